What follows belongs to an exercise in optimizing a design on an open flow for small area; a production flow would make more cautious choices.
Only simulation tests tie the RTL to the original design; equivalence was not proved.
The runs stand in the order in which they began. Some may have run side by side, so a run need not build on the results above it, and the first need not be the original design.
The series may have gaps, and a smaller design here may also do less where the tests do not look.
Power figures rest on the tool's default switching activity, not on a simulated workload.

--- design.v ---
`default_nettype none
package mstore_pkg;
    localparam int MAX_DIM      = 5;
    localparam int MAX_ELEMS    = MAX_DIM * MAX_DIM;      
    localparam int NUM_SLOTS    = 16;
    localparam int ID_W         = 8;                      
    localparam int RES_W        = 2 * 4 + MAX_ELEMS * 8;  
    localparam int NUM_GRP      = 8;
    localparam int PMAT_W       = NUM_GRP * 10 + 4;       
    localparam int SHAPE_W      = 5;
    localparam int ENT_W        = SHAPE_W + PMAT_W;       
    localparam int SLOT_W       = $clog2(NUM_SLOTS);
endpackage
`default_nettype wire
`default_nettype none
module entry_decoder (
    input  logic                              clk,
    input  logic                              rst,
    input  logic                              wen_i,
    input  logic                              flush_i,
    input  logic [1:0]                        mode_i,
    input  logic [7:0]                        data_i,
    output logic                              commit_valid_o,
    output logic [mstore_pkg::SHAPE_W-1:0]    commit_shape_o,
    output logic [mstore_pkg::PMAT_W-1:0]     commit_data_o,
    output logic                              input_done_o,
    output logic                              error_o
);
    localparam int NUM_GRP = mstore_pkg::NUM_GRP;
    logic       st_getn_q, st_data_q, st_done_q, st_err_q;
    logic       valid_q;
    logic [2:0] rows_q, cols_q;
    logic [3:0] grp_q;                  
    logic [1:0] pos_q;
    logic [3:0] cur0_q, cur1_q;         
    logic [9:0] buf_q [NUM_GRP];        
    logic [3:0] last_q;                 
    logic [3:0] nv_q;                   
    logic       st_idle;
    logic       is_input, is_ack, dim_ok, elem_ok;
    logic       take_rows, take_cols, take_elem, last_elem;
    logic [3:0] last_grp;
    logic [1:0] last_pos;
    logic [4:0] shape;
    logic [3:0] w0, w1, w2;
    logic [9:0] grp_word;
    assign st_idle  = !(st_getn_q || st_data_q || st_done_q || st_err_q);
    assign is_input = (mode_i == 2'b00);
    assign is_ack   = mode_i[1];
    assign dim_ok   = (data_i >= 8'd1) && (data_i <= 8'd5);
    assign elem_ok  = (data_i <= 8'd9);
    assign take_rows = st_idle && wen_i && is_input;
    assign take_cols = st_getn_q && wen_i && is_input;
    assign take_elem = st_data_q && !flush_i && wen_i && elem_ok;
    always_comb begin
        shape    = '0;
        last_grp = '0;
        last_pos = '0;
        case ({rows_q, cols_q})
            6'd9:  begin shape = 5'd1;  last_grp = 4'd0; last_pos = 2'd0; end
            6'd10: begin shape = 5'd2;  last_grp = 4'd0; last_pos = 2'd1; end
            6'd11: begin shape = 5'd3;  last_grp = 4'd0; last_pos = 2'd2; end
            6'd12: begin shape = 5'd4;  last_grp = 4'd1; last_pos = 2'd0; end
            6'd13: begin shape = 5'd5;  last_grp = 4'd1; last_pos = 2'd1; end
            6'd17: begin shape = 5'd6;  last_grp = 4'd0; last_pos = 2'd1; end
            6'd18: begin shape = 5'd7;  last_grp = 4'd1; last_pos = 2'd0; end
            6'd19: begin shape = 5'd8;  last_grp = 4'd1; last_pos = 2'd2; end
            6'd20: begin shape = 5'd9;  last_grp = 4'd2; last_pos = 2'd1; end
            6'd21: begin shape = 5'd10; last_grp = 4'd3; last_pos = 2'd0; end
            6'd25: begin shape = 5'd11; last_grp = 4'd0; last_pos = 2'd2; end
            6'd26: begin shape = 5'd12; last_grp = 4'd1; last_pos = 2'd2; end
            6'd27: begin shape = 5'd13; last_grp = 4'd2; last_pos = 2'd2; end
            6'd28: begin shape = 5'd14; last_grp = 4'd3; last_pos = 2'd2; end
            6'd29: begin shape = 5'd15; last_grp = 4'd4; last_pos = 2'd2; end
            6'd33: begin shape = 5'd16; last_grp = 4'd1; last_pos = 2'd0; end
            6'd34: begin shape = 5'd17; last_grp = 4'd2; last_pos = 2'd1; end
            6'd35: begin shape = 5'd18; last_grp = 4'd3; last_pos = 2'd2; end
            6'd36: begin shape = 5'd19; last_grp = 4'd5; last_pos = 2'd0; end
            6'd37: begin shape = 5'd20; last_grp = 4'd6; last_pos = 2'd1; end
            6'd41: begin shape = 5'd21; last_grp = 4'd1; last_pos = 2'd1; end
            6'd42: begin shape = 5'd22; last_grp = 4'd3; last_pos = 2'd0; end
            6'd43: begin shape = 5'd23; last_grp = 4'd4; last_pos = 2'd2; end
            6'd44: begin shape = 5'd24; last_grp = 4'd6; last_pos = 2'd1; end
            6'd45: begin shape = 5'd25; last_grp = 4'd8; last_pos = 2'd0; end
            default: ;
        endcase
    end
    assign last_elem = (grp_q == last_grp) && (pos_q == last_pos);
    assign w0 = (pos_q == 2'd0) ? data_i[3:0] : cur0_q;
    assign w1 = (pos_q == 2'd1) ? data_i[3:0] : ((pos_q == 2'd2) ? cur1_q : 4'd0);
    assign w2 = (pos_q == 2'd2) ? data_i[3:0] : 4'd0;
    always_comb begin
        case ({w2[3], w1[3], w0[3]})
            3'b000: grp_word = {w2[2:0], w1[2:0], 1'b0, w0[2:0]};
            3'b001: grp_word = {w2[2:0], w1[2:0], 1'b1, 2'b00, w0[0]};
            3'b010: grp_word = {w2[2:0], w0[2:1], w1[0], 1'b1, 2'b01, w0[0]};
            3'b100: grp_word = {w0[2:1], w2[0], w1[2:0], 1'b1, 2'b10, w0[0]};
            3'b110: grp_word = {w0[2:1], w2[0], 2'b00, w1[0], 1'b1, 2'b11, w0[0]};
            3'b101: grp_word = {w1[2:1], w2[0], 2'b01, w1[0], 1'b1, 2'b11, w0[0]};
            3'b011: grp_word = {w2[2:0], 2'b10, w1[0], 1'b1, 2'b11, w0[0]};
            default: grp_word = {2'b00, w2[0], 2'b11, w1[0], 1'b1, 2'b11, w0[0]};
        endcase
    end
    always_ff @(posedge clk or posedge rst) begin
        if (rst) begin
            st_getn_q <= 1'b0;
            st_data_q <= 1'b0;
            st_done_q <= 1'b0;
            st_err_q  <= 1'b0;
            valid_q   <= 1'b0;
        end else begin
            valid_q <= 1'b0;
            if (st_idle) begin
                if (take_rows) begin
                    st_getn_q <= dim_ok;
                    st_err_q  <= !dim_ok;
                end
            end
            if (st_getn_q) begin
                if (take_cols) begin
                    st_getn_q <= 1'b0;
                    st_data_q <= dim_ok;
                    st_err_q  <= !dim_ok;
                end
            end
            if (st_data_q) begin
                if (flush_i) begin
                    st_data_q <= 1'b0;
                    st_done_q <= 1'b1;
                    valid_q   <= 1'b1;
                end else if (wen_i) begin
                    if (!elem_ok) begin
                        st_data_q <= 1'b0;
                        st_err_q  <= 1'b1;
                    end else if (last_elem) begin
                        st_data_q <= 1'b0;
                        st_done_q <= 1'b1;
                        valid_q   <= 1'b1;
                    end
                end
            end
            if (st_done_q && is_ack) st_done_q <= 1'b0;
            if (st_err_q && is_ack)  st_err_q  <= 1'b0;
        end
    end
    always_ff @(posedge clk) begin
        if (take_rows) begin
            rows_q <= data_i[2:0];
        end
        if (take_cols) begin
            cols_q <= data_i[2:0];
            grp_q  <= '0;
            pos_q  <= '0;
        end
        if (take_elem && !last_elem) begin
            if (pos_q == 2'd2) begin
                pos_q <= '0;
                grp_q <= grp_q + 1'b1;
            end else begin
                pos_q <= pos_q + 1'b1;
            end
        end
        if (take_elem && pos_q == 2'd0) cur0_q <= data_i[3:0];
        if (take_elem && pos_q == 2'd1) cur1_q <= data_i[3:0];
        for (int k = 0; k < NUM_GRP; k++) begin
            if (take_elem && grp_q == 4'(k)) begin
                buf_q[k] <= grp_word;
            end
        end
        if (take_elem && grp_q == 4'(NUM_GRP)) begin
            last_q <= data_i[3:0];
        end
        if (st_data_q && flush_i) begin
            nv_q <= (pos_q == 2'd0) ? grp_q : grp_q + 1'b1;
        end else if (take_elem && last_elem) begin
            nv_q <= grp_q + 1'b1;
        end
    end
    assign commit_valid_o = valid_q;
    assign commit_shape_o = shape;
    for (genvar k = 0; k < NUM_GRP; k++) begin : g_buf
        assign commit_data_o[k*10 +: 10] = (nv_q > 4'(k)) ? buf_q[k] : 10'd0;
    end
    assign commit_data_o[mstore_pkg::PMAT_W-1 -: 4] = (nv_q > 4'(NUM_GRP)) ? last_q : 4'd0;
    assign input_done_o = st_done_q;
    assign error_o      = st_err_q;
endmodule
`default_nettype wire
`default_nettype none
module slot_store (
    input  logic                                                  clk,
    input  logic                                                  rst,
    input  logic                                                  commit_valid_i,
    input  logic [mstore_pkg::SHAPE_W-1:0]                        commit_shape_i,
    input  logic [mstore_pkg::PMAT_W-1:0]                         commit_data_i,
    output logic [mstore_pkg::NUM_SLOTS-1:0]                      used_o,
    output logic [mstore_pkg::NUM_SLOTS*mstore_pkg::ID_W-1:0]     id_o,
    output logic [mstore_pkg::NUM_SLOTS*mstore_pkg::SHAPE_W-1:0]  shape_o,
    output logic [mstore_pkg::NUM_SLOTS*mstore_pkg::PMAT_W-1:0]   ring_o,
    output logic [mstore_pkg::SLOT_W-1:0]                         phase_o,
    output logic                                                  pend_o,
    output logic [mstore_pkg::SLOT_W-1:0]                         pend_slot_o
);
    localparam int NUM_SLOTS = mstore_pkg::NUM_SLOTS;
    localparam int ID_W      = mstore_pkg::ID_W;
    localparam int SHAPE_W   = mstore_pkg::SHAPE_W;
    localparam int PMAT_W    = mstore_pkg::PMAT_W;
    localparam int SLOT_W    = mstore_pkg::SLOT_W;
    localparam logic [NUM_SLOTS-1:0] INS_POS = 16'b1001_0010_0100_1001;
    logic                 commit_q;      
    logic [NUM_SLOTS-1:0] used_q;
    logic [NUM_SLOTS-1:0] age_q;         
    logic [ID_W-1:0]      next_id_q;
    logic [SLOT_W-1:0]    rr_ptr_q;
    logic [SLOT_W-1:0]    phase_q;
    logic                 pend_q;        
    logic [SLOT_W-1:0]    pend_slot_q;
    logic [ID_W-1:0]      id_q    [NUM_SLOTS];
    logic [SHAPE_W-1:0]   shape_q [NUM_SLOTS];
    logic [PMAT_W-1:0]    ring_q  [NUM_SLOTS];
    logic [NUM_SLOTS-1:0] same_type;
    logic [NUM_SLOTS-1:0] free_oh, old_oh, rr_oh, wr_oh;
    logic                 free_found, old_found, same_one, same_two;
    logic                 use_rr;
    logic [SLOT_W-1:0]    wr_idx;
    logic                 ins_req;
    logic [SLOT_W-1:0]    ins_slot, ins_pos;
    logic                 ins_ok;
    always_comb begin
        free_found = 1'b0;
        old_found  = 1'b0;
        same_one   = 1'b0;
        same_two   = 1'b0;
        for (int i = 0; i < NUM_SLOTS; i++) begin
            same_type[i] = used_q[i] && (shape_q[i] == commit_shape_i);
            free_oh[i]   = !used_q[i] && !free_found;
            old_oh[i]    = same_type[i] && age_q[i] && !old_found;
            rr_oh[i]     = (rr_ptr_q == SLOT_W'(i));
            free_found   = free_found || !used_q[i];
            old_found    = old_found || (same_type[i] && age_q[i]);
            same_two     = same_two || (same_one && same_type[i]);
            same_one     = same_one || same_type[i];
        end
    end
    always_comb begin
        if (!same_two) begin
            use_rr = !free_found;            
            wr_oh  = free_found ? free_oh : rr_oh;
        end else begin
            use_rr = !old_found;
            wr_oh  = old_found ? old_oh : rr_oh;
        end
        wr_idx = '0;
        for (int i = 0; i < NUM_SLOTS; i++) begin
            if (wr_oh[i]) wr_idx = wr_idx | SLOT_W'(i);
        end
    end
    always_ff @(posedge clk or posedge rst) begin
        if (rst) begin
            commit_q  <= 1'b0;
            used_q    <= '0;
            next_id_q <= ID_W'(1);
            rr_ptr_q  <= '0;
        end else begin
            commit_q  <= commit_valid_i;
            if (commit_q) begin
                used_q    <= used_q | wr_oh;
                next_id_q <= (next_id_q == '1) ? ID_W'(1) : next_id_q + 1'b1;
                if (use_rr) begin
                    rr_ptr_q <= rr_ptr_q + 1'b1;
                end
            end
        end
    end
    always_ff @(posedge clk) begin
        for (int i = 0; i < NUM_SLOTS; i++) begin
            if (commit_q && wr_oh[i]) begin
                age_q[i]   <= 1'b0;
                id_q[i]    <= next_id_q;
                shape_q[i] <= commit_shape_i;
            end else if (commit_q && same_type[i]) begin
                age_q[i]   <= 1'b1;
            end
        end
    end
    assign ins_req  = commit_q || pend_q;
    assign ins_slot = commit_q ? wr_idx : pend_slot_q;
    assign ins_pos  = ins_slot + phase_q + 1'b1;    
    assign ins_ok   = INS_POS[ins_pos];
    always_ff @(posedge clk or posedge rst) begin
        if (rst) begin
            phase_q <= '0;
            pend_q  <= 1'b0;
        end else begin
            phase_q <= phase_q + 1'b1;
            pend_q  <= ins_req && !ins_ok;
        end
    end
    always_ff @(posedge clk) begin
        if (commit_q) begin
            pend_slot_q <= wr_idx;
        end
    end
    always_ff @(posedge clk) begin
        for (int k = 0; k < NUM_SLOTS; k++) begin
            if (INS_POS[k] && ins_req && ins_pos == SLOT_W'(k)) begin
                ring_q[k] <= commit_data_i;
            end else begin
                ring_q[k] <= ring_q[(k + NUM_SLOTS - 1) % NUM_SLOTS];
            end
        end
    end
    for (genvar g = 0; g < NUM_SLOTS; g++) begin : g_table
        assign used_o[g]                      = used_q[g];
        assign id_o[g*ID_W +: ID_W]           = id_q[g];
        assign shape_o[g*SHAPE_W +: SHAPE_W]  = shape_q[g];
        assign ring_o[g*PMAT_W +: PMAT_W]     = ring_q[g];
    end
    assign phase_o     = phase_q;
    assign pend_o      = pend_q;
    assign pend_slot_o = pend_slot_q;
endmodule
`default_nettype wire
`default_nettype none
module id_lookup (
    input  logic                                                  clk,
    input  logic                                                  rst,
    input  logic [mstore_pkg::NUM_SLOTS-1:0]                      used_i,
    input  logic [mstore_pkg::NUM_SLOTS*mstore_pkg::ID_W-1:0]     id_i,
    input  logic [mstore_pkg::NUM_SLOTS*mstore_pkg::SHAPE_W-1:0]  shape_i,
    input  logic [mstore_pkg::NUM_SLOTS*mstore_pkg::PMAT_W-1:0]   ring_i,
    input  logic [mstore_pkg::SLOT_W-1:0]                         phase_i,
    input  logic                                                  pend_i,
    input  logic [mstore_pkg::SLOT_W-1:0]                         pend_slot_i,
    input  logic [mstore_pkg::PMAT_W-1:0]                         pend_data_i,
    input  logic [mstore_pkg::ID_W-1:0]                           read_id_a_i,
    input  logic [mstore_pkg::ID_W-1:0]                           read_id_b_i,
    output logic [mstore_pkg::RES_W-1:0]                          mat_a_o,    
    output logic [mstore_pkg::RES_W-1:0]                          mat_b_o
);
    localparam int NUM_SLOTS = mstore_pkg::NUM_SLOTS;
    localparam int ID_W      = mstore_pkg::ID_W;
    localparam int ENT_W     = mstore_pkg::ENT_W;
    localparam int SLOT_W    = mstore_pkg::SLOT_W;
    localparam int SHAPE_W   = mstore_pkg::SHAPE_W;
    localparam int PMAT_W    = mstore_pkg::PMAT_W;
    logic [ID_W-1:0]   rid_a_q,   rid_b_q;
    logic              found_a_q, found_b_q;
    logic [SLOT_W-1:0] idx_a_q,   idx_b_q;
    logic              find_a,    find_b;
    logic [SLOT_W-1:0] fidx_a,    fidx_b;
    logic [ENT_W-1:0]  fetch_a,   fetch_b;
    always_ff @(posedge clk) begin
        rid_a_q <= read_id_a_i;
        rid_b_q <= read_id_b_i;
    end
    always_comb begin
        find_a = 1'b0;
        find_b = 1'b0;
        fidx_a = '0;
        fidx_b = '0;
        for (int i = 0; i < NUM_SLOTS; i++) begin
            if (used_i[i] && id_i[i*ID_W +: ID_W] == rid_a_q) begin
                find_a = 1'b1;
                fidx_a = SLOT_W'(i);
            end
            if (used_i[i] && id_i[i*ID_W +: ID_W] == rid_b_q) begin
                find_b = 1'b1;
                fidx_b = SLOT_W'(i);
            end
        end
    end
    always_ff @(posedge clk or posedge rst) begin
        if (rst) begin
            found_a_q <= 1'b0;
            found_b_q <= 1'b0;
        end else begin
            found_a_q <= find_a;
            found_b_q <= find_b;
        end
    end
    always_ff @(posedge clk) begin
        idx_a_q <= fidx_a;
        idx_b_q <= fidx_b;
    end
    logic              byp_a,  byp_b;
    logic [SLOT_W-1:0] pos_a,  pos_b;
    logic [SHAPE_W-1:0] fshape_a, fshape_b;
    logic [PMAT_W-1:0]  fdata_a,  fdata_b;
    assign byp_a = found_a_q && pend_i && (idx_a_q == pend_slot_i);
    assign byp_b = found_b_q && pend_i && (idx_b_q == pend_slot_i);
    assign pos_a = idx_a_q + phase_i;
    assign pos_b = idx_b_q + phase_i;
    always_comb begin
        fshape_a = '0;
        fshape_b = '0;
        fdata_a  = {PMAT_W{byp_a}} & pend_data_i;
        fdata_b  = {PMAT_W{byp_b}} & pend_data_i;
        for (int i = 0; i < NUM_SLOTS; i++) begin
            fshape_a = fshape_a | ({SHAPE_W{found_a_q && idx_a_q == SLOT_W'(i)}} & shape_i[i*SHAPE_W +: SHAPE_W]);
            fshape_b = fshape_b | ({SHAPE_W{found_b_q && idx_b_q == SLOT_W'(i)}} & shape_i[i*SHAPE_W +: SHAPE_W]);
            fdata_a  = fdata_a | ({PMAT_W{found_a_q && !byp_a && pos_a == SLOT_W'(i)}} & ring_i[i*PMAT_W +: PMAT_W]);
            fdata_b  = fdata_b | ({PMAT_W{found_b_q && !byp_b && pos_b == SLOT_W'(i)}} & ring_i[i*PMAT_W +: PMAT_W]);
        end
    end
    assign fetch_a = {fshape_a, fdata_a};
    assign fetch_b = {fshape_b, fdata_b};
    entry_unpack u_unpack_a (.ent_i(fetch_a), .mat_o(mat_a_o));
    entry_unpack u_unpack_b (.ent_i(fetch_b), .mat_o(mat_b_o));
endmodule
module entry_unpack (
    input  logic [mstore_pkg::ENT_W-1:0]  ent_i,
    output logic [mstore_pkg::RES_W-1:0]  mat_o
);
    localparam int NUM_GRP = mstore_pkg::NUM_GRP;
    localparam int PMAT_W  = mstore_pkg::PMAT_W;
    logic [2:0]   rows, cols;
    logic [199:0] data;
    always_comb begin
        rows = '0;
        cols = '0;
        case (ent_i[PMAT_W +: mstore_pkg::SHAPE_W])
            5'd1:  begin rows = 3'd1; cols = 3'd1; end
            5'd2:  begin rows = 3'd1; cols = 3'd2; end
            5'd3:  begin rows = 3'd1; cols = 3'd3; end
            5'd4:  begin rows = 3'd1; cols = 3'd4; end
            5'd5:  begin rows = 3'd1; cols = 3'd5; end
            5'd6:  begin rows = 3'd2; cols = 3'd1; end
            5'd7:  begin rows = 3'd2; cols = 3'd2; end
            5'd8:  begin rows = 3'd2; cols = 3'd3; end
            5'd9:  begin rows = 3'd2; cols = 3'd4; end
            5'd10: begin rows = 3'd2; cols = 3'd5; end
            5'd11: begin rows = 3'd3; cols = 3'd1; end
            5'd12: begin rows = 3'd3; cols = 3'd2; end
            5'd13: begin rows = 3'd3; cols = 3'd3; end
            5'd14: begin rows = 3'd3; cols = 3'd4; end
            5'd15: begin rows = 3'd3; cols = 3'd5; end
            5'd16: begin rows = 3'd4; cols = 3'd1; end
            5'd17: begin rows = 3'd4; cols = 3'd2; end
            5'd18: begin rows = 3'd4; cols = 3'd3; end
            5'd19: begin rows = 3'd4; cols = 3'd4; end
            5'd20: begin rows = 3'd4; cols = 3'd5; end
            5'd21: begin rows = 3'd5; cols = 3'd1; end
            5'd22: begin rows = 3'd5; cols = 3'd2; end
            5'd23: begin rows = 3'd5; cols = 3'd3; end
            5'd24: begin rows = 3'd5; cols = 3'd4; end
            5'd25: begin rows = 3'd5; cols = 3'd5; end
            default: ;
        endcase
    end
    for (genvar k = 0; k < NUM_GRP; k++) begin : g_dpd
        logic [9:0] c;
        logic [3:0] d2, d1, d0;
        assign c = ent_i[k*10 +: 10];
        always_comb begin
            if (!c[3]) begin
                d2 = {1'b0, c[9:7]}; d1 = {1'b0, c[6:4]}; d0 = {1'b0, c[2:0]};
            end else begin
                case (c[2:1])
                    2'b00: begin d2 = {1'b0, c[9:7]}; d1 = {1'b0, c[6:4]}; d0 = {3'b100, c[0]}; end
                    2'b01: begin d2 = {1'b0, c[9:7]}; d1 = {3'b100, c[4]}; d0 = {1'b0, c[6:5], c[0]}; end
                    2'b10: begin d2 = {3'b100, c[7]}; d1 = {1'b0, c[6:4]}; d0 = {1'b0, c[9:8], c[0]}; end
                    default: begin
                        case (c[6:5])
                            2'b00: begin d2 = {3'b100, c[7]}; d1 = {3'b100, c[4]}; d0 = {1'b0, c[9:8], c[0]}; end
                            2'b01: begin d2 = {3'b100, c[7]}; d1 = {1'b0, c[9:8], c[4]}; d0 = {3'b100, c[0]}; end
                            2'b10: begin d2 = {1'b0, c[9:7]}; d1 = {3'b100, c[4]}; d0 = {3'b100, c[0]}; end
                            default: begin d2 = {3'b100, c[7]}; d1 = {3'b100, c[4]}; d0 = {3'b100, c[0]}; end
                        endcase
                    end
                endcase
            end
        end
        assign data[(3*k)*8 +: 8]   = {4'd0, d0};
        assign data[(3*k+1)*8 +: 8] = {4'd0, d1};
        assign data[(3*k+2)*8 +: 8] = {4'd0, d2};
    end
    assign data[199:192] = {4'd0, ent_i[PMAT_W-1 -: 4]};
    assign mat_o = {1'b0, rows, 1'b0, cols, data};
endmodule
`default_nettype wire
`default_nettype none
module matrix_store_top (
    input  logic                            clk,
    input  logic                            rst,
    input  logic                            wen_i,
    input  logic                            flush_i,
    input  logic [1:0]                      mode_i,
    input  logic [7:0]                      data_i,
    input  logic [7:0]                      read_id_a_i,
    input  logic [7:0]                      read_id_b_i,
    output logic [207:0]                    mat_a_o,    
    output logic [207:0]                    mat_b_o,
    output logic                            input_done_o,
    output logic                            error_o
);
    localparam int NUM_SLOTS = mstore_pkg::NUM_SLOTS;
    logic                                      commit_valid;
    logic [mstore_pkg::SHAPE_W-1:0]            commit_shape;
    logic [mstore_pkg::PMAT_W-1:0]             commit_data;
    logic [NUM_SLOTS-1:0]                      tbl_used;
    logic [NUM_SLOTS*mstore_pkg::ID_W-1:0]     tbl_id;
    logic [NUM_SLOTS*mstore_pkg::SHAPE_W-1:0]  tbl_shape;
    logic [NUM_SLOTS*mstore_pkg::PMAT_W-1:0]   tbl_ring;
    logic [mstore_pkg::SLOT_W-1:0]             tbl_phase;
    logic                                      tbl_pend;
    logic [mstore_pkg::SLOT_W-1:0]             tbl_pend_slot;
    entry_decoder u_entry_decoder (
        .clk            (clk),
        .rst            (rst),
        .wen_i          (wen_i),
        .flush_i        (flush_i),
        .mode_i         (mode_i),
        .data_i         (data_i),
        .commit_valid_o (commit_valid),
        .commit_shape_o (commit_shape),
        .commit_data_o  (commit_data),
        .input_done_o   (input_done_o),
        .error_o        (error_o)
    );
    slot_store u_slot_store (
        .clk            (clk),
        .rst            (rst),
        .commit_valid_i (commit_valid),
        .commit_shape_i (commit_shape),
        .commit_data_i  (commit_data),
        .used_o         (tbl_used),
        .id_o           (tbl_id),
        .shape_o        (tbl_shape),
        .ring_o         (tbl_ring),
        .phase_o        (tbl_phase),
        .pend_o         (tbl_pend),
        .pend_slot_o    (tbl_pend_slot)
    );
    id_lookup u_id_lookup (
        .clk         (clk),
        .rst         (rst),
        .used_i      (tbl_used),
        .id_i        (tbl_id),
        .shape_i     (tbl_shape),
        .ring_i      (tbl_ring),
        .phase_i     (tbl_phase),
        .pend_i      (tbl_pend),
        .pend_slot_i (tbl_pend_slot),
        .pend_data_i (commit_data),
        .read_id_a_i (read_id_a_i),
        .read_id_b_i (read_id_b_i),
        .mat_a_o     (mat_a_o),
        .mat_b_o     (mat_b_o)
    );
endmodule
`default_nettype wire
--- run.sh ---
#!/bin/bash
# synth_recipe.tcl (not shown) runs the flow's synth.tcl, then flattens the netlist and writes it again
# the make line also repeats each setting of config.mk as NAME=value (left out here)
make -C /OpenROAD-flow-scripts/flow DESIGN_CONFIG=/design/flow/config.mk WORK_HOME=/design/flow/orfs CLKGATE_MAP_FILE= SYNTH_SCRIPT=/design/flow/synth_recipe.tcl finish
--- config.mk ---
export PLATFORM = sky130hd
export DESIGN_NAME = matrix_store_top
export DESIGN_NICKNAME = matrix_store_top
export VERILOG_FILES = /design/flow/design.v
export SDC_FILE = /design/flow/constraint.sdc
export NUM_CORES = 4
export LEC_CHECK = 0
export CAP_MARGIN = 20
export CORE_MARGIN = 2
export CORE_UTILIZATION = 45
export SLEW_MARGIN = 20
--- constraint.sdc ---
create_clock -name core_clock -period 14.0 [get_ports {clk}]
set_input_delay 2.8000 -clock core_clock [delete_from_list [all_inputs] [get_ports {clk}]]
set_output_delay 2.8000 -clock core_clock [all_outputs]
set_load 0.01 [all_outputs]
==> results of run 1 <==
-- cells by family (layout without fill, tap and decap cells) --
logic type / after synthesis / after routing / share of synthesized area
AOI/OAI and AO/OA: 1798 / 1798 / 0.185
DFF: 1745 / 1745 / 0.504
and+or+nand+nor: 1516 / 1516 / 0.104
buffers and inverters: 786 / 809 / 0.0574
muxes: 559 / 559 / 0.100
xor gates and xnor gates: 362 / 362 / 0.0418
adders and majority gates: 46 / 46 / 0.00782
other: 1 / 210 / 0.0000494
-- worst paths after layout --
check,cells past startpoint,startpoint,to
max,15,u_id_lookup.idx_b_q[2],mat_b_o[3]
min,0,u_slot_store.ring_q[9][3],u_slot_store.ring_q[10][3]
min in group asynchronous,2,rst,u_slot_store.commit_q
min reg2reg,0,u_slot_store.ring_q[9][3],u_slot_store.ring_q[10][3]
max reg2reg,26,u_entry_decoder.rows_q[1],u_slot_store.ring_q[9][6]
max in group asynchronous,2,rst,u_entry_decoder.st_data_q
-- layer usage --
| layer | share of wire | vias up | global-route usage |
|---|---|---|---|
| li1 | - | 25800 | - |
| met1 | 0.38 | 30300 | 0.418 |
| met2 | 0.44 | 4912 | 0.499 |
| met3 | 0.12 | 1147 | 0.0703 |
| met4 | 0.062 | 0 | 0.179 |
| met5 | 0 | - | 0 |
-- area by class of cell --
type                            instances  area (sq um)
Tap cell                             2204          2760
Sequential cell                      1745         38300
Clock inverter                         65           927
Multi-Input combinational cell       4485         34400
Fill cell                           14600         81700
Antenna cell                            6          15.0
Timing Repair Buffer                  380          3620
Clock buffer                          269          5260
Inverter                               95           358
-- report_power, final --
part           total (mW)  switching [mW]  internal (mW)  leakage [nW]
Sequential           5.49           0.190           5.30          14.6
Clock                5.00            2.12           2.88          3.01
Combinational       0.402           0.233          0.169          14.0
Total                10.9            2.54           8.35          31.6
-- worst register-to-register path, cell delays in order, from the launching register on --
cell      delay, ns
edfxtp_1       0.79
nand2b_1       0.43
or2_1          0.85
xor2_1         0.21
o211ai_1       0.12
nor4_1         0.90
maj3_1         0.36
o21a_1         0.12
o32ai_1        0.09
nand4_2        0.12
buf_4          0.41
nand2_1        0.11
a31oi_1        0.34
a22o_1         0.27
a41oi_1        0.19
ha_1           0.33
nor2b_1        0.12
o21ai_0        0.14
nand2b_1       0.12
xor2_1         0.18
nand2_1        0.10
nor2_1         0.05
mux2i_1        0.23
nand4_4        0.33
nand4_4        0.72
buf_4          0.97
mux2_2         0.47
-- metrics by stage --
stage          setup slack [ns]  cell area (sq um)  std cells  power, mW  hold WS (ns)
2_1_floorplan              7.35              76600       7016       5.86         0.331
3_3_place_gp               4.86              79300       8906       5.97         0.354
3_5_place_dp               4.90              79300       8908       5.98         0.357
4_1_cts                    4.03              85500       9242       10.9         0.342
5_1_grt                    3.82              85500       9244       11.2         0.356
6_report                   3.91              85500       9249       10.9         0.333
-- synth_stat cells, types with 20 or more instances --
cell type	count
dfxtp_1	1392
a22oi_1	716
nand2_1	408
mux2_4	361
clkbuf_1	323
edfxtp_1	312
a221oi_1	273
nor2_1	239
buf_4	214
a222oi_1	211
nand3_1	188
xnor2_1	181
xor2_1	181
a22o_1	160
mux2_2	157
and3_1	142
a21oi_1	140
nand4_1	116
o21ai_0	111
and2_1	110
inv_1	92
buf_1	91
nor2b_1	74
nor3_1	54
nor4_1	48
ha_1	41
mux2i_1	41
dfrtp_1	40
a31oi_1	36
and4_1	28
or2_2	24
buf_8	21
nand2b_1	21
o211ai_1	20
o22ai_1	20
-- sequential cells by signal (all words and copies together) (netlist names), 8 cells and up --
| register | cells |
|---|---|
| u_slot_store.ring_q | 1344 |
| u_slot_store.id_q | 128 |
| u_entry_decoder.buf_q | 80 |
| u_slot_store.shape_q | 80 |
| u_slot_store.age_q | 16 |
| u_slot_store.used_q | 16 |
| u_id_lookup.rid_a_q | 8 |
| u_id_lookup.rid_b_q | 8 |
| u_slot_store.next_id_q | 8 |
==> flow_summary.json, run 1 <==
{
  "grt_usage": 0.322,
  "grt_pass1_vias": 59700,
  "ir_worst_vdd_mv": 0.135,
  "worstPathRequired_ns": 11.20,
  "drt_iter0_markers": 10800,
  "setup_viol": 0,
  "cts.htree.levels": 4,
  "end_kind": "primary output",
  "powerDensity_mw_per_mm2": 127,
  "drv_slew": 0,
  "path_class": "reg2out",
  "cts_made_buffers": 181,
  "fin_crit_ns": 10.09,
  "ys_types": 99,
  "final_common_cell": "dfxtp_1",
  "grt_max_degree": 85,
  "finalNetCount": 6962,
  "cp_num_buf_inv": 3,
  "clock_path_buffers": 3,
  "place.gp.congestion": 0.981,
  "rsz0062_at_grt": "false",
  "cpPeakStageDelay_ns": 0.90,
  "postCtsHoldBufs": 0,
  "grt_remaining_overflow": 0,
  "wl_per_cell_um": 31.6,
  "place.port_buffers": 243,
  "worst_path_dominant_cell_family": "simple AND/OR/NAND/NOR gates",
  "final_cell_mix": "dfxtp_1 (1392), a22oi_1 (716), nand2_1 (408)",
  "first_pass_iters": 10,
  "fin_skew_ns": 0.0784,
  "fp.dieArea_sq_mm": 0.172,
  "dp_hpwl_mm": 165,
  "path_cells": "ha_1, a21oi_1, xor2_2, buf_4, nand2_1, nor2_4, buf_4, a22oi_1, nand4_1, nor2_1, nand2_1, o21ai_0, mux2_2, nor2_1, clkdlybuf4s50_1",
  "post-route-util": 0.512,
  "area_delta_synth_final_pct": 12.8,
  "rows": 150,
  "yosys_warnings": 8,
  "worstMarginPinSlew_ns": 1.24,
  "post_cts_resized": 0,
  "final-hold-violation-count": 0,
  "critPathLaunchType": "register",
  "start_util": 0.454,
  "synth_area_leader_cell": "dfxtp_1",
  "routed_wl_mm": 293,
  "antenna_found_initial": 7,
  "vias": 62100,
  "p_leak_nw": 31.6,
  "io_pins": 448,
  "grt_pass1_wl_mm": 415,
  "synth-edff-count": 312,
  "insertion_delay_ns": 0.86,
  "run_status": "timing/DRC/antenna clean",
  "max_cap_violations": 0,
  "ys_top_cells_by_area": "dfxtp_1 (37%), edfxtp_1 (12%), mux2_4 (7.1%)",
  "slowest_stage": "nor2_4",
  "avgSynthCellArea_sq_um": 11.1,
  "arrival_ns": 7.29,
  "max_freq_ghz": 0.0991,
  "period_share": 0.721,
  "drive_gt1_frac": 0.147,
  "vias_per_cell": 6.72,
  "clkSinkCount": 1745,
  "synth_top_flop_cell": "dfxtp_1",
  "die_w_um": 415,
  "hp-class": "reg2reg",
  "slew_headroom": 0.173,
  "netlist_area_sq_mm": 0.0759,
  "dieHeight_um": 415,
  "fp.coreArea_sq_mm": 0.167,
  "ys_async_sr_fraction": 0.0235,
  "drc_errors": 0,
  "syn_inst": 6813,
  "synth.yosys.seq_area_share": 0.504,
  "clk_pin_slew_ns": 0.06,
  "finalSetupTns_ns": 0,
  "r2r_slack_ns": 4.88,
  "cp_max_fo": 34,
  "yosysTopAreaCellShare": 0.367,
  "tritoncts": "done",
  "ys_ff_latch": 1745,
  "drtAntennaViolNets": 0,
  "cts_setup_buffers": 0,
  "cts_root_buf": "clkbuf_16"
}
==> run 2, diff against run 1 <==
--- a/design.v
+++ b/design.v
@@ -37,3 +37,2 @@
     logic [3:0] last_q;                 
-    logic [3:0] nv_q;                   
     logic       st_idle;
@@ -41,2 +40,3 @@
     logic       take_rows, take_cols, take_elem, last_elem;
+    logic       clear_buf;
     logic [3:0] last_grp;
@@ -88,2 +88,3 @@
     assign last_elem = (grp_q == last_grp) && (pos_q == last_pos);
+    assign clear_buf = st_data_q && (flush_i || take_elem) && (grp_q == 4'd0) && (pos_q == 2'd0);
     assign w0 = (pos_q == 2'd0) ? data_i[3:0] : cur0_q;
@@ -167,2 +168,4 @@
                 buf_q[k] <= grp_word;
+            end else if (clear_buf) begin
+                buf_q[k] <= '0;
             end
@@ -171,7 +174,4 @@
             last_q <= data_i[3:0];
-        end
-        if (st_data_q && flush_i) begin
-            nv_q <= (pos_q == 2'd0) ? grp_q : grp_q + 1'b1;
-        end else if (take_elem && last_elem) begin
-            nv_q <= grp_q + 1'b1;
+        end else if (clear_buf) begin
+            last_q <= '0;
         end
@@ -181,5 +181,5 @@
     for (genvar k = 0; k < NUM_GRP; k++) begin : g_buf
-        assign commit_data_o[k*10 +: 10] = (nv_q > 4'(k)) ? buf_q[k] : 10'd0;
+        assign commit_data_o[k*10 +: 10] = buf_q[k];
     end
-    assign commit_data_o[mstore_pkg::PMAT_W-1 -: 4] = (nv_q > 4'(NUM_GRP)) ? last_q : 4'd0;
+    assign commit_data_o[mstore_pkg::PMAT_W-1 -: 4] = last_q;
     assign input_done_o = st_done_q;
@@ -393,13 +393,50 @@
     assign pos_b = idx_b_q + phase_i;
+    logic [NUM_SLOTS:0] dsel_a, dsel_b;
+    logic [NUM_SLOTS-1:0] ssel_a, ssel_b;
     always_comb begin
-        fshape_a = '0;
-        fshape_b = '0;
-        fdata_a  = {PMAT_W{byp_a}} & pend_data_i;
-        fdata_b  = {PMAT_W{byp_b}} & pend_data_i;
         for (int i = 0; i < NUM_SLOTS; i++) begin
-            fshape_a = fshape_a | ({SHAPE_W{found_a_q && idx_a_q == SLOT_W'(i)}} & shape_i[i*SHAPE_W +: SHAPE_W]);
-            fshape_b = fshape_b | ({SHAPE_W{found_b_q && idx_b_q == SLOT_W'(i)}} & shape_i[i*SHAPE_W +: SHAPE_W]);
-            fdata_a  = fdata_a | ({PMAT_W{found_a_q && !byp_a && pos_a == SLOT_W'(i)}} & ring_i[i*PMAT_W +: PMAT_W]);
-            fdata_b  = fdata_b | ({PMAT_W{found_b_q && !byp_b && pos_b == SLOT_W'(i)}} & ring_i[i*PMAT_W +: PMAT_W]);
+            dsel_a[i] = found_a_q && !byp_a && pos_a == SLOT_W'(i);
+            dsel_b[i] = found_b_q && !byp_b && pos_b == SLOT_W'(i);
+            ssel_a[i] = found_a_q && idx_a_q == SLOT_W'(i);
+            ssel_b[i] = found_b_q && idx_b_q == SLOT_W'(i);
+        end
+        dsel_a[NUM_SLOTS] = byp_a;
+        dsel_b[NUM_SLOTS] = byp_b;
+    end
+    function automatic logic ao17(input logic [NUM_SLOTS:0] s, input logic [NUM_SLOTS:0] d);
+        logic [5:0] g;
+        for (int j = 0; j < 6; j++) begin
+            g[j] = 1'b0;
+            for (int k = 0; k < 3; k++) begin
+                if (3*j + k <= NUM_SLOTS) g[j] = g[j] | (s[3*j+k] & d[3*j+k]);
+            end
+        end
+        ao17 = |g;
+    endfunction
+    function automatic logic ao16(input logic [NUM_SLOTS-1:0] s, input logic [NUM_SLOTS-1:0] d);
+        logic [5:0] g;
+        for (int j = 0; j < 6; j++) begin
+            g[j] = 1'b0;
+            for (int k = 0; k < 3; k++) begin
+                if (3*j + k < NUM_SLOTS) g[j] = g[j] | (s[3*j+k] & d[3*j+k]);
+            end
+        end
+        ao16 = |g;
+    endfunction
+    for (genvar b = 0; b < PMAT_W; b++) begin : g_dbit
+        logic [NUM_SLOTS:0] col;
+        for (genvar i = 0; i < NUM_SLOTS; i++) begin : g_c
+            assign col[i] = ring_i[i*PMAT_W + b];
+        end
+        assign col[NUM_SLOTS] = pend_data_i[b];
+        assign fdata_a[b] = ao17(dsel_a, col);
+        assign fdata_b[b] = ao17(dsel_b, col);
+    end
+    for (genvar b = 0; b < SHAPE_W; b++) begin : g_sbit
+        logic [NUM_SLOTS-1:0] col;
+        for (genvar i = 0; i < NUM_SLOTS; i++) begin : g_c
+            assign col[i] = shape_i[i*SHAPE_W + b];
         end
+        assign fshape_a[b] = ao16(ssel_a, col);
+        assign fshape_b[b] = ao16(ssel_b, col);
     end
==> flow/run.sh (new file) <==
#!/bin/bash
# The standard layout (standard.sh: the ORFS flow, standard synthesis),
# with three changes to how the layout is made, passed to ORFS through its
# own environment variables:
#  - the port buffers are the smallest buffer cell (buf_1) instead of the
#    default pick, every port still gets one;
#  - the clock tree uses clkbuf_8 and no dummy loads;
#  - after global routing, cells on paths with positive slack are sized down
#    (ORFS power recovery), which mostly undoes synthesis's upsizing.
# All tool output goes to logs in this folder (make's in flow_make.log, each
# ORFS step's in orfs/logs/).
set -euo pipefail
export BUFFER_PORTS_ARGS="-buffer_cell sky130_fd_sc_hd__buf_1"
export CTS_ARGS="-sink_clustering_enable -repair_clock_nets -dont_use_dummy_load -buf_list sky130_fd_sc_hd__clkbuf_8"
export RECOVER_POWER=100
bash standard.sh > flow_make.log 2>&1
==> standard.sh (new file) <==
#!/bin/bash
# synth_recipe.tcl (not shown) runs the flow's synth.tcl, then flattens the netlist and writes it again
# the make line also repeats each setting of config.mk as NAME=value (left out here)
make -C /OpenROAD-flow-scripts/flow DESIGN_CONFIG=/design/flow/config.mk WORK_HOME=/design/flow/orfs CLKGATE_MAP_FILE= SYNTH_SCRIPT=/design/flow/synth_recipe.tcl "${@:-finish}"
removed: run.sh
==> flow_summary.json, run 2 <==
{
  "run_status": "finished with violations",
  "check-failures": "max-capacitance violations, max-slew violations",
  "finalSetupTns_ns": 0,
  "ys_ff_latch": 1741,
  "ir_worst_vdd_mv": 0.109,
  "tritoncts": "done",
  "arrival_ns": 9.27,
  "wl_met3_mm": 38.5,
  "stdcell_area_sq_mm": 0.0802,
  "place.port_buffers": 243,
  "dpl_cell_area_sq_mm": 0.0761,
  "fp.coreArea_sq_mm": 0.164,
  "netlist_area_sq_mm": 0.0743,
  "insertion_delay_ns": 1.08,
  "dieHeight_um": 410,
  "grt_remaining_overflow": 0,
  "cp_max_fo": 46,
  "worst_slack_ns": 1.93,
  "ys_types": 92,
  "r2r_end": "u_slot_store.ring_q[9][20]",
  "slew_headroom": -1.42,
  "rows": 149,
  "hp-class": "reg2reg",
  "path_cells": "ha_1, a21o_1, a21oi_1, xnor2_2, buf_4, nand2_1, nor2_1, buf_4, clkbuf_1, a22oi_1, nand4_1, o21ai_0, mux2_2, a21oi_1, buf_1",
  "syn_inst": 6863,
  "met1_length_mm": 109,
  "yosysTopAreaCellShare": 0.375,
  "rsz0062_at_grt": "false",
  "path_class": "reg2out",
  "fin_skew_ns": 0.124,
  "end_kind": "primary output",
  "synth_area_leader_cell": "dfxtp_1",
  "final-hold-violation-count": 0,
  "area_delta_synth_final_pct": 8.00,
  "reg_top3": "u_slot_store.ring_q: 1344 flops, u_slot_store.id_q: 128 flops",
  "largest_reg_flops": 1344,
  "wl_met2_mm": 130,
  "dp_hpwl_mm": 171,
  "cts_setup_buffers": 0,
  "fin_crit_ns": 12.07,
  "final_cell_mix": "dfxtp_1 (1392), a22oi_1 (657), nand2_1 (385)",
  "yosys_warnings": 8,
  "yosysMostFrequentCell": "dfxtp_1",
  "fp.dieArea_sq_mm": 0.168,
  "post-route-util": 0.488,
  "cpPeakStageDelay_ns": 2.02,
  "wl_per_cell_um": 32.1,
  "worstPathRequired_ns": 11.20,
  "worstMarginPinSlew_ns": 3.62,
  "place.gp.congestion": 0.969,
  "regMostFlops": "u_slot_store.ring_q",
  "whs_path_depth": 0,
  "ys_async_sr_fraction": 0.0235,
  "synth_commonest_cells": "dfxtp_1 (1392), a22oi_1 (657), nand2_1 (385)",
  "setup_viol": 0,
  "cts_root_buf": "clkbuf_8",
  "clkSinkCount": 1741,
  "vias": 62600,
  "synth.yosys.seq_area_share": 0.514,
  "routed.top_layer": "met5",
  "drv_slew": 381,
  "vias_per_cell": 6.79,
  "grt_pass1_wl_mm": 419,
  "final_common_cell": "dfxtp_1",
  "grt_max_degree": 85,
  "min_from": "u_slot_store.ring_q[4][0]",
  "period_share": 0.862,
  "grt_usage": 0.335,
  "r2r_slack_ns": 2.77,
  "max_freq_ghz": 0.0828,
  "cp_num_buf_inv": 4,
  "post_cts_resized": 0,
  "reg2reg_depth": 24,
  "worst_path_dominant_cell_family": "buffers and inverters",
  "slowest_stage": "clkbuf_1",
  "synth-edff-count": 308,
  "postCtsHoldBufs": 0,
  "cts_made_buffers": 305,
  "avgSynthCellArea_sq_um": 10.8,
  "cts.htree.levels": 5,
  "drc_errors": 0,
  "die_w_um": 410,
  "max_cap_violations": 18,
  "r2r-start": "u_entry_decoder.rows_q[1]",
  "startpoint": "u_id_lookup.idx_b_q[1]",
  "powerDensity_mw_per_mm2": 113,
  "grt_pass1_vias": 60900,
  "clock_path_buffers": 4,
  "io_pins": 448,
  "antenna_found_initial": 2,
  "synth_top_flop_cell": "dfxtp_1",
  "routed_wl_mm": 295,
  "critPathLaunchType": "register",
  "first_pass_iters": 10,
  "ys_top_cells_by_area": "dfxtp_1 (38%), edfxtp_1 (12%), a22oi_1 (6.6%)",
  "drtAntennaViolNets": 0,
  "start_util": 0.452,
  "holdPathEnd": "u_slot_store.ring_q[5][0]",
  "drt_iter0_markers": 11500,
  "place_ws_ns": 4.51,
  "clk_pin_slew_ns": 0.06,
  "p_leak_nw": 29.8,
  "drive_gt1_frac": 0.0977,
  "finalNetCount": 7097
}
[run 2: cell types whose count changed in the layout (fill, tap and decap cells not counted), sizes merged, moves of 64 or more]
cell,change
a221oi,-103
a222oi,+66
and3,-64
buf,+223
clkdlybuf4s50,-243
nor2,+114
[run 2: how the worst max path moves through the flow]
stage,endpoint,cells after the start
after global placement,u_slot_store.ring_q[9][20],24
after floorplan,u_slot_store.ring_q[12][23],29
final,mat_b_o[99],15
after detailed placement,u_slot_store.ring_q[9][4],24
after global routing,mat_b_o[99],15
after CTS,mat_b_o[99],16
[run 2: routing by layer]
layer  up-vias  GRT usage
li1      26000          -
met1     30100      0.424
met2      5266      0.517
met3      1242     0.0878
met4         2      0.194
met5         -          0
[run 2: worst reg2reg max path, delay by kind of cell (launching register included)]
family	cells	cell delay (ns)
mux	2	0.88
simple gates	7	4.14
xor+xnor	3	0.73
fa+ha+maj	2	0.66
buf+inv	4	2.41
compound gates	6	1.26
flops	1	1.03
[run 2: layout make-up]
type                            instances  area [sq um]
Fill cell                           14900         84200
Sequential cell                      1741         38100
Multi-Input combinational cell       4500         32800
Clock buffer                          305          4200
Tap cell                             2189          2740
Timing Repair Buffer                  380          1950
Inverter                               95           357
Antenna cell                            3          7.51
[run 2: kinds of logic after synthesis]
kind of cell | count (synthesis) | share of synthesized area
AOI/OAI and AO/OA | 1785 | 0.187
DFF | 1741 | 0.514
and+or+nand+nor | 1507 | 0.100
buffers and inverters | 825 | 0.0584
muxes | 603 | 0.0909
xor gates and xnor gates | 356 | 0.0422
adders and majority gates | 45 | 0.00785
other | 1 | 0.0000505
[run 2: report_power, final]
part           internal, mW  switching (mW)
registers              5.10          0.0143
clock network          1.92            1.90
logic                0.0428           0.103
total                  7.06            2.02
[run 2: stage by stage]
step                cells  power, mW  hold slack [ns]
global route         9212       9.33            0.289
global placement     8903       5.36            0.337
CTS                  9208       9.11            0.280
floorplan            7066       5.36            0.331
detailed placement   8903       5.36            0.336
finish               9213       9.08            0.276
==> run 3, diff against run 2 <==
--- a/design.v
+++ b/design.v
@@ -7,4 +7,6 @@
     localparam int RES_W        = 2 * 4 + MAX_ELEMS * 8;  
-    localparam int NUM_GRP      = 8;
-    localparam int PMAT_W       = NUM_GRP * 10 + 4;       
+    localparam int NUM_GRP      = 9;
+    localparam int PMAT_W       = 84;                     
+    localparam int RING_W       = 67;                     
+    localparam int X_W          = PMAT_W - RING_W;        
     localparam int SHAPE_W      = 5;
@@ -12,2 +14,3 @@
     localparam int SLOT_W       = $clog2(NUM_SLOTS);
+    localparam int HEAD_W       = 10;
 endpackage
@@ -25,2 +28,3 @@
     output logic [mstore_pkg::PMAT_W-1:0]     commit_data_o,
+    output logic                              commit_long_o,    
     output logic                              input_done_o,
@@ -36,3 +40,3 @@
     logic [9:0] buf_q [NUM_GRP];        
-    logic [3:0] last_q;                 
+    logic       grp_end;                
     logic       st_idle;
@@ -40,3 +44,4 @@
     logic       take_rows, take_cols, take_elem, last_elem;
-    logic       clear_buf;
+    logic       clear_head, clear_tail;
+    logic       long_q;
     logic [3:0] last_grp;
@@ -83,3 +88,3 @@
             6'd44: begin shape = 5'd24; last_grp = 4'd6; last_pos = 2'd1; end
-            6'd45: begin shape = 5'd25; last_grp = 4'd8; last_pos = 2'd0; end
+            6'd45: begin shape = 5'd25; last_grp = 4'd8; last_pos = 2'd1; end
             default: ;
@@ -88,3 +93,5 @@
     assign last_elem = (grp_q == last_grp) && (pos_q == last_pos);
-    assign clear_buf = st_data_q && (flush_i || take_elem) && (grp_q == 4'd0) && (pos_q == 2'd0);
+    assign grp_end   = (grp_q == 4'd6 || grp_q == 4'd8) ? (pos_q == 2'd1) : (pos_q == 2'd2);
+    assign clear_head = st_data_q && flush_i && (grp_q == 4'd0) && (pos_q == 2'd0);
+    assign clear_tail = take_elem && (grp_q == 4'd1) && (pos_q == 2'd0);
     assign w0 = (pos_q == 2'd0) ? data_i[3:0] : cur0_q;
@@ -156,3 +163,3 @@
         if (take_elem && !last_elem) begin
-            if (pos_q == 2'd2) begin
+            if (grp_end) begin
                 pos_q <= '0;
@@ -168,3 +175,3 @@
                 buf_q[k] <= grp_word;
-            end else if (clear_buf) begin
+            end else if ((k == 0) ? clear_head : clear_tail) begin
                 buf_q[k] <= '0;
@@ -172,6 +179,8 @@
         end
-        if (take_elem && grp_q == 4'(NUM_GRP)) begin
-            last_q <= data_i[3:0];
-        end else if (clear_buf) begin
-            last_q <= '0;
+        if (take_elem && grp_q == 4'd0 && pos_q == 2'd0) begin
+            long_q <= 1'b0;
+        end else if (clear_tail) begin
+            long_q <= 1'b1;
+        end else if (clear_head) begin
+            long_q <= 1'b0;
         end
@@ -180,6 +189,5 @@
     assign commit_shape_o = shape;
-    for (genvar k = 0; k < NUM_GRP; k++) begin : g_buf
-        assign commit_data_o[k*10 +: 10] = buf_q[k];
-    end
-    assign commit_data_o[mstore_pkg::PMAT_W-1 -: 4] = last_q;
+    assign commit_long_o  = long_q;
+    assign commit_data_o = {buf_q[8][6:0], buf_q[7], buf_q[6][6:0], buf_q[5], buf_q[4],
+                            buf_q[3], buf_q[2], buf_q[1], buf_q[0]};
     assign input_done_o = st_done_q;
@@ -195,2 +203,3 @@
     input  logic [mstore_pkg::PMAT_W-1:0]                         commit_data_i,
+    input  logic                                                  commit_long_i,
     output logic [mstore_pkg::NUM_SLOTS-1:0]                      used_o,
@@ -198,6 +207,12 @@
     output logic [mstore_pkg::NUM_SLOTS*mstore_pkg::SHAPE_W-1:0]  shape_o,
-    output logic [mstore_pkg::NUM_SLOTS*mstore_pkg::PMAT_W-1:0]   ring_o,
+    output logic [mstore_pkg::NUM_SLOTS*mstore_pkg::RING_W-1:0]   ring_o,
+    output logic [1:0]                                            x_valid_o,
+    output logic [2*mstore_pkg::SLOT_W-1:0]                       x_slot_o,
+    output logic [2*mstore_pkg::X_W-1:0]                          x_data_o,
     output logic [mstore_pkg::SLOT_W-1:0]                         phase_o,
-    output logic                                                  pend_o,
-    output logic [mstore_pkg::SLOT_W-1:0]                         pend_slot_o
+    output logic [mstore_pkg::NUM_SLOTS-1:0]                      long_o,
+    output logic                                                  pend_head_o,
+    output logic [mstore_pkg::SLOT_W-1:0]                         pend_head_slot_o,
+    output logic                                                  pend_tail_o,
+    output logic [mstore_pkg::SLOT_W-1:0]                         pend_tail_slot_o
 );
@@ -208,5 +223,11 @@
     localparam int SLOT_W    = mstore_pkg::SLOT_W;
-    localparam logic [NUM_SLOTS-1:0] INS_POS = 16'b1001_0010_0100_1001;
+    localparam int HEAD_W    = mstore_pkg::HEAD_W;
+    localparam int RING_W    = mstore_pkg::RING_W;
+    localparam int X_W       = mstore_pkg::X_W;
+    localparam logic [SHAPE_W-1:0] SHAPE_5X5 = 5'd25;
+    localparam logic [NUM_SLOTS-1:0] INS_HEAD = 16'b1001_0010_0100_1001;
+    localparam logic [NUM_SLOTS-1:0] INS_TAIL = 16'b0000_1000_0100_0001;
     logic                 commit_q;      
-    logic [NUM_SLOTS-1:0] used_q;
+    logic [SLOT_W:0]      n_used_q;
+    logic [NUM_SLOTS-1:0] used;
     logic [NUM_SLOTS-1:0] age_q;         
@@ -215,7 +236,16 @@
     logic [SLOT_W-1:0]    phase_q;
-    logic                 pend_q;        
-    logic [SLOT_W-1:0]    pend_slot_q;
+    logic [NUM_SLOTS-1:0] long_q;        
+    logic                 pend_h_q;      
+    logic [SLOT_W-1:0]    pend_h_slot_q;
+    logic                 pend_t_q;      
+    logic [SLOT_W-1:0]    pend_t_slot_q;
     logic [ID_W-1:0]      id_q    [NUM_SLOTS];
     logic [SHAPE_W-1:0]   shape_q [NUM_SLOTS];
-    logic [PMAT_W-1:0]    ring_q  [NUM_SLOTS];
+    logic [RING_W-1:0]    ring_q  [NUM_SLOTS];
+    logic [1:0]           x_valid_q;
+    logic [SLOT_W-1:0]    x_slot_q [2];
+    logic [X_W-1:0]       x_data_q [2];
+    logic [1:0]           x_hit;
+    logic                 is_5x5;
+    logic [X_W-1:0]       x_wdata;
     logic [NUM_SLOTS-1:0] same_type;
@@ -225,7 +255,9 @@
     logic [SLOT_W-1:0]    wr_idx;
-    logic                 ins_req;
-    logic [SLOT_W-1:0]    ins_slot, ins_pos;
-    logic                 ins_ok;
+    logic                 ins_h_req,  ins_t_req;
+    logic [SLOT_W-1:0]    ins_h_slot, ins_t_slot;
+    logic [SLOT_W-1:0]    ins_h_pos,  ins_t_pos;
+    logic                 ins_h_ok,   ins_t_ok;
+    logic                 t_cancel;
     always_comb begin
-        free_found = 1'b0;
+        free_found = !n_used_q[SLOT_W];
         old_found  = 1'b0;
@@ -234,7 +266,7 @@
         for (int i = 0; i < NUM_SLOTS; i++) begin
-            same_type[i] = used_q[i] && (shape_q[i] == commit_shape_i);
-            free_oh[i]   = !used_q[i] && !free_found;
+            used[i]      = (n_used_q > (SLOT_W+1)'(i));
+            same_type[i] = used[i] && (shape_q[i] == commit_shape_i);
+            free_oh[i]   = (n_used_q == (SLOT_W+1)'(i));
             old_oh[i]    = same_type[i] && age_q[i] && !old_found;
             rr_oh[i]     = (rr_ptr_q == SLOT_W'(i));
-            free_found   = free_found || !used_q[i];
             old_found    = old_found || (same_type[i] && age_q[i]);
@@ -260,3 +292,3 @@
             commit_q  <= 1'b0;
-            used_q    <= '0;
+            n_used_q  <= '0;
             next_id_q <= ID_W'(1);
@@ -266,3 +298,5 @@
             if (commit_q) begin
-                used_q    <= used_q | wr_oh;
+                if (!same_two && free_found) begin
+                    n_used_q <= n_used_q + 1'b1;
+                end
                 next_id_q <= (next_id_q == '1) ? ID_W'(1) : next_id_q + 1'b1;
@@ -278,2 +312,3 @@
                 age_q[i]   <= 1'b0;
+                long_q[i]  <= commit_long_i;
                 id_q[i]    <= next_id_q;
@@ -285,13 +320,20 @@
     end
-    assign ins_req  = commit_q || pend_q;
-    assign ins_slot = commit_q ? wr_idx : pend_slot_q;
-    assign ins_pos  = ins_slot + phase_q + 1'b1;    
-    assign ins_ok   = INS_POS[ins_pos];
+    assign ins_h_req  = commit_q || pend_h_q;
+    assign ins_h_slot = commit_q ? wr_idx : pend_h_slot_q;
+    assign ins_h_pos  = ins_h_slot + phase_q + 1'b1;    
+    assign ins_h_ok   = INS_HEAD[ins_h_pos];
+    assign ins_t_req  = (commit_q && commit_long_i) || pend_t_q;
+    assign ins_t_slot = (commit_q && commit_long_i) ? wr_idx : pend_t_slot_q;
+    assign ins_t_pos  = ins_t_slot + phase_q + 1'b1;
+    assign ins_t_ok   = INS_TAIL[ins_t_pos];
+    assign t_cancel   = commit_q && !commit_long_i && (wr_idx == pend_t_slot_q);
     always_ff @(posedge clk or posedge rst) begin
         if (rst) begin
-            phase_q <= '0;
-            pend_q  <= 1'b0;
+            phase_q  <= '0;
+            pend_h_q <= 1'b0;
+            pend_t_q <= 1'b0;
         end else begin
-            phase_q <= phase_q + 1'b1;
-            pend_q  <= ins_req && !ins_ok;
+            phase_q  <= phase_q + 1'b1;
+            pend_h_q <= ins_h_req && !ins_h_ok;
+            pend_t_q <= ins_t_req && !ins_t_ok && !t_cancel;
         end
@@ -300,3 +342,6 @@
         if (commit_q) begin
-            pend_slot_q <= wr_idx;
+            pend_h_slot_q <= wr_idx;
+        end
+        if (commit_q && commit_long_i) begin
+            pend_t_slot_q <= wr_idx;
         end
@@ -305,6 +350,11 @@
         for (int k = 0; k < NUM_SLOTS; k++) begin
-            if (INS_POS[k] && ins_req && ins_pos == SLOT_W'(k)) begin
-                ring_q[k] <= commit_data_i;
+            if (INS_HEAD[k] && ins_h_req && ins_h_pos == SLOT_W'(k)) begin
+                ring_q[k][HEAD_W-1:0] <= commit_data_i[HEAD_W-1:0];
             end else begin
-                ring_q[k] <= ring_q[(k + NUM_SLOTS - 1) % NUM_SLOTS];
+                ring_q[k][HEAD_W-1:0] <= ring_q[(k + NUM_SLOTS - 1) % NUM_SLOTS][HEAD_W-1:0];
+            end
+            if (INS_TAIL[k] && ins_t_req && ins_t_pos == SLOT_W'(k)) begin
+                ring_q[k][RING_W-1:HEAD_W] <= commit_data_i[RING_W-1:HEAD_W];
+            end else begin
+                ring_q[k][RING_W-1:HEAD_W] <= ring_q[(k + NUM_SLOTS - 1) % NUM_SLOTS][RING_W-1:HEAD_W];
             end
@@ -312,11 +362,45 @@
     end
+    assign is_5x5  = (commit_shape_i == SHAPE_5X5);
+    assign x_wdata = commit_long_i ? commit_data_i[PMAT_W-1:RING_W] : '0;
+    assign x_hit   = {x_valid_q[1] && x_slot_q[1] == wr_idx, x_valid_q[0] && x_slot_q[0] == wr_idx};
+    always_ff @(posedge clk or posedge rst) begin
+        if (rst) begin
+            x_valid_q <= '0;
+        end else if (commit_q) begin
+            if (x_hit[0] && !is_5x5) x_valid_q[0] <= 1'b0;
+            if (x_hit[1] && !is_5x5) x_valid_q[1] <= 1'b0;
+            if (!x_hit[0] && !x_hit[1] && is_5x5) begin
+                if (!x_valid_q[0]) x_valid_q[0] <= 1'b1;
+                else               x_valid_q[1] <= 1'b1;
+            end
+        end
+    end
+    always_ff @(posedge clk) begin
+        if (commit_q && is_5x5) begin
+            if (x_hit[0] || (!x_hit[1] && !x_valid_q[0])) begin
+                x_slot_q[0] <= wr_idx;
+                x_data_q[0] <= x_wdata;
+            end else if (x_hit[1] || !x_valid_q[1]) begin
+                x_slot_q[1] <= wr_idx;
+                x_data_q[1] <= x_wdata;
+            end
+        end
+    end
+    for (genvar j = 0; j < 2; j++) begin : g_x
+        assign x_slot_o[j*SLOT_W +: SLOT_W] = x_slot_q[j];
+        assign x_data_o[j*X_W +: X_W]       = x_data_q[j];
+    end
+    assign x_valid_o = x_valid_q;
     for (genvar g = 0; g < NUM_SLOTS; g++) begin : g_table
-        assign used_o[g]                      = used_q[g];
+        assign used_o[g]                      = used[g];
         assign id_o[g*ID_W +: ID_W]           = id_q[g];
         assign shape_o[g*SHAPE_W +: SHAPE_W]  = shape_q[g];
-        assign ring_o[g*PMAT_W +: PMAT_W]     = ring_q[g];
+        assign ring_o[g*RING_W +: RING_W]     = ring_q[g];
     end
     assign phase_o     = phase_q;
-    assign pend_o      = pend_q;
-    assign pend_slot_o = pend_slot_q;
+    assign long_o           = long_q;
+    assign pend_head_o      = pend_h_q;
+    assign pend_head_slot_o = pend_h_slot_q;
+    assign pend_tail_o      = pend_t_q;
+    assign pend_tail_slot_o = pend_t_slot_q;
 endmodule
@@ -330,6 +414,12 @@
     input  logic [mstore_pkg::NUM_SLOTS*mstore_pkg::SHAPE_W-1:0]  shape_i,
-    input  logic [mstore_pkg::NUM_SLOTS*mstore_pkg::PMAT_W-1:0]   ring_i,
+    input  logic [mstore_pkg::NUM_SLOTS*mstore_pkg::RING_W-1:0]   ring_i,
+    input  logic [1:0]                                            x_valid_i,
+    input  logic [2*mstore_pkg::SLOT_W-1:0]                       x_slot_i,
+    input  logic [2*mstore_pkg::X_W-1:0]                          x_data_i,
     input  logic [mstore_pkg::SLOT_W-1:0]                         phase_i,
-    input  logic                                                  pend_i,
-    input  logic [mstore_pkg::SLOT_W-1:0]                         pend_slot_i,
+    input  logic [mstore_pkg::NUM_SLOTS-1:0]                      long_i,
+    input  logic                                                  pend_head_i,
+    input  logic [mstore_pkg::SLOT_W-1:0]                         pend_head_slot_i,
+    input  logic                                                  pend_tail_i,
+    input  logic [mstore_pkg::SLOT_W-1:0]                         pend_tail_slot_i,
     input  logic [mstore_pkg::PMAT_W-1:0]                         pend_data_i,
@@ -346,2 +436,5 @@
     localparam int PMAT_W    = mstore_pkg::PMAT_W;
+    localparam int RING_W    = mstore_pkg::RING_W;
+    localparam int X_W       = mstore_pkg::X_W;
+    localparam int HEAD_W    = mstore_pkg::HEAD_W;
     logic [ID_W-1:0]   rid_a_q,   rid_b_q;
@@ -385,11 +478,16 @@
     end
-    logic              byp_a,  byp_b;
-    logic [SLOT_W-1:0] pos_a,  pos_b;
+    logic               byp_h_a, byp_h_b, byp_t_a, byp_t_b;
+    logic               tail_a,  tail_b;
+    logic [SLOT_W-1:0]  pos_a,   pos_b;
     logic [SHAPE_W-1:0] fshape_a, fshape_b;
     logic [PMAT_W-1:0]  fdata_a,  fdata_b;
-    assign byp_a = found_a_q && pend_i && (idx_a_q == pend_slot_i);
-    assign byp_b = found_b_q && pend_i && (idx_b_q == pend_slot_i);
-    assign pos_a = idx_a_q + phase_i;
-    assign pos_b = idx_b_q + phase_i;
-    logic [NUM_SLOTS:0] dsel_a, dsel_b;
+    assign byp_h_a = found_a_q && pend_head_i && (idx_a_q == pend_head_slot_i);
+    assign byp_h_b = found_b_q && pend_head_i && (idx_b_q == pend_head_slot_i);
+    assign byp_t_a = found_a_q && pend_tail_i && (idx_a_q == pend_tail_slot_i);
+    assign byp_t_b = found_b_q && pend_tail_i && (idx_b_q == pend_tail_slot_i);
+    assign tail_a  = found_a_q && long_i[idx_a_q] && !byp_t_a;
+    assign tail_b  = found_b_q && long_i[idx_b_q] && !byp_t_b;
+    assign pos_a   = idx_a_q + phase_i;
+    assign pos_b   = idx_b_q + phase_i;
+    logic [NUM_SLOTS:0]   hsel_a, hsel_b, tsel_a, tsel_b;
     logic [NUM_SLOTS-1:0] ssel_a, ssel_b;
@@ -397,4 +495,6 @@
         for (int i = 0; i < NUM_SLOTS; i++) begin
-            dsel_a[i] = found_a_q && !byp_a && pos_a == SLOT_W'(i);
-            dsel_b[i] = found_b_q && !byp_b && pos_b == SLOT_W'(i);
+            hsel_a[i] = found_a_q && !byp_h_a && pos_a == SLOT_W'(i);
+            hsel_b[i] = found_b_q && !byp_h_b && pos_b == SLOT_W'(i);
+            tsel_a[i] = tail_a && pos_a == SLOT_W'(i);
+            tsel_b[i] = tail_b && pos_b == SLOT_W'(i);
             ssel_a[i] = found_a_q && idx_a_q == SLOT_W'(i);
@@ -402,4 +502,6 @@
         end
-        dsel_a[NUM_SLOTS] = byp_a;
-        dsel_b[NUM_SLOTS] = byp_b;
+        hsel_a[NUM_SLOTS] = byp_h_a;
+        hsel_b[NUM_SLOTS] = byp_h_b;
+        tsel_a[NUM_SLOTS] = byp_t_a;
+        tsel_b[NUM_SLOTS] = byp_t_b;
     end
@@ -425,10 +527,19 @@
     endfunction
-    for (genvar b = 0; b < PMAT_W; b++) begin : g_dbit
+    logic [1:0] xsel_a, xsel_b;
+    always_comb begin
+        for (int j = 0; j < 2; j++) begin
+            xsel_a[j] = found_a_q && x_valid_i[j] && x_slot_i[j*SLOT_W +: SLOT_W] == idx_a_q;
+            xsel_b[j] = found_b_q && x_valid_i[j] && x_slot_i[j*SLOT_W +: SLOT_W] == idx_b_q;
+        end
+    end
+    assign fdata_a[PMAT_W-1:RING_W] = ({X_W{xsel_a[0]}} & x_data_i[0 +: X_W]) | ({X_W{xsel_a[1]}} & x_data_i[X_W +: X_W]);
+    assign fdata_b[PMAT_W-1:RING_W] = ({X_W{xsel_b[0]}} & x_data_i[0 +: X_W]) | ({X_W{xsel_b[1]}} & x_data_i[X_W +: X_W]);
+    for (genvar b = 0; b < RING_W; b++) begin : g_dbit
         logic [NUM_SLOTS:0] col;
         for (genvar i = 0; i < NUM_SLOTS; i++) begin : g_c
-            assign col[i] = ring_i[i*PMAT_W + b];
+            assign col[i] = ring_i[i*RING_W + b];
         end
         assign col[NUM_SLOTS] = pend_data_i[b];
-        assign fdata_a[b] = ao17(dsel_a, col);
-        assign fdata_b[b] = ao17(dsel_b, col);
+        assign fdata_a[b] = ao17((b < HEAD_W) ? hsel_a : tsel_a, col);
+        assign fdata_b[b] = ao17((b < HEAD_W) ? hsel_b : tsel_b, col);
     end
@@ -487,30 +598,41 @@
     end
-    for (genvar k = 0; k < NUM_GRP; k++) begin : g_dpd
-        logic [9:0] c;
+    function automatic logic [11:0] dpd_dec(input logic [9:0] c);
         logic [3:0] d2, d1, d0;
-        assign c = ent_i[k*10 +: 10];
-        always_comb begin
-            if (!c[3]) begin
-                d2 = {1'b0, c[9:7]}; d1 = {1'b0, c[6:4]}; d0 = {1'b0, c[2:0]};
-            end else begin
-                case (c[2:1])
-                    2'b00: begin d2 = {1'b0, c[9:7]}; d1 = {1'b0, c[6:4]}; d0 = {3'b100, c[0]}; end
-                    2'b01: begin d2 = {1'b0, c[9:7]}; d1 = {3'b100, c[4]}; d0 = {1'b0, c[6:5], c[0]}; end
-                    2'b10: begin d2 = {3'b100, c[7]}; d1 = {1'b0, c[6:4]}; d0 = {1'b0, c[9:8], c[0]}; end
-                    default: begin
-                        case (c[6:5])
-                            2'b00: begin d2 = {3'b100, c[7]}; d1 = {3'b100, c[4]}; d0 = {1'b0, c[9:8], c[0]}; end
-                            2'b01: begin d2 = {3'b100, c[7]}; d1 = {1'b0, c[9:8], c[4]}; d0 = {3'b100, c[0]}; end
-                            2'b10: begin d2 = {1'b0, c[9:7]}; d1 = {3'b100, c[4]}; d0 = {3'b100, c[0]}; end
-                            default: begin d2 = {3'b100, c[7]}; d1 = {3'b100, c[4]}; d0 = {3'b100, c[0]}; end
-                        endcase
-                    end
-                endcase
-            end
+        if (!c[3]) begin
+            d2 = {1'b0, c[9:7]}; d1 = {1'b0, c[6:4]}; d0 = {1'b0, c[2:0]};
+        end else begin
+            case (c[2:1])
+                2'b00: begin d2 = {1'b0, c[9:7]}; d1 = {1'b0, c[6:4]}; d0 = {3'b100, c[0]}; end
+                2'b01: begin d2 = {1'b0, c[9:7]}; d1 = {3'b100, c[4]}; d0 = {1'b0, c[6:5], c[0]}; end
+                2'b10: begin d2 = {3'b100, c[7]}; d1 = {1'b0, c[6:4]}; d0 = {1'b0, c[9:8], c[0]}; end
+                default: begin
+                    case (c[6:5])
+                        2'b00: begin d2 = {3'b100, c[7]}; d1 = {3'b100, c[4]}; d0 = {1'b0, c[9:8], c[0]}; end
+                        2'b01: begin d2 = {3'b100, c[7]}; d1 = {1'b0, c[9:8], c[4]}; d0 = {3'b100, c[0]}; end
+                        2'b10: begin d2 = {1'b0, c[9:7]}; d1 = {3'b100, c[4]}; d0 = {3'b100, c[0]}; end
+                        default: begin d2 = {3'b100, c[7]}; d1 = {3'b100, c[4]}; d0 = {3'b100, c[0]}; end
+                    endcase
+                end
+            endcase
         end
-        assign data[(3*k)*8 +: 8]   = {4'd0, d0};
-        assign data[(3*k+1)*8 +: 8] = {4'd0, d1};
-        assign data[(3*k+2)*8 +: 8] = {4'd0, d2};
-    end
-    assign data[199:192] = {4'd0, ent_i[PMAT_W-1 -: 4]};
+        dpd_dec = {d2, d1, d0};
+    endfunction
+    for (genvar k = 0; k < 6; k++) begin : g_dpd
+        logic [11:0] d;
+        assign d = dpd_dec(ent_i[k*10 +: 10]);
+        assign data[(3*k)*8 +: 8]   = {4'd0, d[3:0]};
+        assign data[(3*k+1)*8 +: 8] = {4'd0, d[7:4]};
+        assign data[(3*k+2)*8 +: 8] = {4'd0, d[11:8]};
+    end
+    logic [11:0] d6, d7, d8;
+    assign d6 = dpd_dec({3'b000, ent_i[60 +: 7]});
+    assign d7 = dpd_dec(ent_i[67 +: 10]);
+    assign d8 = dpd_dec({3'b000, ent_i[77 +: 7]});
+    assign data[18*8 +: 8] = {4'd0, d6[3:0]};
+    assign data[19*8 +: 8] = {4'd0, d6[7:4]};
+    assign data[20*8 +: 8] = {4'd0, d7[3:0]};
+    assign data[21*8 +: 8] = {4'd0, d7[7:4]};
+    assign data[22*8 +: 8] = {4'd0, d7[11:8]};
+    assign data[23*8 +: 8] = {4'd0, d8[3:0]};
+    assign data[24*8 +: 8] = {4'd0, d8[7:4]};
     assign mat_o = {1'b0, rows, 1'b0, cols, data};
@@ -540,6 +662,13 @@
     logic [NUM_SLOTS*mstore_pkg::SHAPE_W-1:0]  tbl_shape;
-    logic [NUM_SLOTS*mstore_pkg::PMAT_W-1:0]   tbl_ring;
+    logic [NUM_SLOTS*mstore_pkg::RING_W-1:0]   tbl_ring;
+    logic [1:0]                                tbl_x_valid;
+    logic [2*mstore_pkg::SLOT_W-1:0]           tbl_x_slot;
+    logic [2*mstore_pkg::X_W-1:0]              tbl_x_data;
     logic [mstore_pkg::SLOT_W-1:0]             tbl_phase;
-    logic                                      tbl_pend;
-    logic [mstore_pkg::SLOT_W-1:0]             tbl_pend_slot;
+    logic                                      commit_long;
+    logic [NUM_SLOTS-1:0]                      tbl_long;
+    logic                                      tbl_pend_head;
+    logic [mstore_pkg::SLOT_W-1:0]             tbl_pend_head_slot;
+    logic                                      tbl_pend_tail;
+    logic [mstore_pkg::SLOT_W-1:0]             tbl_pend_tail_slot;
     entry_decoder u_entry_decoder (
@@ -554,2 +683,3 @@
         .commit_data_o  (commit_data),
+        .commit_long_o  (commit_long),
         .input_done_o   (input_done_o),
@@ -563,2 +693,3 @@
         .commit_data_i  (commit_data),
+        .commit_long_i  (commit_long),
         .used_o         (tbl_used),
@@ -567,5 +698,11 @@
         .ring_o         (tbl_ring),
+        .x_valid_o      (tbl_x_valid),
+        .x_slot_o       (tbl_x_slot),
+        .x_data_o       (tbl_x_data),
         .phase_o        (tbl_phase),
-        .pend_o         (tbl_pend),
-        .pend_slot_o    (tbl_pend_slot)
+        .long_o           (tbl_long),
+        .pend_head_o      (tbl_pend_head),
+        .pend_head_slot_o (tbl_pend_head_slot),
+        .pend_tail_o      (tbl_pend_tail),
+        .pend_tail_slot_o (tbl_pend_tail_slot)
     );
@@ -578,5 +715,11 @@
         .ring_i      (tbl_ring),
+        .x_valid_i   (tbl_x_valid),
+        .x_slot_i    (tbl_x_slot),
+        .x_data_i    (tbl_x_data),
         .phase_i     (tbl_phase),
-        .pend_i      (tbl_pend),
-        .pend_slot_i (tbl_pend_slot),
+        .long_i           (tbl_long),
+        .pend_head_i      (tbl_pend_head),
+        .pend_head_slot_i (tbl_pend_head_slot),
+        .pend_tail_i      (tbl_pend_tail),
+        .pend_tail_slot_i (tbl_pend_tail_slot),
         .pend_data_i (commit_data),
==> run.sh (new file) <==
#!/bin/bash
# synth_recipe.tcl (not shown) runs the flow's synth.tcl, then flattens the netlist and writes it again
# the make line also repeats each setting of config.mk as NAME=value (left out here)
make -C /OpenROAD-flow-scripts/flow DESIGN_CONFIG=/design/flow/config.mk WORK_HOME=/design/flow/orfs CLKGATE_MAP_FILE= SYNTH_SCRIPT=/design/flow/synth_recipe.tcl finish
--- a/config.mk
+++ b/config.mk
@@ -10,2 +10,5 @@
 export CORE_UTILIZATION = 45
+export CTS_BUF_LIST = sky130_fd_sc_hd__clkbuf_8
+export CTS_CLUSTER_DIAMETER = 60
+export CTS_CLUSTER_SIZE = 12
 export SLEW_MARGIN = 20
removed: flow/run.sh
removed: standard.sh
==> flow_summary.json, run 3 <==
{
  "post_cts_resized": 0,
  "wl_per_cell_um": 30.0,
  "synth-compound-area-share": 0.193,
  "vias": 54700,
  "synth_area_leader_cell": "dfxtp_1",
  "yosysMostFrequentCell": "dfxtp_1",
  "drtAntennaViolNets": 0,
  "synthAdderAreaFrac": 0.0112,
  "grt_remaining_overflow": 0,
  "dieHeight_um": 387,
  "place.port_buffers": 243,
  "cts_setup_buffers": 0,
  "synth_comb_area_leader": "compound AO/OA/AOI/OAI gates",
  "drt_iter0_markers": 9144,
  "syn_inst": 6061,
  "yosysTopAreaCellShare": 0.341,
  "yosys_warnings": 10,
  "clk_pin_slew_ns": 0.09,
  "synth_commonest_cells": "dfxtp_1 (1125), a22oi_1 (555), edfxtp_1 (366)",
  "ys_ff_latch": 1524,
  "synth.yosys.seq_area_share": 0.520,
  "reg_top3": "u_slot_store.ring_q: 1072 flops, u_slot_store.id_q: 128 flops, u_entry_decoder.buf_q: 84 flops",
  "regMostFlops": "u_slot_store.ring_q",
  "grt_max_degree": 58,
  "final_cell_mix": "dfxtp_1 (1124), a22oi_1 (555), edfxtp_1 (366)",
  "cts.htree.levels": 4,
  "fp.dieArea_sq_mm": 0.150,
  "synth_top_flop_cell": "dfxtp_1",
  "path_cells": "ha_1, fa_1, or3b_2, nor2_4, buf_4, a221oi_1, and4_1, nand3_1, nand2_1, nor3_1, nand2_1, o22ai_1, clkdlybuf4s50_1",
  "reg2reg_depth": 25,
  "place_ws_ns": 5.11,
  "ir_worst_vdd_mv": 0.0776,
  "stdcell_area_sq_mm": 0.0729,
  "rsz0062_at_grt": "false",
  "max_cap_violations": 0,
  "final-hold-violation-count": 0,
  "r2r_slack_ns": 5.44,
  "critPathLaunchType": "register",
  "clock_path_buffers": 3,
  "worstMarginPinSlew_ns": 1.22,
  "start_util": 0.453,
  "cts_made_buffers": 157,
  "p_leak_nw": 26.8,
  "grt_usage": 0.314,
  "grt_pass1_wl_mm": 355,
  "place.gp.congestion": 0.964,
  "ys_top_cells_by_area": "dfxtp_1 (34%), edfxtp_1 (17%), a22oi_1 (6.3%)",
  "fin_skew_ns": 0.0537,
  "largest_reg_flops": 1072,
  "drive_gt1_frac": 0.111,
  "dp_hpwl_mm": 150,
  "vias_per_cell": 6.65,
  "finalSetupTns_ns": 0,
  "period_share": 0.718,
  "die_w_um": 387,
  "synth-edff-count": 366,
  "crit_path_frequent_cell": "nand2_1",
  "tritoncts": "done",
  "netlist_area_sq_mm": 0.0660,
  "insertion_delay_ns": 0.92,
  "grt_pass1_vias": 52600,
  "fp.coreArea_sq_mm": 0.146,
  "drv_slew": 0,
  "worst_slack_ns": 3.94,
  "area_delta_synth_final_pct": 10.3,
  "fillCellCount": 13100,
  "synth_xor_area_frac": 0.0490,
  "end_kind": "primary output",
  "fin_crit_ns": 10.06,
  "finalNetCount": 6304,
  "slowest_stage": "fa_1",
  "cp_max_fo": 39,
  "synth-simple-area-share": 0.113,
  "slew_headroom": 0.185,
  "clkSinkCount": 1524,
  "hp-class": "reg2reg",
  "final_common_cell": "dfxtp_1",
  "synth_mux_area_frac": 0.0572,
  "avgSynthCellArea_sq_um": 10.9,
  "path_class": "reg2out",
  "final_cells": 8229,
  "setup_viol": 0,
  "dpl_cell_area_sq_mm": 0.0699,
  "routed_wl_mm": 247,
  "worstPathRequired_ns": 11.20,
  "cts_root_buf": "clkbuf_8",
  "whs_path_depth": 0,
  "io_pins": 448,
  "total_power_mw": 7.70,
  "first_pass_iters": 11,
  "ys_types": 109,
  "antenna_found_initial": 7,
  "postCtsHoldBufs": 0,
  "run_status": "timing/DRC/antenna clean",
  "max_freq_ghz": 0.0994,
  "drc_errors": 0,
  "arrival_ns": 7.26,
  "powerDensity_mw_per_mm2": 106,
  "cpPeakStageDelay_ns": 0.99,
  "placed_cells": 7977,
  "rows": 140,
  "ys_async_sr_fraction": 0.0217
}
## run 3: changes by cell type after synthesis, sizes merged, moves of 70 or more
cell / change
mux2: -277
dfxtp: -267
a222oi: -130
a22oi: -102
nand4: -80
buf: -77
a221oi: +70
## run 3: final timing paths
path	start	end
worst min-delay path	u_slot_store.ring_q[0][5]	u_slot_store.ring_q[1][5]
worst min register to register	u_slot_store.ring_q[0][5]	u_slot_store.ring_q[1][5]
max in group asynchronous	rst	u_slot_store.rr_ptr_q[1]
worst max-delay path	u_id_lookup.idx_b_q[0]	mat_b_o[81]
worst max register to register	u_entry_decoder.rows_q[1]	u_slot_store.ring_q[6][48]
min in group asynchronous	rst	u_slot_store.phase_q[3]
## run 3: routing by layer
| layer | vias to the layer above | wire (um) | track usage |
|---|---|---|---|
| met3 | 873 | 31000 | 0.0866 |
| met4 | 4 | 13800 | 0.161 |
| li1 | 23100 | - | - |
| met2 | 4224 | 108000 | 0.480 |
| met5 | - | 21 | 0 |
| met1 | 26500 | 93600 | 0.406 |
## run 3: through the flow
stage,hold slack (ns),util
after floorplan,0.331,-
after global placement,0.334,0.479
after global routing,0.343,0.500
after CTS,0.335,0.500
after detailed placement,0.348,0.479
final,0.333,0.500
## run 3: final cells by class
cell class                      instances  area (sq um)  share of cell area
Sequential cell                      1524         34300               0.471
Timing Repair Buffer                  406          3660              0.0503
Clock inverter                         88           734              0.0101
Inverter                              110           413             0.00567
Tap cell                             1917          2400              0.0329
Multi-Input combinational cell       4021         29100               0.399
Antenna cell                            2          5.00           0.0000687
Clock buffer                          161          2220              0.0304
## run 3: kinds of logic after synthesis
group,count (synthesis)
mux,303
other cells,1
flops,1524
xor+xnor,368
fa+ha+maj,57
simple gates,1457
compound gates,1632
buf+inv,719
## run 3: power breakdown
group	switching (mW)	leakage, nW	total, mW	internal (mW)
clock	1.62	1.67	2.88	1.26
sequential	0.0463	12.9	4.57	4.52
combinational	0.171	12.3	0.255	0.0837
total	1.84	26.8	7.70	5.86
## run 3: critical path, delay by kind of cell, from the launching register on
kind / cells / cell delay [ns]
compound gates: 2 / 0.85
fa+ha+maj: 2 / 1.33
buf+inv: 2 / 1.48
flops: 1 / 0.53
simple gates: 7 / 2.14
==> run 4, diff against run 3 <==
--- a/design.v
+++ b/design.v
@@ -7,6 +7,9 @@
     localparam int RES_W        = 2 * 4 + MAX_ELEMS * 8;  
-    localparam int NUM_GRP      = 9;
-    localparam int PMAT_W       = 84;                     
-    localparam int RING_W       = 67;                     
-    localparam int X_W          = PMAT_W - RING_W;        
+    localparam int NUM_GRP      = 10;
+    localparam int PMAT_W       = 85;                     
+    localparam int RING_W       = 54;                     
+    localparam int Y_W          = 14;                     
+    localparam int X_W          = 17;                     
+    localparam int Y_N          = 6;                      
+    localparam int X_N          = 2;                      
     localparam int SHAPE_W      = 5;
@@ -83,3 +86,3 @@
             6'd36: begin shape = 5'd19; last_grp = 4'd5; last_pos = 2'd0; end
-            6'd37: begin shape = 5'd20; last_grp = 4'd6; last_pos = 2'd1; end
+            6'd37: begin shape = 5'd20; last_grp = 4'd7; last_pos = 2'd0; end
             6'd41: begin shape = 5'd21; last_grp = 4'd1; last_pos = 2'd1; end
@@ -87,4 +90,4 @@
             6'd43: begin shape = 5'd23; last_grp = 4'd4; last_pos = 2'd2; end
-            6'd44: begin shape = 5'd24; last_grp = 4'd6; last_pos = 2'd1; end
-            6'd45: begin shape = 5'd25; last_grp = 4'd8; last_pos = 2'd1; end
+            6'd44: begin shape = 5'd24; last_grp = 4'd7; last_pos = 2'd0; end
+            6'd45: begin shape = 5'd25; last_grp = 4'd9; last_pos = 2'd1; end
             default: ;
@@ -93,3 +96,4 @@
     assign last_elem = (grp_q == last_grp) && (pos_q == last_pos);
-    assign grp_end   = (grp_q == 4'd6 || grp_q == 4'd8) ? (pos_q == 2'd1) : (pos_q == 2'd2);
+    assign grp_end   = (grp_q == 4'd5 || grp_q == 4'd7) ? 1'b1 :
+                       (grp_q == 4'd9) ? (pos_q == 2'd1) : (pos_q == 2'd2);
     assign clear_head = st_data_q && flush_i && (grp_q == 4'd0) && (pos_q == 2'd0);
@@ -190,4 +194,4 @@
     assign commit_long_o  = long_q;
-    assign commit_data_o = {buf_q[8][6:0], buf_q[7], buf_q[6][6:0], buf_q[5], buf_q[4],
-                            buf_q[3], buf_q[2], buf_q[1], buf_q[0]};
+    assign commit_data_o = {buf_q[9][6:0], buf_q[8], buf_q[7][3:0], buf_q[6], buf_q[5][3:0],
+                            buf_q[4], buf_q[3], buf_q[2], buf_q[1], buf_q[0]};
     assign input_done_o = st_done_q;
@@ -208,5 +212,8 @@
     output logic [mstore_pkg::NUM_SLOTS*mstore_pkg::RING_W-1:0]   ring_o,
-    output logic [1:0]                                            x_valid_o,
-    output logic [2*mstore_pkg::SLOT_W-1:0]                       x_slot_o,
-    output logic [2*mstore_pkg::X_W-1:0]                          x_data_o,
+    output logic [mstore_pkg::X_N-1:0]                            x_valid_o,
+    output logic [mstore_pkg::X_N*mstore_pkg::SLOT_W-1:0]         x_slot_o,
+    output logic [mstore_pkg::X_N*mstore_pkg::X_W-1:0]            x_data_o,
+    output logic [mstore_pkg::Y_N-1:0]                            y_valid_o,
+    output logic [mstore_pkg::Y_N*mstore_pkg::SLOT_W-1:0]         y_slot_o,
+    output logic [mstore_pkg::Y_N*mstore_pkg::Y_W-1:0]            y_data_o,
     output logic [mstore_pkg::SLOT_W-1:0]                         phase_o,
@@ -226,2 +233,5 @@
     localparam int X_W       = mstore_pkg::X_W;
+    localparam int Y_W       = mstore_pkg::Y_W;
+    localparam logic [SHAPE_W-1:0] SHAPE_4X5 = 5'd20;
+    localparam logic [SHAPE_W-1:0] SHAPE_5X4 = 5'd24;
     localparam logic [SHAPE_W-1:0] SHAPE_5X5 = 5'd25;
@@ -244,8 +254,3 @@
     logic [RING_W-1:0]    ring_q  [NUM_SLOTS];
-    logic [1:0]           x_valid_q;
-    logic [SLOT_W-1:0]    x_slot_q [2];
-    logic [X_W-1:0]       x_data_q [2];
-    logic [1:0]           x_hit;
-    logic                 is_5x5;
-    logic [X_W-1:0]       x_wdata;
+    logic                 is_5x5, is_big;
     logic [NUM_SLOTS-1:0] same_type;
@@ -362,33 +367,26 @@
     end
-    assign is_5x5  = (commit_shape_i == SHAPE_5X5);
-    assign x_wdata = commit_long_i ? commit_data_i[PMAT_W-1:RING_W] : '0;
-    assign x_hit   = {x_valid_q[1] && x_slot_q[1] == wr_idx, x_valid_q[0] && x_slot_q[0] == wr_idx};
-    always_ff @(posedge clk or posedge rst) begin
-        if (rst) begin
-            x_valid_q <= '0;
-        end else if (commit_q) begin
-            if (x_hit[0] && !is_5x5) x_valid_q[0] <= 1'b0;
-            if (x_hit[1] && !is_5x5) x_valid_q[1] <= 1'b0;
-            if (!x_hit[0] && !x_hit[1] && is_5x5) begin
-                if (!x_valid_q[0]) x_valid_q[0] <= 1'b1;
-                else               x_valid_q[1] <= 1'b1;
-            end
-        end
-    end
-    always_ff @(posedge clk) begin
-        if (commit_q && is_5x5) begin
-            if (x_hit[0] || (!x_hit[1] && !x_valid_q[0])) begin
-                x_slot_q[0] <= wr_idx;
-                x_data_q[0] <= x_wdata;
-            end else if (x_hit[1] || !x_valid_q[1]) begin
-                x_slot_q[1] <= wr_idx;
-                x_data_q[1] <= x_wdata;
-            end
-        end
-    end
-    for (genvar j = 0; j < 2; j++) begin : g_x
-        assign x_slot_o[j*SLOT_W +: SLOT_W] = x_slot_q[j];
-        assign x_data_o[j*X_W +: X_W]       = x_data_q[j];
-    end
-    assign x_valid_o = x_valid_q;
+    assign is_5x5 = (commit_shape_i == SHAPE_5X5);
+    assign is_big = is_5x5 || (commit_shape_i == SHAPE_4X5) || (commit_shape_i == SHAPE_5X4);
+    side_store #(.N(mstore_pkg::Y_N), .W(Y_W)) u_side_y (
+        .clk     (clk),
+        .rst     (rst),
+        .we_i    (commit_q),
+        .slot_i  (wr_idx),
+        .elig_i  (is_big),
+        .data_i  (commit_long_i ? commit_data_i[RING_W +: Y_W] : '0),
+        .valid_o (y_valid_o),
+        .slot_o  (y_slot_o),
+        .data_o  (y_data_o)
+    );
+    side_store #(.N(mstore_pkg::X_N), .W(X_W)) u_side_x (
+        .clk     (clk),
+        .rst     (rst),
+        .we_i    (commit_q),
+        .slot_i  (wr_idx),
+        .elig_i  (is_5x5),
+        .data_i  (commit_long_i ? commit_data_i[RING_W + Y_W +: X_W] : '0),
+        .valid_o (x_valid_o),
+        .slot_o  (x_slot_o),
+        .data_o  (x_data_o)
+    );
     for (genvar g = 0; g < NUM_SLOTS; g++) begin : g_table
@@ -406,2 +404,56 @@
 endmodule
+module side_store #(
+    parameter int N = 2,
+    parameter int W = 8
+) (
+    input  logic                                  clk,
+    input  logic                                  rst,
+    input  logic                                  we_i,
+    input  logic [mstore_pkg::SLOT_W-1:0]         slot_i,
+    input  logic                                  elig_i,
+    input  logic [W-1:0]                          data_i,
+    output logic [N-1:0]                          valid_o,
+    output logic [N*mstore_pkg::SLOT_W-1:0]       slot_o,
+    output logic [N*W-1:0]                        data_o
+);
+    localparam int SLOT_W = mstore_pkg::SLOT_W;
+    logic [N-1:0]      valid_q;
+    logic [SLOT_W-1:0] slot_q [N];
+    logic [W-1:0]      data_q [N];
+    logic [N-1:0]      hit, free_oh, sel;
+    logic              any_hit, free_seen;
+    always_comb begin
+        any_hit   = 1'b0;
+        free_seen = 1'b0;
+        for (int j = 0; j < N; j++) begin
+            hit[j]     = valid_q[j] && (slot_q[j] == slot_i);
+            free_oh[j] = !valid_q[j] && !free_seen;
+            free_seen  = free_seen || !valid_q[j];
+            any_hit    = any_hit || hit[j];
+        end
+        sel = any_hit ? hit : free_oh;
+    end
+    always_ff @(posedge clk or posedge rst) begin
+        if (rst) begin
+            valid_q <= '0;
+        end else if (we_i) begin
+            for (int j = 0; j < N; j++) begin
+                if (sel[j]) valid_q[j] <= elig_i;
+            end
+        end
+    end
+    always_ff @(posedge clk) begin
+        for (int j = 0; j < N; j++) begin
+            if (we_i && elig_i && sel[j]) begin
+                slot_q[j] <= slot_i;
+                data_q[j] <= data_i;
+            end
+        end
+    end
+    for (genvar j = 0; j < N; j++) begin : g_out
+        assign slot_o[j*SLOT_W +: SLOT_W] = slot_q[j];
+        assign data_o[j*W +: W]           = data_q[j];
+    end
+    assign valid_o = valid_q;
+endmodule
 `default_nettype wire
@@ -415,5 +467,8 @@
     input  logic [mstore_pkg::NUM_SLOTS*mstore_pkg::RING_W-1:0]   ring_i,
-    input  logic [1:0]                                            x_valid_i,
-    input  logic [2*mstore_pkg::SLOT_W-1:0]                       x_slot_i,
-    input  logic [2*mstore_pkg::X_W-1:0]                          x_data_i,
+    input  logic [mstore_pkg::X_N-1:0]                            x_valid_i,
+    input  logic [mstore_pkg::X_N*mstore_pkg::SLOT_W-1:0]         x_slot_i,
+    input  logic [mstore_pkg::X_N*mstore_pkg::X_W-1:0]            x_data_i,
+    input  logic [mstore_pkg::Y_N-1:0]                            y_valid_i,
+    input  logic [mstore_pkg::Y_N*mstore_pkg::SLOT_W-1:0]         y_slot_i,
+    input  logic [mstore_pkg::Y_N*mstore_pkg::Y_W-1:0]            y_data_i,
     input  logic [mstore_pkg::SLOT_W-1:0]                         phase_i,
@@ -438,2 +493,5 @@
     localparam int X_W       = mstore_pkg::X_W;
+    localparam int Y_W       = mstore_pkg::Y_W;
+    localparam int X_N       = mstore_pkg::X_N;
+    localparam int Y_N       = mstore_pkg::Y_N;
     localparam int HEAD_W    = mstore_pkg::HEAD_W;
@@ -527,11 +585,26 @@
     endfunction
-    logic [1:0] xsel_a, xsel_b;
+    logic [X_N-1:0] xsel_a, xsel_b;
+    logic [Y_N-1:0] ysel_a, ysel_b;
+    logic [X_W-1:0] xd_a, xd_b;
+    logic [Y_W-1:0] yd_a, yd_b;
     always_comb begin
-        for (int j = 0; j < 2; j++) begin
+        xd_a = '0;
+        xd_b = '0;
+        yd_a = '0;
+        yd_b = '0;
+        for (int j = 0; j < X_N; j++) begin
             xsel_a[j] = found_a_q && x_valid_i[j] && x_slot_i[j*SLOT_W +: SLOT_W] == idx_a_q;
             xsel_b[j] = found_b_q && x_valid_i[j] && x_slot_i[j*SLOT_W +: SLOT_W] == idx_b_q;
+            xd_a = xd_a | ({X_W{xsel_a[j]}} & x_data_i[j*X_W +: X_W]);
+            xd_b = xd_b | ({X_W{xsel_b[j]}} & x_data_i[j*X_W +: X_W]);
+        end
+        for (int j = 0; j < Y_N; j++) begin
+            ysel_a[j] = found_a_q && y_valid_i[j] && y_slot_i[j*SLOT_W +: SLOT_W] == idx_a_q;
+            ysel_b[j] = found_b_q && y_valid_i[j] && y_slot_i[j*SLOT_W +: SLOT_W] == idx_b_q;
+            yd_a = yd_a | ({Y_W{ysel_a[j]}} & y_data_i[j*Y_W +: Y_W]);
+            yd_b = yd_b | ({Y_W{ysel_b[j]}} & y_data_i[j*Y_W +: Y_W]);
         end
     end
-    assign fdata_a[PMAT_W-1:RING_W] = ({X_W{xsel_a[0]}} & x_data_i[0 +: X_W]) | ({X_W{xsel_a[1]}} & x_data_i[X_W +: X_W]);
-    assign fdata_b[PMAT_W-1:RING_W] = ({X_W{xsel_b[0]}} & x_data_i[0 +: X_W]) | ({X_W{xsel_b[1]}} & x_data_i[X_W +: X_W]);
+    assign fdata_a[PMAT_W-1:RING_W] = {xd_a, yd_a};
+    assign fdata_b[PMAT_W-1:RING_W] = {xd_b, yd_b};
     for (genvar b = 0; b < RING_W; b++) begin : g_dbit
@@ -619,3 +692,3 @@
     endfunction
-    for (genvar k = 0; k < 6; k++) begin : g_dpd
+    for (genvar k = 0; k < 5; k++) begin : g_dpd
         logic [11:0] d;
@@ -626,13 +699,18 @@
     end
-    logic [11:0] d6, d7, d8;
-    assign d6 = dpd_dec({3'b000, ent_i[60 +: 7]});
-    assign d7 = dpd_dec(ent_i[67 +: 10]);
-    assign d8 = dpd_dec({3'b000, ent_i[77 +: 7]});
-    assign data[18*8 +: 8] = {4'd0, d6[3:0]};
-    assign data[19*8 +: 8] = {4'd0, d6[7:4]};
-    assign data[20*8 +: 8] = {4'd0, d7[3:0]};
-    assign data[21*8 +: 8] = {4'd0, d7[7:4]};
-    assign data[22*8 +: 8] = {4'd0, d7[11:8]};
-    assign data[23*8 +: 8] = {4'd0, d8[3:0]};
-    assign data[24*8 +: 8] = {4'd0, d8[7:4]};
+    logic [11:0] d5, d6, d7, d8, d9;
+    assign d5 = dpd_dec({6'd0, ent_i[50 +: 4]});
+    assign d6 = dpd_dec(ent_i[54 +: 10]);
+    assign d7 = dpd_dec({6'd0, ent_i[64 +: 4]});
+    assign d8 = dpd_dec(ent_i[68 +: 10]);
+    assign d9 = dpd_dec({3'd0, ent_i[78 +: 7]});
+    assign data[15*8 +: 8] = {4'd0, d5[3:0]};
+    assign data[16*8 +: 8] = {4'd0, d6[3:0]};
+    assign data[17*8 +: 8] = {4'd0, d6[7:4]};
+    assign data[18*8 +: 8] = {4'd0, d6[11:8]};
+    assign data[19*8 +: 8] = {4'd0, d7[3:0]};
+    assign data[20*8 +: 8] = {4'd0, d8[3:0]};
+    assign data[21*8 +: 8] = {4'd0, d8[7:4]};
+    assign data[22*8 +: 8] = {4'd0, d8[11:8]};
+    assign data[23*8 +: 8] = {4'd0, d9[3:0]};
+    assign data[24*8 +: 8] = {4'd0, d9[7:4]};
     assign mat_o = {1'b0, rows, 1'b0, cols, data};
@@ -663,5 +741,8 @@
     logic [NUM_SLOTS*mstore_pkg::RING_W-1:0]   tbl_ring;
-    logic [1:0]                                tbl_x_valid;
-    logic [2*mstore_pkg::SLOT_W-1:0]           tbl_x_slot;
-    logic [2*mstore_pkg::X_W-1:0]              tbl_x_data;
+    logic [mstore_pkg::X_N-1:0]                tbl_x_valid;
+    logic [mstore_pkg::X_N*mstore_pkg::SLOT_W-1:0] tbl_x_slot;
+    logic [mstore_pkg::X_N*mstore_pkg::X_W-1:0]    tbl_x_data;
+    logic [mstore_pkg::Y_N-1:0]                tbl_y_valid;
+    logic [mstore_pkg::Y_N*mstore_pkg::SLOT_W-1:0] tbl_y_slot;
+    logic [mstore_pkg::Y_N*mstore_pkg::Y_W-1:0]    tbl_y_data;
     logic [mstore_pkg::SLOT_W-1:0]             tbl_phase;
@@ -701,2 +782,5 @@
         .x_data_o       (tbl_x_data),
+        .y_valid_o      (tbl_y_valid),
+        .y_slot_o       (tbl_y_slot),
+        .y_data_o       (tbl_y_data),
         .phase_o        (tbl_phase),
@@ -718,2 +802,5 @@
         .x_data_i    (tbl_x_data),
+        .y_valid_i   (tbl_y_valid),
+        .y_slot_i    (tbl_y_slot),
+        .y_data_i    (tbl_y_data),
         .phase_i     (tbl_phase),
==> flow/run.sh (new file) <==
#!/bin/bash
# The standard layout (standard.sh: the ORFS flow) with these changes to
# how the layout is made:
#  - synthesis is the standard one (synth_recipe.tcl and ORFS's synth.tcl,
#    same passes, same registers) except that ABC maps the logic with the
#    single-pass area script in flow/abc_area.script instead of ORFS's
#    repeated speed script;
#  - every port still gets a buffer, but the smallest one (buf_1);
#  - the clock tree uses clkbuf_8 with larger sink clusters and no dummy
#    loads.
# All tool output goes to logs in this folder: make's in flow_make.log, each
# ORFS step's in orfs/logs/.
set -euo pipefail
W=$(pwd)

sed "s#log_cmd abc {\*}\$abc_args#set abc_args [lreplace \$abc_args 1 1 $W/flow/abc_area.script]\n  log_cmd abc {*}\$abc_args#" \
  "$FLOW_HOME/scripts/synth.tcl" > "$W/own_synth_core.tcl"
grep -q "flow/abc_area.script" "$W/own_synth_core.tcl"
sed "s#source \$::env(SCRIPTS_DIR)/synth.tcl#source $W/own_synth_core.tcl#" \
  "$W/synth_recipe.tcl" > "$W/own_synth.tcl"
grep -q "own_synth_core.tcl" "$W/own_synth.tcl"

export BUFFER_PORTS_ARGS="-buffer_cell sky130_fd_sc_hd__buf_1"
export CTS_ARGS="-sink_clustering_enable -repair_clock_nets -dont_use_dummy_load -buf_list sky130_fd_sc_hd__clkbuf_8 -sink_clustering_size 12 -sink_clustering_max_diameter 60"
bash standard.sh SYNTH_SCRIPT="$W/own_synth.tcl" > flow_make.log 2>&1
==> flow/abc_area.script (new file) <==
&get -n
&st
&dch -f
&nf
&put
==> standard.sh (new file) <==
#!/bin/bash
# synth_recipe.tcl (not shown) runs the flow's synth.tcl, then flattens the netlist and writes it again
# the make line also repeats each setting of config.mk as NAME=value (left out here)
make -C /OpenROAD-flow-scripts/flow DESIGN_CONFIG=/design/flow/config.mk WORK_HOME=/design/flow/orfs CLKGATE_MAP_FILE= SYNTH_SCRIPT=/design/flow/synth_recipe.tcl "${@:-finish}"
--- a/config.mk
+++ b/config.mk
@@ -10,5 +10,2 @@
 export CORE_UTILIZATION = 45
-export CTS_BUF_LIST = sky130_fd_sc_hd__clkbuf_8
-export CTS_CLUSTER_DIAMETER = 60
-export CTS_CLUSTER_SIZE = 12
 export SLEW_MARGIN = 20
removed: run.sh
==> flow_summary.json, run 4 <==
{
  "drtAntennaViolNets": 0,
  "hp-class": "reg2reg",
  "final_common_cell": "dfxtp_1",
  "place.port_buffers": 243,
  "fp.coreArea_sq_mm": 0.133,
  "reg_top3": "u_slot_store.ring_q: 864 flops, u_slot_store.id_q: 128 flops, u_entry_decoder.buf_q: 85 flops",
  "regMostFlops": "u_slot_store.ring_q",
  "dieHeight_um": 370,
  "cts_setup_buffers": 0,
  "slowest_stage": "nor2_4",
  "synth-edff-count": 475,
  "max_freq_ghz": 0.101,
  "stdcell_area_sq_mm": 0.0660,
  "netlist_area_sq_mm": 0.0604,
  "grt_max_degree": 56,
  "synth_top_flop_cell": "dfxtp_1",
  "post_cts_resized": 0,
  "cp_max_fo": 34,
  "end_kind": "register",
  "path_class": "reg2reg",
  "grt_usage": 0.302,
  "syn_inst": 5090,
  "arrival_ns": 10.73,
  "rows": 134,
  "dp_hpwl_mm": 130,
  "run_status": "timing/DRC/antenna clean",
  "finalSetupTns_ns": 0,
  "avgSynthCellArea_sq_um": 11.9,
  "synth_area_leader_cell": "dfxtp_1",
  "post-route-util": 0.495,
  "startpoint": "u_entry_decoder.cols_q[1]",
  "critPathLaunchType": "register",
  "wl_per_cell_um": 29.2,
  "synth_commonest_cells": "dfxtp_1 (917), a222oi_1 (590), edfxtp_1 (475)",
  "vias_per_cell": 6.66,
  "yosysTopAreaCellShare": 0.304,
  "r2r-start": "u_entry_decoder.cols_q[1]",
  "tritoncts": "done",
  "crit_path_frequent_cell": "buf_4",
  "cpPeakStageDelay_ns": 0.77,
  "finalNetCount": 5674,
  "final-hold-violation-count": 0,
  "clkSinkCount": 1431,
  "max_cap_violations": 0,
  "final_cell_mix": "dfxtp_1 (917), a222oi_1 (590), edfxtp_1 (475)",
  "drive_gt1_frac": 0.0653,
  "fp.dieArea_sq_mm": 0.137,
  "drc_errors": 0,
  "fin_skew_ns": 0.120,
  "slew_headroom": 0.189,
  "fillCellCount": 12000,
  "cts.htree.levels": 4,
  "setup_viol": 0,
  "first_pass_iters": 12,
  "drv_slew": 0,
  "worstMarginPinSlew_ns": 1.21,
  "ir_worst_vdd_mv": 0.0958,
  "yosysMostFrequentCell": "dfxtp_1",
  "yosys_warnings": 17,
  "fin_crit_ns": 9.94,
  "dpl_cell_area_sq_mm": 0.0640,
  "ys_ff_latch": 1431,
  "period_share": 0.710,
  "io_pins": 448,
  "ys_types": 72,
  "grt_pass1_wl_mm": 310,
  "ys_async_sr_fraction": 0.0273,
  "clk_pin_slew_ns": 0.09,
  "postCtsHoldBufs": 0,
  "rsz0062_at_grt": "false",
  "antenna_found_initial": 8,
  "synth.yosys.seq_area_share": 0.556,
  "powerDensity_mw_per_mm2": 113,
  "clock_path_buffers": 3,
  "drt_iter0_markers": 9255,
  "cts_made_buffers": 145,
  "place.gp.congestion": 0.952,
  "worstPathRequired_ns": 14.80,
  "min_from": "u_slot_store.ring_q[9][43]",
  "start_util": 0.453,
  "cts_root_buf": "clkbuf_8",
  "largest_reg_flops": 864,
  "insertion_delay_ns": 0.92,
  "routed_wl_mm": 215,
  "area_delta_synth_final_pct": 9.26,
  "ys_top_cells_by_area": "dfxtp_1 (30%), edfxtp_1 (24%), a222oi_1 (9.8%)",
  "grt_remaining_overflow": 0,
  "grt_pass1_vias": 46500,
  "vias": 49100,
  "p_leak_nw": 23.3,
  "die_w_um": 370,
  "whs_ns": 0.301
}
[run 4: cell count changes in the layout (fill, tap and decap cells not counted), sizes merged, moves of 208 or more]
cell,change
a221oi,-228
a222oi,+443
a22oi,-355
buf,+223
clkdlybuf4s50,-243
dfxtp,-208
[run 4: power breakdown]
part           total, mW  switching [mW]  internal [mW]
clock network       2.28            1.36          0.920
logic              0.564           0.372          0.192
registers           4.60           0.159           4.44
total               7.45            1.90           5.56
[run 4: kinds of logic (layout without fill, tap and decap cells)]
logic type / Yosys count / after routing / share of synthesized area
flops: 1431 / 1431 / 0.556
simple gates: 1346 / 1346 / 0.117
compound gates: 1238 / 1238 / 0.171
xor+xnor: 463 / 463 / 0.0672
buf+inv: 336 / 631 / 0.0356
mux: 221 / 221 / 0.0410
fa+ha+maj: 54 / 54 / 0.0117
other cells: 1 / 209 / 0.0000621
[run 4: worst paths after layout]
kind	cells past startpoint	slack, ns	endpoint
hold / removal	0	0.30	u_slot_store.ring_q[10][43]
hold reg to reg	0	0.30	u_slot_store.ring_q[10][43]
min in group asynchronous	3	2.07	u_slot_store.next_id_q[7]
setup reg to reg	28	4.06	u_slot_store.ring_q[0][29]
setup / recovery	28	4.06	u_slot_store.ring_q[0][29]
max in group asynchronous	3	11.40	u_slot_store.rr_ptr_q[3]
[run 4: per-layer routing]
metal	up-vias	GRT usage	wire length, um
met5	-	0	23
met4	4	0.135	9160
met3	586	0.0706	25800
met2	3487	0.458	94500
met1	24000	0.411	85800
li1	21000	-	-
[run 4: metrics by stage]
stage / setup WS [ns] / power, mW / std cells
finish: 4.06 / 7.45 / 7361
global route: 3.42 / 7.70 / 7360
CTS: 4.30 / 7.47 / 7356
detailed placement: 4.30 / 5.24 / 7211
global placement: 4.50 / 5.23 / 7210
floorplan: 2.98 / 5.05 / 5293
[run 4: worst max-delay path: cells and delay by family, from the launching register on]
family	cells	cell delay (ns)
and+or+nand+nor	11	4.07
buffers and inverters	4	1.53
AOI/OAI and AO/OA	6	1.51
muxes	2	0.79
adders and majority gates	2	0.73
xor gates and xnor gates	3	0.62
DFF	1	0.49
[run 4: layout make-up]
type,instances,area (sq um),share of cell area
flip-flops and latches,1431,33600,0.509
well taps,1768,2210,0.0335
repair buffers,386,1990,0.0302
clock buffers,145,2000,0.0303
inverters,100,375,0.00569
diodes,5,12.5,0.000190
multi-input cells,3526,25800,0.391
==> run 5, diff against run 4 <==
--- a/flow/run.sh
+++ b/flow/run.sh
@@ -9,3 +9,5 @@
 #  - the clock tree uses clkbuf_8 with larger sink clusters and no dummy
-#    loads.
+#    loads;
+#  - the constant outputs share one tie cell (its net is buffered by the
+#    flow's usual repair) instead of one tie cell per output.
 # All tool output goes to logs in this folder: make's in flow_make.log, each
@@ -23,3 +25,4 @@
 export BUFFER_PORTS_ARGS="-buffer_cell sky130_fd_sc_hd__buf_1"
-export CTS_ARGS="-sink_clustering_enable -repair_clock_nets -dont_use_dummy_load -buf_list sky130_fd_sc_hd__clkbuf_8 -sink_clustering_size 12 -sink_clustering_max_diameter 60"
+export CTS_ARGS="-sink_clustering_enable -repair_clock_nets -dont_use_dummy_load -buf_list sky130_fd_sc_hd__clkbuf_8 -sink_clustering_size 16 -sink_clustering_max_diameter 60"
+export SKIP_REPAIR_TIE_FANOUT=1
 bash standard.sh SYNTH_SCRIPT="$W/own_synth.tcl" > flow_make.log 2>&1
==> flow_summary.json, run 5 <==
{
  "routed_wl_mm": 215,
  "finalNetCount": 5433,
  "synth_commonest_cells": "dfxtp_1 (917), a222oi_1 (590), edfxtp_1 (475)",
  "whs_path_depth": 0,
  "post-route-util": 0.486,
  "final_cell_mix": "dfxtp_1 (917), a222oi_1 (590), edfxtp_1 (475)",
  "cts.htree.levels": 3,
  "place.port_buffers": 243,
  "yosysMostFrequentCell": "dfxtp_1",
  "final-hold-violation-count": 0,
  "drtAntennaViolNets": 0,
  "placed_cells": 7000,
  "drc_errors": 0,
  "antenna_found_initial": 6,
  "grt_pass1_vias": 46900,
  "finalSetupTns_ns": 0,
  "ys_async_sr_fraction": 0.0273,
  "cp_max_fo": 44,
  "min_from": "u_slot_store.ring_q[6][42]",
  "worstPathRequired_ns": 14.67,
  "die_w_um": 370,
  "slowest_stage": "nor3_1",
  "clock_path_buffers": 3,
  "drive_gt1_frac": 0.0625,
  "cts_made_buffers": 114,
  "clk_pin_slew_ns": 0.08,
  "syn_inst": 5090,
  "regMostFlops": "u_slot_store.ring_q",
  "p_sw_mw": 1.83,
  "clkPwrFrac": 0.282,
  "netlist_area_sq_mm": 0.0604,
  "ys_types": 72,
  "reg_top3": "u_slot_store.ring_q: 864 flops, u_slot_store.id_q: 128 flops, u_entry_decoder.buf_q: 85 flops",
  "whs_ns": 0.269,
  "run_status": "timing/DRC/antenna clean",
  "r2r-start": "u_slot_store.n_used_q[4]",
  "vias": 48300,
  "area_delta_synth_final_pct": 7.24,
  "setup_viol": 0,
  "cts_root_buf": "clkbuf_8",
  "fin_skew_ns": 0.146,
  "synth_top_flop_cell": "dfxtp_1",
  "final_cells": 7116,
  "cts_setup_buffers": 0,
  "synth_area_leader_cell": "dfxtp_1",
  "path_class": "reg2reg",
  "worstMarginPinSlew_ns": 1.18,
  "grt_pass1_wl_mm": 311,
  "critPathLaunchType": "register",
  "cp_num_buf_inv": 2,
  "cpPeakStageDelay_ns": 0.81,
  "yosysTopAreaCellShare": 0.304,
  "avgSynthCellArea_sq_um": 11.9,
  "reg2reg_depth": 25,
  "drt_iter0_markers": 9871,
  "r2r_slack_ns": 4.27,
  "synth.yosys.seq_area_share": 0.556,
  "start_util": 0.453,
  "max_freq_ghz": 0.103,
  "pwr-share-comb": 0.078,
  "io_pins": 448,
  "worst_path_dominant_cell_family": "simple AND/OR/NAND/NOR gates",
  "wl_per_cell_um": 30.3,
  "postCtsHoldBufs": 0,
  "dieHeight_um": 370,
  "holdPathEnd": "u_slot_store.ring_q[7][42]",
  "rsz0062_at_grt": "false",
  "slew_headroom": 0.207,
  "insertion_delay_ns": 0.90,
  "vias_per_cell": 6.79,
  "pwr-share-seq": 0.640,
  "synth-edff-count": 475,
  "internal_power_mw": 5.36,
  "post_cts_resized": 0,
  "ir_worst_vdd_mv": 0.0823,
  "hp-class": "reg2reg",
  "powerDensity_mw_per_mm2": 111,
  "arrival_ns": 10.41,
  "r2r_end": "u_slot_store.ring_q[11][48]",
  "grt_usage": 0.303,
  "fin_crit_ns": 9.73,
  "fp.coreArea_sq_mm": 0.133,
  "largest_reg_flops": 864,
  "fp.dieArea_sq_mm": 0.137,
  "first_pass_iters": 15,
  "ys_top_cells_by_area": "dfxtp_1 (30%), edfxtp_1 (24%), a222oi_1 (9.8%)",
  "period_share": 0.695,
  "grt_max_degree": 205,
  "yosys_warnings": 17,
  "max_cap_violations": 0,
  "drv_slew": 0,
  "end_kind": "register",
  "p_leak_nw": 22.4,
  "swShare": 0.255,
  "ys_ff_latch": 1431,
  "final_common_cell": "dfxtp_1",
  "dp_hpwl_mm": 128,
  "grt_remaining_overflow": 0,
  "tritoncts": "done",
  "rows": 134,
  "clkSinkCount": 1431,
  "place.gp.congestion": 0.996
}
==> run 5: cell counts after synthesis <==
Identical to the previous run, type by type.
==> run 5: layout make-up <==
| cell class | instances | area [sq um] |
|---|---|---|
| well taps | 1768 | 2210 |
| flip-flops and latches | 1431 | 33600 |
| fillers | 12000 | 68500 |
| diodes | 1 | 2.50 |
| repair buffers | 379 | 1930 |
| clock buffers | 114 | 1570 |
| multi-input cells | 3323 | 25100 |
| inverters | 100 | 375 |
==> run 5: kinds of logic (layout without fill, tap and decap cells) <==
family          after synthesis  after routing  synth area share
compound gates             1238           1238             0.171
xor+xnor                    463            463            0.0672
fa+ha+maj                    54             54            0.0117
buf+inv                     336            593            0.0356
flops                      1431           1431             0.556
mux                         221            221            0.0410
other cells                   1              2         0.0000621
simple gates               1346           1346             0.117
==> run 5: per-stage QoR <==
stage / instance area (sq um) / total power, mW / worst slack [ns]
4_1_cts: 64700 / 7.20 / 4.42
6_report: 64700 / 7.19 / 4.27
2_1_floorplan: 60400 / 5.05 / 2.98
5_1_grt: 64700 / 7.43 / 3.57
3_5_place_dp: 63100 / 5.24 / 4.50
3_3_place_gp: 63100 / 5.23 / 4.69
==> run 5: worst max path at each step <==
stage	start	endpoint	cells after the start
floorplan	u_entry_decoder.cols_q[2]	u_slot_store.ring_q[11][10]	23
global placement	u_entry_decoder.cols_q[1]	u_slot_store.ring_q[11][13]	28
detailed placement	u_entry_decoder.cols_q[1]	u_slot_store.ring_q[11][51]	27
CTS	u_slot_store.n_used_q[4]	u_slot_store.ring_q[11][48]	25
global route	u_slot_store.n_used_q[4]	u_slot_store.ring_q[11][48]	25
finish	u_slot_store.n_used_q[4]	u_slot_store.ring_q[11][48]	25
==> run 5: worst register-to-register path: stages (launching register included) <==
cell and delay, ns:
dfrtp_1 0.68, nor3_1 0.81, a21boi_0 0.60, a21oi_1 0.09
o211ai_1 0.12, nor4_1 0.12, nor3_1 0.35, nand4_1 0.24
nor4_1 0.56, nand4_1 0.25, a2111oi_0 0.56, nand3_1 0.15
buf_4 0.26, mux2_1 0.40, nor4_2 0.68, and2_0 0.67
o21ai_0 0.27, ha_1 0.37, a21oi_1 0.16, o21ai_0 0.11
xor2_1 0.17, xnor2_1 0.17, nor4b_1 0.40, nor2b_4 0.21
buf_4 0.78, mux2_1 0.41
==> run 5: routing by layer <==
layer,up-vias,global-route usage,routed length (um)
li1,20700,-,-
met1,23800,0.407,85300
met2,3192,0.476,97000
met3,570,0.0628,24600
met4,2,0.127,8450
met5,-,0.00210,9
==> run 5: power groups by stage <==
stage          combinational [mW]  sequential (mW)  clock (mW)
3_5_place_dp                0.551             4.69           0
4_1_cts                     0.555             4.59        2.05
6_report                    0.564             4.60        2.03
3_3_place_gp                0.543             4.69           0
2_1_floorplan               0.401             4.64           0
5_1_grt                     0.612             4.62        2.20
==> run 6, diff against run 5 <==
--- a/config.mk
+++ b/config.mk
@@ -7,5 +7,5 @@
 export LEC_CHECK = 0
-export CAP_MARGIN = 20
+export CAP_MARGIN = 10
 export CORE_MARGIN = 2
 export CORE_UTILIZATION = 45
-export SLEW_MARGIN = 20
+export SLEW_MARGIN = 10
==> flow_summary.json, run 6 <==
{
  "synthAdderAreaFrac": 0.0117,
  "drc_errors": 0,
  "rsz0062_at_grt": "false",
  "io_pins": 448,
  "vias": 48300,
  "synth_area_leader_cell": "dfxtp_1",
  "drt_iter0_markers": 9731,
  "grt_pass1_vias": 46900,
  "cts_root_buf": "clkbuf_8",
  "final_cell_mix": "dfxtp_1 (917), a222oi_1 (590), edfxtp_1 (475)",
  "finalSetupTns_ns": 0,
  "vias_per_cell": 6.79,
  "die_w_um": 370,
  "dp_hpwl_mm": 128,
  "holdPathEnd": "u_slot_store.ring_q[8][45]",
  "final_common_cell": "dfxtp_1",
  "cts.htree.levels": 3,
  "yosysTopAreaCellShare": 0.304,
  "slowest_stage": "nor3_1",
  "ys_ff_latch": 1431,
  "dpl_cell_area_sq_mm": 0.0631,
  "avgSynthCellArea_sq_um": 11.9,
  "fp.dieArea_sq_mm": 0.137,
  "routed_wl_mm": 215,
  "final_cells": 7116,
  "hp-class": "reg2reg",
  "place.gp.congestion": 0.996,
  "fin_crit_ns": 9.74,
  "cts_made_buffers": 114,
  "seq_area_sq_mm": 0.0336,
  "cts_setup_buffers": 0,
  "max_cap_violations": 0,
  "dieHeight_um": 370,
  "rows": 134,
  "yosysMostFrequentCell": "dfxtp_1",
  "synth-edff-count": 475,
  "area_delta_synth_final_pct": 7.20,
  "cp_num_buf_inv": 2,
  "r2r_slack_ns": 4.26,
  "synth.yosys.seq_area_share": 0.556,
  "fillCellCount": 12000,
  "fp.coreArea_sq_mm": 0.133,
  "grt_pass1_wl_mm": 311,
  "whs_ns": 0.272,
  "stdcell_area_sq_mm": 0.0647,
  "place.port_buffers": 243,
  "synth_commonest_cells": "dfxtp_1 (917), a222oi_1 (590), edfxtp_1 (475)",
  "clock_path_buffers": 3,
  "synth_comb_area_leader": "compound AO/OA/AOI/OAI gates",
  "grt_usage": 0.303,
  "slew_headroom": 0.169,
  "min_from": "u_slot_store.ring_q[7][45]",
  "cp_max_fo": 44,
  "r2r_end": "u_slot_store.ring_q[11][48]",
  "final-hold-violation-count": 0,
  "arrival_ns": 10.41,
  "syn_inst": 5090,
  "drive_gt1_frac": 0.0617,
  "ys_async_sr_fraction": 0.0273,
  "netlist_area_sq_mm": 0.0604,
  "antenna_found_initial": 7,
  "drv_slew": 0,
  "worstMarginPinSlew_ns": 1.24,
  "run_status": "timing/DRC/antenna clean",
  "fin_skew_ns": 0.150,
  "wl_per_cell_um": 30.2,
  "yosys_warnings": 17,
  "synth_top_flop_cell": "dfxtp_1",
  "finalNetCount": 5432,
  "worstPathRequired_ns": 14.67,
  "start_util": 0.453,
  "drtAntennaViolNets": 0,
  "startpoint": "u_slot_store.n_used_q[4]",
  "whs_path_depth": 0,
  "postCtsHoldBufs": 0,
  "tritoncts": "done",
  "path_class": "reg2reg",
  "synth_mux_area_frac": 0.0410,
  "reg_top3": "u_slot_store.ring_q: 864 flops, u_slot_store.id_q: 128 flops, u_entry_decoder.buf_q: 85 flops",
  "largest_reg_flops": 864,
  "period_share": 0.696,
  "powerDensity_mw_per_mm2": 111,
  "critPathLaunchType": "register",
  "end_kind": "register",
  "insertion_delay_ns": 0.90,
  "placed_cells": 7000,
  "cpPeakStageDelay_ns": 0.82,
  "synth-compound-area-share": 0.171,
  "ys_types": 72,
  "clk_pin_slew_ns": 0.10,
  "p_leak_nw": 22.4,
  "setup_viol": 0,
  "multi_input_area_sq_mm": 0.0250,
  "regMostFlops": "u_slot_store.ring_q",
  "worst_path_dominant_cell_family": "simple AND/OR/NAND/NOR gates",
  "synth-simple-area-share": 0.117,
  "clkSinkCount": 1431,
  "max_freq_ghz": 0.103,
  "reg2reg_depth": 25,
  "post_cts_resized": 0,
  "first_pass_iters": 15,
  "grt_remaining_overflow": 0,
  "r2r-start": "u_slot_store.n_used_q[4]",
  "grt_max_degree": 205,
  "synth_xor_area_frac": 0.0672,
  "ir_worst_vdd_mv": 0.0824,
  "ys_top_cells_by_area": "dfxtp_1 (30%), edfxtp_1 (24%), a222oi_1 (9.8%)"
}
-- run 6: worst register-to-register path, stage by stage (launching register included) --
cell and delay, ns:
dfrtp_1 0.68, nor3_1 0.82, a21boi_0 0.58, a21oi_1 0.09, o211ai_1 0.12, nor4_1 0.12
nor3_1 0.33, nand4_1 0.23, nor4_1 0.60, nand4_1 0.25, a2111oi_0 0.56, nand3_1 0.16
buf_4 0.26, mux2_1 0.41, nor4_2 0.72, and2_0 0.66, o21ai_0 0.26, ha_1 0.37
a21oi_1 0.15, o21ai_0 0.11, xor2_1 0.17, xnor2_1 0.17, nor4b_1 0.40, nor2b_4 0.21
buf_4 0.78, mux2_1 0.41
-- run 6: report_power, final --
group / total, mW / switching (mW) / internal, mW
sequential: 4.60 / 0.155 / 4.44
combinational: 0.563 / 0.371 / 0.192
clock: 2.02 / 1.30 / 0.722
-- run 6: worst max path at each step --
stage          cells past startpoint                          end  slack, ns
3_5_place_dp                      27  u_slot_store.ring_q[11][51]       4.50
3_3_place_gp                      28  u_slot_store.ring_q[11][13]       4.69
4_1_cts                           25  u_slot_store.ring_q[11][48]       4.42
6_report                          25  u_slot_store.ring_q[11][48]       4.26
5_1_grt                           25  u_slot_store.ring_q[11][48]       3.57
2_1_floorplan                     23  u_slot_store.ring_q[11][10]       2.98
-- run 6: cell type report --
class | instances | share of cell area
sequential | 1431 | 0.519
multi-input combinational | 3323 | 0.387
tap | 1768 | 0.0342
timing repair buffer | 378 | 0.0298
clock buffer | 114 | 0.0242
inverter | 100 | 0.00580
antenna | 2 | 0.0000773
-- run 6: cells by family (layout without fill, tap and decap cells) --
family	count (synthesis)	count (layout)
flip-flops	1431	1431
AND/OR/NAND/NOR	1346	1346
AO/OA/AOI/OAI	1238	1238
XOR/XNOR	463	463
buffers and inverters	336	592
multiplexers	221	221
adder cells (fa/ha/maj)	54	54
other	1	3
-- run 6: routing by layer --
metal / vias up / share of wire / GRT usage
met5: - / 0.00011 / 0.00210
met4: 4 / 0.040 / 0.127
met3: 572 / 0.11 / 0.0628
met2: 3154 / 0.45 / 0.476
met1: 23800 / 0.40 / 0.407
li1: 20700 / - / -
-- run 6: through the flow --
stage	setup WS (ns)	total power, mW	utilization
floorplan	2.98	5.05	-
global placement	4.69	5.23	0.474
detailed placement	4.50	5.24	0.474
CTS	4.42	7.20	0.486
global route	3.57	7.43	0.486
finish	4.26	7.18	0.486
==> run 7, diff against run 6 <==
==> flow/abc_area.script (replaced) <==
&get -n
&st
&dch
&nf -R 2000 -C 32
&put
--- a/config.mk
+++ b/config.mk
@@ -7,5 +7,5 @@
 export LEC_CHECK = 0
-export CAP_MARGIN = 10
+export CAP_MARGIN = 20
 export CORE_MARGIN = 2
 export CORE_UTILIZATION = 45
-export SLEW_MARGIN = 10
+export SLEW_MARGIN = 20
==> flow_summary.json, run 7 <==
{
  "pwr-share-seq": 0.645,
  "post_cts_resized": 0,
  "grt_pass1_vias": 45500,
  "ir_worst_vdd_mv": 0.0871,
  "postCtsHoldBufs": 0,
  "grt_max_degree": 205,
  "drv_slew": 0,
  "p_sw_mw": 1.59,
  "ys_async_sr_fraction": 0.0273,
  "drt_iter0_markers": 9642,
  "synth_top_flop_cell": "dfxtp_1",
  "max_cap_violations": 0,
  "area_delta_synth_final_pct": 7.50,
  "clkSinkCount": 1431,
  "place.gp.congestion": 0.962,
  "finalSetupTns_ns": 0,
  "insertion_delay_ns": 0.93,
  "dp_hpwl_mm": 124,
  "first_pass_iters": 13,
  "start_util": 0.452,
  "yosysMostFrequentCell": "dfxtp_1",
  "worstPathRequired_ns": 14.81,
  "regMostFlops": "u_slot_store.ring_q",
  "rows": 134,
  "cts_made_buffers": 119,
  "final_cells": 7110,
  "routed_wl_mm": 208,
  "worstMarginPinSlew_ns": 1.26,
  "ys_top_cells_by_area": "dfxtp_1 (31%), edfxtp_1 (24%), a222oi_1 (10%)",
  "period_share": 0.794,
  "run_status": "timing/DRC/antenna clean",
  "grt_remaining_overflow": 0,
  "syn_inst": 5066,
  "max_freq_ghz": 0.0900,
  "fin_skew_ns": 0.214,
  "reg_top3": "u_slot_store.ring_q: 864 flops, u_slot_store.id_q: 128 flops, u_entry_decoder.buf_q: 85 flops",
  "swShare": 0.235,
  "path_class": "reg2reg",
  "die_w_um": 369,
  "cts_setup_buffers": 0,
  "slowest_stage": "clkinv_1",
  "synth_commonest_cells": "dfxtp_1 (917), a222oi_1 (623), edfxtp_1 (475)",
  "critPathLaunchType": "register",
  "vias_per_cell": 6.73,
  "placed_cells": 6983,
  "synth.yosys.seq_area_share": 0.559,
  "drtAntennaViolNets": 0,
  "end_kind": "register",
  "ys_types": 66,
  "setup_viol": 0,
  "synth_area_leader_cell": "dfxtp_1",
  "fp.dieArea_sq_mm": 0.136,
  "grt_pass1_wl_mm": 300,
  "arrival_ns": 11.92,
  "cp_max_fo": 31,
  "synth-edff-count": 475,
  "grt_usage": 0.291,
  "cts_root_buf": "clkbuf_8",
  "drc_errors": 0,
  "finalNetCount": 5421,
  "wl_per_cell_um": 29.2,
  "clkPwrFrac": 0.308,
  "rsz0062_at_grt": "false",
  "cts.htree.levels": 3,
  "yosys_warnings": 17,
  "netlist_area_sq_mm": 0.0601,
  "vias": 47900,
  "yosysTopAreaCellShare": 0.306,
  "drive_gt1_frac": 0.0632,
  "final_cell_mix": "dfxtp_1 (917), a222oi_1 (623), edfxtp_1 (475)",
  "clock_path_buffers": 3,
  "place.port_buffers": 243,
  "tritoncts": "done",
  "hp-class": "reg2reg",
  "final-hold-violation-count": 0,
  "slew_headroom": 0.157,
  "fp.coreArea_sq_mm": 0.133,
  "p_leak_nw": 22.5,
  "antenna_found_initial": 9,
  "dieHeight_um": 369,
  "avgSynthCellArea_sq_um": 11.9,
  "final_common_cell": "dfxtp_1",
  "internal_power_mw": 5.16,
  "cpPeakStageDelay_ns": 0.95,
  "io_pins": 448,
  "largest_reg_flops": 864,
  "pwr-share-comb": 0.047,
  "fin_crit_ns": 11.11,
  "clk_pin_slew_ns": 0.10,
  "powerDensity_mw_per_mm2": 105,
  "ys_ff_latch": 1431
}
## run 7: final timing paths
check | start | to | slack, ns | cells past startpoint
worst max-delay path | u_entry_decoder.cols_q[1] | u_slot_store.ring_q[11][52] | 2.89 | 36
worst min-delay path | u_slot_store.ring_q[8][27] | u_slot_store.ring_q[9][27] | 0.25 | 0
worst max register to register | u_entry_decoder.cols_q[1] | u_slot_store.ring_q[11][52] | 2.89 | 36
worst min register to register | u_slot_store.ring_q[8][27] | u_slot_store.ring_q[9][27] | 0.25 | 0
max in group asynchronous | rst | u_slot_store.rr_ptr_q[1] | 11.34 | 3
min in group asynchronous | rst | u_slot_store.pend_h_q | 2.08 | 3
## run 7: metal layers
metal / up-vias / global-route usage / wire [um]
met5: - / 0 / 0
li1: 20700 / - / -
met4: 0 / 0.126 / 8800
met1: 23500 / 0.402 / 83600
met3: 523 / 0.0675 / 25400
met2: 3165 / 0.437 / 89800
## run 7: logic make-up after synthesis
logic type	count (synthesis)	share of synthesized area
xor+xnor	473	0.0690
fa+ha+maj	55	0.0119
flops	1431	0.559
compound gates	1203	0.169
buf+inv	307	0.0339
mux	208	0.0388
simple gates	1388	0.118
other cells	1	0.0000624
## run 7: power by group through the flow
stage	Combinational, mW	Clock, mW	Sequential [mW]
6_report	0.319	2.08	4.35
5_1_grt	0.347	2.26	4.36
4_1_cts	0.314	2.11	4.35
3_5_place_dp	0.313	0	4.45
3_3_place_gp	0.309	0	4.44
2_1_floorplan	0.243	0	4.44
## run 7: critical path, delay by kind of cell (launching register included)
family / cells / cell delay (ns)
AOI/OAI and AO/OA: 2 / 0.64
and+or+nand+nor: 19 / 5.40
DFF: 1 / 0.51
xor gates and xnor gates: 2 / 0.51
adders and majority gates: 4 / 1.07
muxes: 2 / 0.71
buffers and inverters: 7 / 2.13
## run 7: cell type report
class / count / area [sq um]
Antenna cell: 7 / 17.5
Clock buffer: 119 / 1640
Fill cell: 11900 / 68400
Inverter: 71 / 267
Multi-Input combinational cell: 3328 / 24800
Sequential cell: 1431 / 33600
Tap cell: 1768 / 2210
Timing Repair Buffer: 386 / 1990
## run 7: per-stage QoR
stage          hold WS, ns  power [mW]   util  instance area, sq um  setup slack, ns
6_report             0.254        6.75  0.486                 64600             2.89
5_1_grt              0.236        6.97  0.486                 64600             2.01
4_1_cts              0.236        6.78  0.485                 64500             3.07
3_5_place_dp         0.336        4.76  0.473                 62900             3.01
3_3_place_gp         0.335        4.75  0.473                 62900             3.20
2_1_floorplan        0.331        4.69      -                 60100             1.64

==> static timing again, ports no longer ideal <==
How much do the figures lean on ideal ports? The routed layouts below were timed once more, with nothing changed but the port constraints.
Step 1 (the two cells are an assumption about what drives the block):
set clk [get_ports {clk}]
set_driving_cell -lib_cell sky130_fd_sc_hd__clkbuf_16 $clk
set_driving_cell -lib_cell sky130_fd_sc_hd__buf_2 [delete_from_list [all_inputs] $clk]
Step 2, shift: input delay + t, output delay - t, t = (earliest + latest rising clock arrival at the registers) / 2. This alone moves slack from input paths to output paths.
a / b / c = ideal / step 1 / step 2; a / b = the first two.
run	t (ns)	setup slack, ns	hold slack, ns	worst data-port slew with drivers (ns)
run 1	0.899	3.911 / 3.828 / 4.728	0.333 / 0.333 / 0.333	0.05
run 2	1.092	1.926 / 1.851 / 2.767	0.276 / 0.276 / 0.276	0.13
run 3	0.970	3.941 / 3.861 / 4.832	0.333 / 0.333 / 0.333	0.05
run 4	0.938	4.065 / 4.065 / 4.065	0.301 / 0.301 / 0.301	0.13
run 5	0.896	4.266 / 4.266 / 4.266	0.269 / 0.269 / 0.269	0.04
run 6	0.895	4.256 / 4.256 / 4.256	0.272 / 0.272 / 0.272	0.04
run 7	0.889	2.886 / 2.886 / 2.886	0.254 / 0.254 / 0.254	0.12
